Source: an optimization exercise on an open RTL-to-GDS flow (aim: small area, a short achievable clock period and few clock cycles per item). Production flows keep margins and buffers that such runs may drop. Where RTL was checked, it was by simulation tests only, not by an equivalence proof against the original. The runs stand in the order in which they began. Some may have run side by side, so a run need not build on the results above it, and the first need not be the original design. Not every run is shown, and edits may drop behaviour that the tests do not exercise. Function not checked in runs 2 and 3: the RTL went through the layout flow alone. No activity file was given, so power comes from the tool's default toggle rates.

==> flow/design.v <==
package iir_sched_pkg;
    localparam int unsigned DW_DEF    = 16;
    localparam int unsigned ACC_W_DEF = 36;
    localparam int unsigned NUM_TAPS  = 5;
    localparam logic [2:0] IDX_A0  = 3'd0;
    localparam logic [2:0] IDX_A1  = 3'd1;
    localparam logic [2:0] IDX_A2  = 3'd2;
    localparam logic [2:0] IDX_B1  = 3'd3;
    localparam logic [2:0] IDX_B2  = 3'd4;
    localparam logic [2:0] IDX_SHR = 3'd5;
    localparam logic [2:0] IDX_SHL = 3'd6;
    localparam logic [2:0] IDX_BAD = 3'd7;
    typedef enum logic [1:0] {
        StIdle,
        StMac,
        StWb,
        StDone
    } state_e;
endpackage
import iir_sched_pkg::*;
module iir_mac_unit
#(
    parameter int unsigned DW    = DW_DEF,
    parameter int unsigned ACC_W = ACC_W_DEF
) (
    input  logic                    clk,
    input  logic                    rst,
    input  logic                    en,
    input  logic                    clr,
    input  logic                    sub,
    input  logic signed [DW-1:0]    coef,
    input  logic signed [DW-1:0]    data,
    output logic signed [ACC_W-1:0] acc
);
    logic signed [2*DW-1:0]  prod;
    logic signed [ACC_W-1:0] prod_ext;
    logic signed [ACC_W-1:0] base;
    logic signed [ACC_W-1:0] acc_d;
    logic signed [ACC_W-1:0] acc_q;
    always_comb begin
        prod     = coef * data;
        prod_ext = prod;
        base     = clr ? '0 : acc_q;
        acc_d    = acc_q;
        if (en) begin
            acc_d = sub ? (base - prod_ext) : (base + prod_ext);
        end
    end
    always_ff @(posedge clk or negedge rst) begin
        if (!rst) begin
            acc_q <= '0;
        end else begin
            acc_q <= acc_d;
        end
    end
    assign acc = acc_q;
endmodule
import iir_sched_pkg::*;
module iir_biquad_sched
#(
    parameter int unsigned NSEC  = 4,
    parameter int unsigned DW    = DW_DEF,
    parameter int unsigned ACC_W = ACC_W_DEF
) (
    input  logic                 clk,
    input  logic                 rst,
    input  logic                 sample_valid,
    input  logic signed [DW-1:0] din,
    output logic signed [DW-1:0] dout,
    output logic                 dout_valid,
    output logic                 busy,
    output logic                 overrun,
    input  logic                 cfg_we,
    input  logic [5:0]           cfg_addr,
    input  logic [DW-1:0]        cfg_wdata,
    output logic                 cfg_err,
    input  logic                 hist_clr
);
    localparam logic [2:0] LAST_SEC = NSEC - 1;
    localparam logic [2:0] LAST_TAP = NUM_TAPS - 1;
    iir_sched_pkg::state_e state_q;
    iir_sched_pkg::state_e state_d;
    logic [2:0]           tap_q;
    logic [2:0]           sec_q;
    logic signed [DW-1:0] sec_in_q;
    logic signed [DW-1:0] dout_q;
    logic                 overrun_q;
    logic                 cfg_err_q;
    logic [NSEC-1:0][NUM_TAPS-1:0][DW-1:0] coef_q;
    logic [NSEC-1:0][4:0]                  shr_q;
    logic [NSEC-1:0][3:0]                  shl_q;
    logic [NSEC-1:0][DW-1:0]               x1_q;
    logic [NSEC-1:0][DW-1:0]               x2_q;
    logic [NSEC-1:0][DW-1:0]               y1_q;
    logic [NSEC-1:0][DW-1:0]               y2_q;
    logic [NUM_TAPS-1:0][DW-1:0] cur_coef;
    logic [4:0]           cur_shr;
    logic [3:0]           cur_shl;
    logic signed [DW-1:0] cur_x1, cur_x2, cur_y1, cur_y2;
    logic signed [DW-1:0]    mac_coef, mac_data;
    logic                    mac_en, mac_clr, mac_sub;
    logic signed [ACC_W-1:0] acc;
    logic signed [ACC_W-1:0] acc_sh;
    logic signed [DW-1:0]    y_wb, out_wb;
    logic [2:0] cfg_sec, cfg_idx;
    logic       cfg_bad, cfg_ok, last_sec, idle;
    assign idle     = (state_q == StIdle);
    assign cfg_sec  = cfg_addr[5:3];
    assign cfg_idx  = cfg_addr[2:0];
    assign cfg_bad  = !idle || ({29'd0, cfg_sec} >= NSEC) || (cfg_idx == IDX_BAD);
    assign cfg_ok   = cfg_we && !cfg_bad;
    assign last_sec = (sec_q == LAST_SEC);
    always_comb begin
        cur_coef = '0;
        cur_shr  = '0;
        cur_shl  = '0;
        cur_x1   = '0;
        cur_x2   = '0;
        cur_y1   = '0;
        cur_y2   = '0;
        for (int s = 0; s < NSEC; s++) begin
            if (sec_q == s) begin
                cur_coef = coef_q[s];
                cur_shr  = shr_q[s];
                cur_shl  = shl_q[s];
                cur_x1   = x1_q[s];
                cur_x2   = x2_q[s];
                cur_y1   = y1_q[s];
                cur_y2   = y2_q[s];
            end
        end
    end
    always_comb begin
        mac_coef = '0;
        mac_data = '0;
        case (tap_q)
            3'd0: begin mac_coef = cur_coef[0]; mac_data = sec_in_q; end
            3'd1: begin mac_coef = cur_coef[1]; mac_data = cur_x1;   end
            3'd2: begin mac_coef = cur_coef[2]; mac_data = cur_x2;   end
            3'd3: begin mac_coef = cur_coef[3]; mac_data = cur_y1;   end
            3'd4: begin mac_coef = cur_coef[4]; mac_data = cur_y2;   end
            default: ;
        endcase
        mac_en  = (state_q == StMac);
        mac_clr = (tap_q == 3'd0);
        mac_sub = (tap_q >= 3'd3);
    end
    iir_mac_unit #(
        .DW    (DW),
        .ACC_W (ACC_W)
    ) u_mac (
        .clk  (clk),
        .rst  (rst),
        .en   (mac_en),
        .clr  (mac_clr),
        .sub  (mac_sub),
        .coef (mac_coef),
        .data (mac_data),
        .acc  (acc)
    );
    assign acc_sh = acc >>> cur_shr;
    assign y_wb   = acc_sh[DW-1:0];
    assign out_wb = y_wb << cur_shl;
    always_comb begin
        state_d = state_q;
        unique case (state_q)
            StIdle: if (sample_valid) state_d = StMac;
            StMac:  if (tap_q == LAST_TAP) state_d = StWb;
            StWb:   state_d = last_sec ? StDone : StMac;
            StDone: state_d = StIdle;
        endcase
    end
    always_ff @(posedge clk or negedge rst) begin
        if (!rst) begin
            state_q   <= StIdle;
            tap_q     <= '0;
            sec_q     <= '0;
            sec_in_q  <= '0;
            dout_q    <= '0;
            overrun_q <= 1'b0;
            cfg_err_q <= 1'b0;
        end else begin
            state_q   <= state_d;
            overrun_q <= sample_valid && !idle;
            cfg_err_q <= cfg_we && cfg_bad;
            unique case (state_q)
                StIdle: begin
                    tap_q <= '0;
                    sec_q <= '0;
                    if (sample_valid) sec_in_q <= din;
                end
                StMac: tap_q <= (tap_q == LAST_TAP) ? 3'd0 : tap_q + 3'd1;
                StWb: begin
                    sec_in_q <= out_wb;
                    sec_q    <= sec_q + 3'd1;
                    if (last_sec) dout_q <= out_wb;
                end
                StDone: ;
            endcase
        end
    end
    always_ff @(posedge clk or negedge rst) begin
        if (!rst) begin
            coef_q <= '0;
            shr_q  <= '0;
            shl_q  <= '0;
        end else if (cfg_ok) begin
            for (int s = 0; s < NSEC; s++) begin
                if (cfg_sec == s) begin
                    if (cfg_idx == IDX_SHR) begin
                        shr_q[s] <= cfg_wdata[4:0];
                    end else if (cfg_idx == IDX_SHL) begin
                        shl_q[s] <= cfg_wdata[3:0];
                    end else begin
                        coef_q[s][cfg_idx] <= cfg_wdata;
                    end
                end
            end
        end
    end
    always_ff @(posedge clk or negedge rst) begin
        if (!rst) begin
            for (int s = 0; s < NSEC; s++) begin
                x1_q[s] <= '0;
                x2_q[s] <= '0;
                y1_q[s] <= '0;
                y2_q[s] <= '0;
            end
        end else if (idle && hist_clr) begin
            for (int s = 0; s < NSEC; s++) begin
                x1_q[s] <= '0;
                x2_q[s] <= '0;
                y1_q[s] <= '0;
                y2_q[s] <= '0;
            end
        end else if (state_q == StWb) begin
            for (int s = 0; s < NSEC; s++) begin
                if (sec_q == s) begin
                    x2_q[s] <= x1_q[s];
                    x1_q[s] <= sec_in_q;
                    y2_q[s] <= y1_q[s];
                    y1_q[s] <= y_wb;
                end
            end
        end
    end
    assign dout       = dout_q;
    assign dout_valid = (state_q == StDone);
    assign busy       = !idle;
    assign overrun    = overrun_q;
    assign cfg_err    = cfg_err_q;
endmodule
==> flow/run.sh <==
#!/bin/bash
# synth_recipe.tcl (not shown) runs the flow's synth.tcl, then flattens the netlist and writes it again
# the make line also repeats each setting of config.mk as NAME=value (left out here)
make -C /OpenROAD-flow-scripts/flow DESIGN_CONFIG=/design/flow/config.mk WORK_HOME=/design/flow/orfs CLKGATE_MAP_FILE= SYNTH_SCRIPT=/design/flow/synth_recipe.tcl finish
==> flow/config.mk <==
export PLATFORM = sky130hd
export DESIGN_NAME = iir_biquad_sched
export DESIGN_NICKNAME = iir_biquad_sched
export VERILOG_FILES = /design/flow/design.v
export SDC_FILE = /design/flow/constraint.sdc
export NUM_CORES = 4
export LEC_CHECK = 0
export CAP_MARGIN = 20
export CORE_MARGIN = 2
export CORE_UTILIZATION = 40
export SLEW_MARGIN = 20
==> flow/constraint.sdc <==
create_clock -name core_clock -period 11.0 [get_ports {clk}]
set_input_delay 2.2000 -clock core_clock [delete_from_list [all_inputs] [get_ports {clk}]]
set_output_delay 2.2000 -clock core_clock [all_outputs]
set_load 0.01 [all_outputs]
==> impl_metrics.yaml, run 1 <==
run_status:
  status: "no timing/DRC/antenna violations"
routing:
  drc: 0
  wl_per_cell_um: 27.1
  drt_iter0_markers: 6877
  wl_met1_um: 83100
  ant_nets: 0
  wl_um: 206000
  vias: 49600
  top_layer_used: "met4"
  dr_wl_met3_um: 22400
  drt-pass1-iter-count: 7
  vias_per_cell: 6.52
  dr_wl_met2_um: 89800
clock_network:
  cts_tree: "built"
  clockRootBuffer: "clkbuf_16"
  worstSkewPairLatency_ns: 0.70
  clkTransAtPathRegs_ns: 0.06
  numCtsBuffers: 84
  cts_max_path_buffers: 3
  htreeDepth: 3
  cts.sinks: 690
worst_setup_path:
  cpMaxStageDelayCell: "fa_1"
  r2r_slack_ns: 0.37
  end_kind: "flop"
  max_stage_delay_ns: 0.54
  critPathArrivalTime_ns: 11.18
  cpLargestDelayFamily: "adder cells"
  required_ns: 11.54
  path_common_cell: "fa_1"
  setup.worst_path.start_class: "flop"
  critPathBufInv: 8
  crit_type: "reg -> reg"
  cp_max_fo: 65
synth:
  synth.area.mux_share_pct: 2.11
  synth_seq_cells: 690
  synth_area_leader_cell: "dfrtp_1"
  synthAdderAreaFrac_pct: 13.6
  synth_warnings: 2
  synth_top_area_share_pct: 33.4
  synth_area_um2: 51600
  synthCells: 5880
  synth_xor_area_share_pct: 1.37
  synth-main-ff-cell: "dfrtp_1"
  synth-compound-area-share_pct: 28.2
  synthArstFlopShare_pct: 100
  synth_comb_area_leader: "compound AO/OA/AOI/OAI gates"
  yosysUniqueCellTypes: 113
  syn_avg_cell_area_um2: 8.78
  synth_fp_nets: 6324
  synth_area_leaders: "dfrtp_1 33%, fa_1 10%, nand2_1 5.6%"
  synth-simple-area-share_pct: 14.9
  synth_edf_count: 0
  synth-seq-area-share_pct: 33.4
sta:
  setup_tns_ns: 0
  slew_viol_final: 0
  tightest_slew_ns: 1.20
  clock.fmax_mhz: 94.1
  fin_skew_ns: 0.0339
  whs_ns: 0.483
  slew_headroom_pct: 19.7
  setup_viol: 0
  hold_viol: 0
  post-route-period-util_pct: 96.6
  fin_crit_ns: 10.63
cells_and_area:
  synthToLayoutAreaGrowth_pct: 13.8
  fin_nets: 6332
  final_util_pct: 45.9
  drive_gt1_share_pct: 12.3
  fillers: 12400
die:
  coreArea_um2: 128000
  dieArea_um2: 132000
  fp.dieH_um: 363
  initial_core_util_pct: 40.4
  rows: 131
  die_w_um: 363
  io_pins: 63
global_routing:
  grt_overflow: 0
  antenna_found_initial: 3
  grt_pass1_wl_um: 311000
  grt_max_degree: 180
  first_global_vias: 48000
  gr-usage-all-layers_pct: 30.6
power:
  power_leakage_nw: 25.2
  ir_worst_vdd_uv: 377
  powerDensity_nw_per_um2: 324
  total_power_mw: 19.0
job:
  drv_cap: 0
placement:
  io_buffer_count: 62
  place.gp.congestion: 0.979
  hpwl_um: 139000
min_path:
  min_path_type: "reg -> reg"
[cell usage after synthesis (all sizes together) (25+ instances only)]
master / instances
a21o: 40
a221o: 47
nor3: 67
ha: 137
a22o: 263
nor2: 387
nand2b: 65
mux2: 56
nor2b: 96
clkbuf: 385
a221oi: 63
a211oi: 26
mux2i: 29
a21oi: 374
o21ai: 410
buf: 95
o21a: 75
nand3: 157
nand2: 768
and2: 58
a22oi: 246
fa: 264
a32oi: 77
a31oi: 48
inv: 345
a222oi: 25
xnor2: 56
dfrtp: 690
o22ai: 158
xor2: 25
o221ai: 80
[power by group]
group / internal [mW] / switching (mW) / total, mW
Combinational: 5.43 / 7.30 / 12.7
Clock: 1.69 / 1.22 / 2.91
Sequential: 2.96 / 0.454 / 3.41
Total: 10.1 / 8.98 / 19.0
[stage by stage]
step / setup WS (ns) / cells / cell area, um2
CTS: 0.0461 / 7585 / 58100
global placement: -0.00187 / 7432 / 55200
global route: -0.122 / 7617 / 58700
floorplan: 0.0459 / 5880 / 51600
detailed placement: -0.169 / 7433 / 55200
finish: 0.369 / 7617 / 58700
[area by class of cell]
| class | instances | area [um2] | area share [%] |
|---|---|---|---|
| inverters | 347 | 1310 | 2.22 |
| well taps | 1662 | 2080 | 3.54 |
| multi-input cells | 4363 | 31700 | 53.9 |
| diodes | 1 | 2.50 | 0.00426 |
| clock buffers | 118 | 2460 | 4.19 |
| repair buffers | 402 | 3540 | 6.03 |
| flip-flops and latches | 690 | 17300 | 29.4 |
| clock inverters | 34 | 399 | 0.679 |
[final timing paths]
kind	endpoint	cells after the start	start
min in group asynchronous	coef_q[174]$_DFFE_PN0P_	1	rst
worst min register to register	dout_q[6]$_DFFE_PN0P_	1	dout_q[6]$_DFFE_PN0P_
worst max-delay path	u_mac.acc_q[31]$_DFFE_PN0P_	46	sec_q[1]$_DFFE_PN0P_
max in group asynchronous	coef_q[297]$_DFFE_PN0P_	3	rst
worst min-delay path	dout_q[6]$_DFFE_PN0P_	1	dout_q[6]$_DFFE_PN0P_
worst max register to register	u_mac.acc_q[31]$_DFFE_PN0P_	46	sec_q[1]$_DFFE_PN0P_
[layout by cell type, fill, tap and decap left out, types with 21 or more instances in the layout]
cell type	count
o21a_1	75
nor2_1	361
and2_1	50
mux2i_1	26
nor2b_1	89
dfrtp_1	688
a221o_1	47
o21ai_0	380
ha_1	133
clkbuf_8	22
nand3_1	151
o22ai_1	157
nand4_1	24
nor3_1	56
a22oi_1	243
a31oi_1	44
nand2b_1	62
a222oi_1	25
nand2_1	757
xor2_1	25
a21o_1	39
a221oi_1	58
buf_4	306
clkdlybuf4s50_1	59
a22o_1	262
buf_12	21
o211ai_1	24
fa_1	264
o21ai_1	24
a32oi_1	77
inv_1	344
a21oi_1	356
mux2_2	52
xnor2_1	53
o221ai_1	70
clkbuf_16	87
[kinds of logic (layout without fill, tap and decap cells)]
kind of cell             count (synthesis)  after routing
flip-flops                             690            690
buffers and inverters                  827            901
AO/OA/AOI/OAI                         2078           2078
multiplexers                            92             92
XOR/XNOR                                81             81
AND/OR/NAND/NOR                       1711           1711
other                                    0              1
adder cells (fa/ha/maj)                401            401
[flip-flops by register name (all words and copies together) (netlist names), 20 cells and up, named ones only]
signal,flops
u_mac.acc_q,36
x1_q,64
x2_q,64
y2_q,64
shr_q,20
coef_q,304
y1_q,64
[routing by layer]
metal | up-vias | track usage, %
li1 | 21300 | -
met2 | 3115 | 46.2
met5 | - | 0
met1 | 24600 | 41.6
met3 | 641 | 7.27
met4 | 0 | 13.7
[what timing repair did]
action	in CTS	in global routing
hold buffers	0	0
pin swaps	0	16
setup buffers	0	25
setup endpoints to repair	4	15
cloned	0	2
endpoints found under the hold margin	0	0
resized for setup	3	60
Testbench counts, summed over its fixed seeds: cycles 41,600, items 1,600.
==> run 2: too many edits to list; what changed since run 1 <==
flow/design.v: 252 -> 4675 lines; modules unchanged: 0
  iir_hist_unit: new, 2510 lines, shown in part
  iir_mac_unit: edited, 37 -> 1878 lines, not shown
  iir_biquad_sched: edited, 194 -> 268 lines
  code outside the modules changed too, not shown
==> module iir_hist_unit as of run 2, first 88 of 2510 lines <==
module iir_hist_unit
(
    input  logic [15:0] a1,
    input  logic [15:0] a2,
    input  logic [15:0] b1,
    input  logic [15:0] x1,
    input  logic [15:0] x2,
    input  logic [15:0] y1,
    output logic [33:0] pa,
    output logic [33:0] pb
);
    logic a1_one1;
    logic a1_two2;
    logic a1_neg3;
    logic pp_x1_4;
    logic pp_x1_5;
    logic pp_x1_6;
    logic pp_x1_7;
    logic pp_x1_8;
    logic pp_x1_9;
    logic pp_x1_10;
    logic pp_x1_11;
    logic pp_x1_12;
    logic pp_x1_13;
    logic pp_x1_14;
    logic pp_x1_15;
    logic pp_x1_16;
    logic pp_x1_17;
    logic pp_x1_18;
    logic pp_x1_19;
    logic pp_x1_20;
    logic a1_one21;
    logic a1_two22;
    logic a1_neg23;
    logic pp_x1_24;
    logic pp_x1_25;
    logic pp_x1_26;
    logic pp_x1_27;
    logic pp_x1_28;
    logic pp_x1_29;
    logic pp_x1_30;
    logic pp_x1_31;
    logic pp_x1_32;
    logic pp_x1_33;
    logic pp_x1_34;
    logic pp_x1_35;
    logic pp_x1_36;
    logic pp_x1_37;
    logic pp_x1_38;
    logic pp_x1_39;
    logic pp_x1_40;
    logic a1_one41;
    logic a1_two42;
    logic a1_neg43;
    logic pp_x1_44;
    logic pp_x1_45;
    logic pp_x1_46;
    logic pp_x1_47;
    logic pp_x1_48;
    logic pp_x1_49;
    logic pp_x1_50;
    logic pp_x1_51;
    logic pp_x1_52;
    logic pp_x1_53;
    logic pp_x1_54;
    logic pp_x1_55;
    logic pp_x1_56;
    logic pp_x1_57;
    logic pp_x1_58;
    logic pp_x1_59;
    logic pp_x1_60;
    logic a1_one61;
    logic a1_two62;
    logic a1_neg63;
    logic pp_x1_64;
    logic pp_x1_65;
    logic pp_x1_66;
    logic pp_x1_67;
    logic pp_x1_68;
    logic pp_x1_69;
    logic pp_x1_70;
    logic pp_x1_71;
    logic pp_x1_72;
    logic pp_x1_73;
    logic pp_x1_74;
    logic pp_x1_75;
    logic pp_x1_76;
    logic pp_x1_77;
==> module iir_biquad_sched as of run 2 <==
module iir_biquad_sched (
    input  logic               clk,
    input  logic               rst,
    input  logic               sample_valid,
    input  logic signed [15:0] din,
    output logic signed [15:0] dout,
    output logic               dout_valid,
    output logic               busy,
    output logic               overrun,
    input  logic               cfg_we,
    input  logic [5:0]         cfg_addr,
    input  logic [15:0]        cfg_wdata,
    output logic               cfg_err,
    input  logic               hist_clr
);
    logic [2:0] ph_q;
    logic       busy_q;      
    logic       calc_q;      
    logic       redo_q;      
    logic       dirty_q;     
    logic       overrun_q, cfg_err_q;
    logic [3:0] sel_q;       
    logic [3:0] psel_q;      
    logic [3:0] ysel_q;      
    logic [3:0][4:0][15:0] coef_q;
    logic [3:0][4:0]       shr_q;
    logic [3:0][3:0]       shl_q;
    logic [3:0][15:0]      x1_q, x2_q, y1_q, y2_q;
    logic [3:0][4:0]       cv_q;
    logic [3:0]            fx1_q, fx2_q, fy1_q, fy2_q;
    logic [3:0][4:0]       cv_d;
    logic [3:0]            fx1_d, fx2_d, fy1_d, fy2_d;
    logic [3:0][8:0]       rs_q;
    logic [3:0]            sel_d, psel_d;
    logic [33:0]        sa_q, sb_q, acc_q;
    logic [4:0]         shr_c_q;
    logic [3:0]         shl_c_q;
    logic [5:0]         dsh_c_q;     
    logic [33:0]        pa_q, pb_q;  
    logic [15:0]        xin_q;
    logic open_c;
    assign open_c = !busy_q;
    logic [2:0] cfg_sec, cfg_idx;
    logic       cfg_ok, take, clr, fast, done_sec;
    assign cfg_sec  = cfg_addr[5:3];
    assign cfg_idx  = cfg_addr[2:0];
    assign cfg_ok   = cfg_we && open_c && !cfg_sec[2] && (cfg_idx != 3'd7);
    assign take     = sample_valid && open_c;
    assign clr      = hist_clr && open_c;
    assign fast     = take && !dirty_q && !cfg_ok && !clr;
    assign done_sec = calc_q || fast;
    logic [33:0] acc_y;
    assign acc_q   = sa_q + sb_q;
    logic [15:0] y_prev, out_prev;
    logic [48:0] acc_ext, acc_o;
    assign acc_y   = $signed(acc_q) >>> shr_c_q;
    assign y_prev  = acc_y[15:0];
    assign acc_ext = {acc_q, 15'd0};
    always_comb begin
        acc_o = $signed(acc_ext) >>> dsh_c_q;
        for (int i = 0; i < 16; i++)
            out_prev[i] = (i >= shl_c_q) ? acc_o[i] : 1'b0;
    end
    logic [15:0] c_a0, c_b2, c_y2, c_x;
    logic [15:0] h_a1, h_a2, h_b1, h_x1, h_x2, h_y1;
    always_comb begin
        c_a0 = '0;
        c_b2 = '0;
        c_y2 = '0;
        h_a1 = '0;
        h_a2 = '0;
        h_b1 = '0;
        h_x1 = '0;
        h_x2 = '0;
        h_y1 = '0;
        for (int s = 0; s < 4; s++) begin
            c_a0 = c_a0 | (coef_q[s][0] & {16{rs_q[s][0]}});
            h_a1 = h_a1 | (coef_q[s][1] & {16{rs_q[s][1]}});
            h_a2 = h_a2 | (coef_q[s][2] & {16{rs_q[s][2]}});
            h_b1 = h_b1 | (coef_q[s][3] & {16{rs_q[s][3]}});
            c_b2 = c_b2 | (coef_q[s][4] & {16{rs_q[s][4]}});
            h_x1 = h_x1 | (x1_q[s] & {16{rs_q[s][5]}});
            h_x2 = h_x2 | (x2_q[s] & {16{rs_q[s][6]}});
            h_y1 = h_y1 | (y1_q[s] & {16{rs_q[s][7]}});
            c_y2 = c_y2 | (y2_q[s] & {16{rs_q[s][8]}});
        end
        if (open_c)      c_x = din;
        else if (redo_q) c_x = xin_q;
        else             c_x = out_prev;
    end
    logic [33:0] pa_d, pb_d, sa_d, sb_d;
    iir_hist_unit u_hist (
        .a1(h_a1), .a2(h_a2), .b1(h_b1),
        .x1(h_x1), .x2(h_x2), .y1(h_y1),
        .pa(pa_d), .pb(pb_d)
    );
    iir_mac_unit u_mac (
        .a0(c_a0), .x(c_x), .b2(c_b2), .y2(c_y2), .pa(pa_q), .pb(pb_q), .sa(sa_d), .sb(sb_d)
    );
    logic [4:0] n_shr;
    logic [3:0] n_shl;
    always_comb begin
        n_shr = '0;
        n_shl = '0;
        for (int s = 0; s < 4; s++) begin
            n_shr = n_shr | (shr_q[s] & {5{sel_q[s]}});
            n_shl = n_shl | (shl_q[s] & {4{sel_q[s]}});
        end
    end
    always_ff @(posedge clk) begin
        sa_q    <= sa_d;
        sb_q    <= sb_d;
        shr_c_q <= n_shr;
        shl_c_q <= n_shl;
        dsh_c_q <= {1'b0, n_shr} + 6'd15 - {2'b0, n_shl};
        if (busy_q || take) begin
            pa_q <= pa_d;
            pb_q <= pb_d;
        end
        if (open_c) xin_q <= din;
    end
    always_ff @(posedge clk or negedge rst) begin
        if (!rst) begin
            ph_q      <= 3'd0;
            busy_q    <= 1'b0;
            calc_q    <= 1'b0;
            redo_q    <= 1'b0;
            dirty_q   <= 1'b1;
            sel_q     <= 4'b0001;
            psel_q    <= 4'b0010;
            ysel_q    <= 4'b0000;
            overrun_q <= 1'b0;
            cfg_err_q <= 1'b0;
        end else begin
            overrun_q <= sample_valid && busy_q;
            cfg_err_q <= cfg_we && !cfg_ok;
            ysel_q    <= done_sec ? sel_q : 4'b0000;
            if (cfg_ok || clr) dirty_q <= 1'b1;
            else if (busy_q)   dirty_q <= 1'b0;
            redo_q <= (ph_q == 3'd6);
            sel_q  <= sel_d;
            psel_q <= psel_d;
            if (take && !fast) begin
                ph_q   <= 3'd6;
                busy_q <= 1'b1;
                calc_q <= 1'b0;
            end else if (ph_q == 3'd6) begin
                ph_q   <= 3'd5;
                calc_q <= 1'b1;
            end else if (fast || ph_q == 3'd5) begin
                ph_q   <= 3'd1;
                busy_q <= 1'b1;
                calc_q <= 1'b1;
            end else if (ph_q == 3'd1) begin
                ph_q   <= 3'd2;
            end else if (ph_q == 3'd2) begin
                ph_q   <= 3'd3;
            end else begin
                ph_q   <= (ph_q == 3'd3) ? 3'd4 : 3'd0;
                busy_q <= 1'b0;
                calc_q <= 1'b0;
            end
        end
    end
    always_comb begin
        if (take && !fast) begin
            sel_d = 4'b0001; psel_d = 4'b0001;
        end else if (ph_q == 3'd6) begin
            sel_d = 4'b0001; psel_d = 4'b0010;
        end else if (fast || ph_q == 3'd5) begin
            sel_d = 4'b0010; psel_d = 4'b0100;
        end else if (ph_q == 3'd1) begin
            sel_d = 4'b0100; psel_d = 4'b1000;
        end else if (ph_q == 3'd2) begin
            sel_d = 4'b1000; psel_d = 4'b0001;
        end else begin
            sel_d = 4'b0001; psel_d = 4'b0010;
        end
    end
    always_ff @(posedge clk) begin
        for (int s = 0; s < 4; s++) begin
            rs_q[s][0] <= sel_d[s] & cv_d[s][0];
            for (int k = 1; k < 4; k++) rs_q[s][k] <= psel_d[s] & cv_d[s][k];
            rs_q[s][4] <= sel_d[s] & cv_d[s][4];
            rs_q[s][5] <= psel_d[s] & fx1_d[s];
            rs_q[s][6] <= psel_d[s] & fx2_d[s];
            rs_q[s][7] <= psel_d[s] & fy1_d[s];
            rs_q[s][8] <= sel_d[s] & fy2_d[s];
        end
    end
    always_ff @(posedge clk or negedge rst) begin
        if (!rst) begin
            shr_q <= '0;
            shl_q <= '0;
        end else if (cfg_ok) begin
            for (int s = 0; s < 4; s++) begin
                if (cfg_sec[1:0] == s) begin
                    if (cfg_idx == 3'd5) shr_q[s] <= cfg_wdata[4:0];
                    if (cfg_idx == 3'd6) shl_q[s] <= cfg_wdata[3:0];
                end
            end
        end
    end
    always_ff @(posedge clk) begin
        for (int s = 0; s < 4; s++)
            for (int k = 0; k < 5; k++)
                if (cfg_ok && cfg_sec[1:0] == s && cfg_idx == k) coef_q[s][k] <= cfg_wdata;
    end
    always_comb begin
        cv_d = cv_q;
        for (int s = 0; s < 4; s++)
            for (int k = 0; k < 5; k++)
                if (cfg_ok && cfg_sec[1:0] == s && cfg_idx == k) cv_d[s][k] = 1'b1;
    end
    always_ff @(posedge clk or negedge rst) begin
        if (!rst) cv_q <= '0;
        else      cv_q <= cv_d;
    end
    always_ff @(posedge clk) begin
        for (int s = 0; s < 4; s++) begin
            if (done_sec && sel_q[s]) begin
                x1_q[s] <= c_x;
                x2_q[s] <= x1_q[s];
                y2_q[s] <= y1_q[s];
            end
            if (ysel_q[s]) y1_q[s] <= y_prev;
        end
    end
    always_comb begin
        fx1_d = fx1_q;
        fx2_d = fx2_q;
        fy1_d = fy1_q;
        fy2_d = fy2_q;
        for (int s = 0; s < 4; s++) begin
            if (clr) begin
                fx1_d[s] = 1'b0;
                fx2_d[s] = 1'b0;
                fy1_d[s] = 1'b0;
                fy2_d[s] = 1'b0;
            end else begin
                if (done_sec && sel_q[s]) begin
                    fx1_d[s] = 1'b1;
                    fx2_d[s] = fx1_q[s];
                    fy2_d[s] = fy1_q[s];
                end
                if (ysel_q[s]) fy1_d[s] = 1'b1;
            end
        end
    end
    always_ff @(posedge clk or negedge rst) begin
        if (!rst) begin
            fx1_q <= '0;
            fx2_q <= '0;
            fy1_q <= '0;
            fy2_q <= '0;
        end else begin
            fx1_q <= fx1_d;
            fx2_q <= fx2_d;
            fy1_q <= fy1_d;
            fy2_q <= fy2_d;
        end
    end
    assign dout       = out_prev;
    assign dout_valid = (ph_q == 3'd4);
    assign busy       = busy_q;
    assign overrun    = overrun_q;
    assign cfg_err    = cfg_err_q;
endmodule
--- a/flow/config.mk
+++ b/flow/config.mk
@@ -5,7 +5,9 @@
 export SDC_FILE = /design/flow/constraint.sdc
 export NUM_CORES = 4
 export LEC_CHECK = 0
+export ABC_AREA = 1
 export CAP_MARGIN = 20
 export CORE_MARGIN = 2
 export CORE_UTILIZATION = 40
+export SETUP_SLACK_MARGIN = 4.5
 export SLEW_MARGIN = 20
==> impl_metrics.yaml, run 2 <==
global_routing:
  grt_overflow: 0
  gr-usage-all-layers_pct: 26.8
  first_global_vias: 51300
  antenna_found_initial: 11
  grt_max_degree: 59
  grt_pass1_wl_um: 335000
routing:
  drt-pass1-iter-count: 8
  drc: 0
  wl_um: 232000
  vias_per_cell: 5.62
  drt_iter0_markers: 5943
  vias: 52300
  ant_nets: 0
  wl_per_cell_um: 24.9
synth:
  synth-main-ff-cell: "edfxtp_1"
  synth-seq-area-share_pct: 36.8
  synth_seq_cells: 862
  synth_area_um2: 66000
  synth_area_leader_cell: "edfxtp_1"
  synthArstFlopShare_pct: 10.3
  yosysUniqueCellTypes: 56
  syn_avg_cell_area_um2: 9.38
  synth_area_leaders: "edfxtp_1 30%, fa_1 20%, nand2_1 8.4%"
  synth_warnings: 1
  synth_top_area_share_pct: 29.8
  synth_edf_count: 656
  synth_fp_nets: 7809
  yosysMostFrequentCell: "nand2_1"
  synthTopCellsByCount: "1484 x nand2_1, 1035 x inv_1, 656 x edfxtp_1"
  synthCells: 7039
worst_setup_path:
  r2r_slack_ns: 4.66
  max_stage_delay_ns: 0.57
  required_ns: 11.42
  cp_max_fo: 16
  end_kind: "flop"
  critical_path.cell_chain: "buf_4 -> a22o_1 -> nor2_2 -> buf_6 -> inv_2 -> o21ai_1 -> nand2_1 -> nand2_2 -> o22ai_1 -> xor2_1 -> fa_1 -> fa_1 -> fa_1 -> fa_1 -> inv_1 -> fa_1 -> inv_1 -> fa_1 -> inv_1 -> ha_1 -> ha_1"
  critPathArrivalTime_ns: 6.76
  path_common_cell: "fa_1"
  cpMaxStageDelayCell: "fa_1"
  crit_type: "reg -> reg"
  setup.worst_path.start_class: "flop"
placement:
  place.gp.congestion: 0.967
  io_buffer_count: 62
  hpwl_um: 173000
  dpl-instance-area_um2: 69500
cells_and_area:
  final_common_cell: "nand2_1"
  multi_input_area_um2: 37000
  regMostFlops: "coef_q"
  fillers: 15700
  synthToLayoutAreaGrowth_pct: 11.2
  fin_nets: 7808
  seq_area_um2: 24300
  largest_reg_flops: 320
  final_util_pct: 44.6
  fin_area_um2: 73400
  drive_gt1_share_pct: 9.74
  final_cell_mix: "1419 x nand2_1, 1028 x inv_1, 656 x edfxtp_1"
job:
  drv_cap: 0
sta:
  fin_skew_ns: 0.0650
  post-route-period-util_pct: 57.6
  hold_viol: 0
  tightest_slew_ns: 1.16
  setup_tns_ns: 0
  slew_viol_final: 0
  rsz0062_at_grt: "true"
  setup_viol: 0
  clock.fmax_mhz: 158
  slew_headroom_pct: 22.2
  fin_crit_ns: 6.34
clock_network:
  numCtsBuffers: 91
  clkTransAtPathRegs_ns: 0.06
  htreeDepth: 3
  cts_hold_buffers: 0
  cts.sinks: 862
  worstSkewPairLatency_ns: 0.73
  cts_max_path_buffers: 3
  clockRootBuffer: "clkbuf_16"
  cts_tree: "built"
die:
  initial_core_util_pct: 40.1
  io_pins: 63
  die_w_um: 410
  coreArea_um2: 164000
  dieArea_um2: 168000
  fp.dieH_um: 410
  rows: 149
min_path:
  min_path_type: "reg -> reg"
run_status:
  status: "no timing/DRC/antenna violations"
## run 2: changes by cell type in the layout (fill, tap and decap cells not counted), moves of 271 or more
| cell | delta |
|---|---|
| xor2_1 | +501 |
| inv_1 | +684 |
| dfrtp_1 | -601 |
| fa_1 | +389 |
| edfxtp_1 | +656 |
| o22ai_1 | +328 |
| a21oi_1 | -271 |
| nand2_1 | +662 |
## run 2: cells by family after synthesis
kind of cell,Yosys count,share of synthesized area (%)
adder cells (fa/ha/maj),727,21.2
flip-flops,862,36.8
buffers and inverters,1448,8.62
AO/OA/AOI/OAI,1122,11.3
multiplexers,5,0.0796
AND/OR/NAND/NOR,2329,14.7
XOR/XNOR,546,7.27
## run 2: per-stage QoR
step	hold slack [ns]	setup WS, ns	std cells
after floorplan	0.416	4.60	7039
after global placement	0.426	3.77	9095
after detailed placement	0.432	3.68	9095
after CTS	0.433	4.44	9267
after global routing	0.433	4.39	9304
final	0.420	4.66	9306
## run 2: what timing repair did
item	4_1_cts	5_1_grt
gates cloned	0	7
setup buffers	2	30
endpoints found under the setup margin	55	57
gates resized for setup	42	120
pin swaps	1	16
## run 2: metal layers
layer	wire length (um)	vias up	track usage (%)	part of all wire, %
li1	-	23100	-	-
met1	94600	25900	35.6	41
met2	105000	2650	42.2	45
met3	20300	592	5.35	8.8
met4	12100	2	12.3	5.2
met5	13	-	0	0.0056
## run 2: critical path: cells and delay by family, from the launching register on
family	cells	cell delay, ns
XOR/XNOR	1	0.19
adder cells (fa/ha/maj)	8	3.37
buffers and inverters	6	0.86
AND/OR/NAND/NOR	3	0.63
flip-flops	1	0.30
AO/OA/AOI/OAI	3	0.62
## run 2: worst paths after layout
| check | startpoint | end | depth (start not counted) |
|---|---|---|---|
| min | x1_q[59]$_DFFE_PP_ | x2_q[59]$_DFFE_PP_ | 0 |
| min in group asynchronous | rst | cv_q[11]$_DFF_PN0_ | 1 |
| max reg2reg | rs_q[20]$_DFF_P_ | pb_q[15]$_DFFE_PP_ | 21 |
| max in group asynchronous | rst | cv_q[3]$_DFF_PN0_ | 2 |
| min reg2reg | x1_q[59]$_DFFE_PP_ | x2_q[59]$_DFFE_PP_ | 0 |
| max | rs_q[20]$_DFF_P_ | pb_q[15]$_DFFE_PP_ | 21 |
## run 2: cell type report
type | count | share of cell area [%]
Antenna cell | 2 | 0.00682
Clock buffer | 117 | 3.39
Inverter | 1078 | 5.57
Multi-Input combinational cell | 4736 | 50.5
Sequential cell | 862 | 33.1
Clock inverter | 53 | 0.657
Timing Repair Buffer | 269 | 3.04
Tap cell | 2189 | 3.73
Power of run 2 is not shown: default switching activity piles up to over one toggle a cycle in this logic, so the estimate is an artifact.
==> run 3: changes to the inputs <==
--- a/flow/config.mk
+++ b/flow/config.mk
@@ -8,6 +8,7 @@
 export ABC_AREA = 1
 export CAP_MARGIN = 20
 export CORE_MARGIN = 2
-export CORE_UTILIZATION = 40
+export CORE_UTILIZATION = 60
+export PLACE_DENSITY = 0.72
 export SETUP_SLACK_MARGIN = 4.5
 export SLEW_MARGIN = 20
==> impl_metrics.yaml, run 3 <==
run_status:
  status: "no timing/DRC/antenna violations"
global_routing:
  first_global_vias: 52800
  grt_overflow: 0
  gr-usage-all-layers_pct: 40.7
  grt_pass1_wl_um: 336000
  grt_max_degree: 69
  antenna_found_initial: 5
cells_and_area:
  synthToLayoutAreaGrowth_pct: 9.31
  largest_reg_flops: 320
  layoutNonFillerInstCount: 8505
  drive_gt1_share_pct: 9.26
  final_common_cell: "nand2_1"
  fin_nets: 7785
  regMostFlops: "coef_q"
  final_cell_mix: "1411 x nand2_1, 1033 x inv_1, 656 x edfxtp_1"
  final_util_pct: 66.2
sta:
  slew_viol_final: 0
  setup_viol: 0
  clock.fmax_mhz: 157
  post-route-period-util_pct: 57.8
  whs_ns: 0.428
  fin_skew_ns: 0.0467
  rsz0062_at_grt: "true"
  hold_viol: 0
  slew_headroom_pct: 19.5
  fin_crit_ns: 6.36
  tightest_slew_ns: 1.19
  setup_tns_ns: 0
clock_network:
  htreeDepth: 3
  cts_tree: "built"
  worstSkewPairLatency_ns: 0.69
  numCtsBuffers: 86
  cts.sinks: 862
  cts_hold_buffers: 0
  clkTransAtPathRegs_ns: 0.06
  cts_max_path_buffers: 3
  clockRootBuffer: "clkbuf_16"
synth:
  synth-main-ff-cell: "edfxtp_1"
  synth_xor_area_share_pct: 7.27
  synth_seq_cells: 862
  synth.area.mux_share_pct: 0.0796
  synthArstFlopShare_pct: 10.3
  synth_top_area_share_pct: 29.8
  synth_area_leader_cell: "edfxtp_1"
  synth_warnings: 1
  synth_comb_area_leader: "adder cells"
  synth_edf_count: 656
  synth_fp_nets: 7809
  synthAdderAreaFrac_pct: 21.2
  synthCells: 7039
  synth-seq-area-share_pct: 36.8
  yosysMostFrequentCell: "nand2_1"
  synth_area_um2: 66000
  synth-simple-area-share_pct: 14.7
  synth-compound-area-share_pct: 11.3
  synthTopCellsByCount: "1484 x nand2_1, 1035 x inv_1, 656 x edfxtp_1"
  yosysUniqueCellTypes: 56
  syn_avg_cell_area_um2: 9.38
  synth_area_leaders: "edfxtp_1 30%, fa_1 20%, nand2_1 8.4%"
die:
  fp.dieH_um: 336
  initial_core_util_pct: 60.5
  io_pins: 63
  rows: 121
  die_w_um: 336
  dieArea_um2: 113000
  coreArea_um2: 109000
placement:
  io_buffer_count: 62
  place.gp.congestion: 1.03
  hpwl_um: 170000
  dp.cells: 8310
routing:
  drt_iter0_markers: 6406
  ant_nets: 0
  drc: 0
  drt-pass1-iter-count: 9
  wl_per_cell_um: 27.4
  vias: 53700
  wl_um: 233000
  vias_per_cell: 6.31
job:
  drv_cap: 0
worst_setup_path:
  critPathArrivalTime_ns: 6.74
  rr_worst_depth: 19
  cpMaxStageDelayCell: "fa_1"
  setup.worst_path.start_class: "flop"
  end_kind: "flop"
  cp-startpoint: "rs_q[20]$_DFF_P_"
  reg2reg_from: "rs_q[20]$_DFF_P_"
  critical_path.cell_chain: "a22o_1 -> nor2_4 -> buf_6 -> inv_1 -> o21ai_1 -> nand2_1 -> nand2_4 -> o22ai_1 -> xor2_1 -> fa_1 -> fa_1 -> fa_1 -> inv_1 -> fa_1 -> inv_1 -> fa_1 -> inv_1 -> fa_1 -> fa_1"
  critPathCapture: "pb_q[16]$_DFFE_PP_"
  cp_max_fo: 19
  crit-reg2reg-capture: "pb_q[16]$_DFFE_PP_"
  max_stage_delay_ns: 0.54
  path_common_cell: "fa_1"
  required_ns: 11.38
  crit_type: "reg -> reg"
  r2r_slack_ns: 4.64
min_path:
  min_path_type: "reg -> reg"
[run 3: cell counts after synthesis]
No cell type changed its count.
[run 3: repair_timing]
action                                  CTS  global route
cloned                                    0             9
endpoints found under the hold margin     0             0
endpoints found under the setup margin   51            55
setup buffers                             0            22
pin swaps                                 0            21
gates resized for setup                  45           130
[run 3: how the worst min path moves through the flow]
stage / startpoint / to / slack [ns] / cells after the start
floorplan: cv_q[0]$_DFF_PN0_ / cv_q[0]$_DFF_PN0_ / 0.42 / 2
global placement: cv_q[11]$_DFF_PN0_ / cv_q[11]$_DFF_PN0_ / 0.43 / 2
detailed placement: cv_q[5]$_DFF_PN0_ / cv_q[5]$_DFF_PN0_ / 0.43 / 2
CTS: y1_q[6]$_DFFE_PP_ / y2_q[6]$_DFFE_PP_ / 0.42 / 0
global route: y1_q[6]$_DFFE_PP_ / y2_q[6]$_DFFE_PP_ / 0.44 / 0
finish: y1_q[6]$_DFFE_PP_ / y2_q[6]$_DFFE_PP_ / 0.43 / 0
[run 3: kinds of logic after synthesis]
group	Yosys count
muxes	5
buffers and inverters	1448
xor gates and xnor gates	546
AOI/OAI and AO/OA	1122
and+or+nand+nor	2329
DFF	862
adders and majority gates	727
[run 3: per-layer routing]
layer | routed length, um | global-route usage, % | up-vias
met4 | 17300 | 24.1 | 4
met1 | 84200 | 51.3 | 26200
met2 | 105000 | 63.4 | 3557
li1 | - | - | 23000
met5 | 25 | 0 | -
met3 | 27000 | 10.8 | 884
[run 3: cell type report]
cell class	instances	area, um2
well taps	1414	1770
clock buffers	116	2340
inverters	1078	4070
repair buffers	249	2020
multi-input cells	4738	37100
clock inverters	44	492
fillers	8770	36900
diodes	4	10.0
flip-flops and latches	862	24300
[run 3: through the flow]
step | cell area [um2] | worst slack (ns)
finish | 72100 | 4.64
global route | 72100 | 4.46
CTS | 71400 | 4.46
detailed placement | 68500 | 3.67
global placement | 68500 | 3.75
floorplan | 66000 | 4.60
[run 3: critical path, delay by kind of cell, from the launching register on]
| family | cells | cell delay, ns |
|---|---|---|
| AND/OR/NAND/NOR | 3 | 0.54 |
| buffers and inverters | 5 | 0.78 |
| adder cells (fa/ha/maj) | 7 | 3.33 |
| flip-flops | 1 | 0.43 |
| AO/OA/AOI/OAI | 3 | 0.77 |
| XOR/XNOR | 1 | 0.17 |
Power of run 3 is left out for the same reason.
==> run 4: too many edits to list; what changed since run 3 <==
flow/design.v: 4675 -> 4731 lines; modules unchanged: 0
  iir_hist_unit: edited, 2510 -> 2510 lines, shown in part
  iir_mac_unit: edited, 1878 -> 1930 lines, not shown
  iir_biquad_sched: edited, 268 -> 272 lines
==> module iir_hist_unit as of run 4, first 88 of 2510 lines <==
module iir_hist_unit
(
    input  logic [15:0] a1,
    input  logic [15:0] a2,
    input  logic [15:0] b1,
    input  logic [15:0] x1,
    input  logic [15:0] x2,
    input  logic [15:0] y1,
    output logic [33:0] pa,
    output logic [33:0] pb
);
    logic a1_one1;
    logic a1_two2;
    logic a1_neg3;
    logic pp_x1_4;
    logic pp_x1_5;
    logic pp_x1_6;
    logic pp_x1_7;
    logic pp_x1_8;
    logic pp_x1_9;
    logic pp_x1_10;
    logic pp_x1_11;
    logic pp_x1_12;
    logic pp_x1_13;
    logic pp_x1_14;
    logic pp_x1_15;
    logic pp_x1_16;
    logic pp_x1_17;
    logic pp_x1_18;
    logic pp_x1_19;
    logic pp_x1_20;
    logic a1_one21;
    logic a1_two22;
    logic a1_neg23;
    logic pp_x1_24;
    logic pp_x1_25;
    logic pp_x1_26;
    logic pp_x1_27;
    logic pp_x1_28;
    logic pp_x1_29;
    logic pp_x1_30;
    logic pp_x1_31;
    logic pp_x1_32;
    logic pp_x1_33;
    logic pp_x1_34;
    logic pp_x1_35;
    logic pp_x1_36;
    logic pp_x1_37;
    logic pp_x1_38;
    logic pp_x1_39;
    logic pp_x1_40;
    logic a1_one41;
    logic a1_two42;
    logic a1_neg43;
    logic pp_x1_44;
    logic pp_x1_45;
    logic pp_x1_46;
    logic pp_x1_47;
    logic pp_x1_48;
    logic pp_x1_49;
    logic pp_x1_50;
    logic pp_x1_51;
    logic pp_x1_52;
    logic pp_x1_53;
    logic pp_x1_54;
    logic pp_x1_55;
    logic pp_x1_56;
    logic pp_x1_57;
    logic pp_x1_58;
    logic pp_x1_59;
    logic pp_x1_60;
    logic a1_one61;
    logic a1_two62;
    logic a1_neg63;
    logic pp_x1_64;
    logic pp_x1_65;
    logic pp_x1_66;
    logic pp_x1_67;
    logic pp_x1_68;
    logic pp_x1_69;
    logic pp_x1_70;
    logic pp_x1_71;
    logic pp_x1_72;
    logic pp_x1_73;
    logic pp_x1_74;
    logic pp_x1_75;
    logic pp_x1_76;
    logic pp_x1_77;
==> module iir_biquad_sched, changes in run 4 <==
@@ -50,14 +50,18 @@
     assign fast     = take && !dirty_q && !cfg_ok && !clr;
     assign done_sec = calc_q || fast;
     logic [33:0] acc_y;
+    logic signed [33:0] acc_s;
+    logic signed [48:0] acc_es;
     assign acc_q   = sa_q + sb_q;
+    assign acc_s   = acc_q;
     logic [15:0] y_prev, out_prev;
     logic [48:0] acc_ext, acc_o;
-    assign acc_y   = $signed(acc_q) >>> shr_c_q;
+    assign acc_y   = acc_s >>> shr_c_q;
     assign y_prev  = acc_y[15:0];
     assign acc_ext = {acc_q, 15'd0};
-    always_comb begin
-        acc_o = $signed(acc_ext) >>> dsh_c_q;
+    assign acc_es  = acc_ext;
+    always_comb begin
+        acc_o = acc_es >>> dsh_c_q;
         for (int i = 0; i < 16; i++)
             out_prev[i] = (i >= shl_c_q) ? acc_o[i] : 1'b0;
     end
--- a/flow/config.mk
+++ b/flow/config.mk
@@ -8,7 +8,6 @@
 export ABC_AREA = 1
 export CAP_MARGIN = 20
 export CORE_MARGIN = 2
-export CORE_UTILIZATION = 60
-export PLACE_DENSITY = 0.72
-export SETUP_SLACK_MARGIN = 4.5
+export CORE_UTILIZATION = 40
+export SETUP_SLACK_MARGIN = 5
 export SLEW_MARGIN = 20
==> impl_metrics.yaml, run 4 <==
routing:
  vias: 53400
  wl_um: 242000
  vias_per_cell: 5.67
  ant_nets: 0
  drc: 0
  drt_iter0_markers: 6661
  drt-pass1-iter-count: 7
  wl_per_cell_um: 25.7
global_routing:
  grt_overflow: 0
  grt_pass1_wl_um: 344000
  gr-usage-all-layers_pct: 27.7
  grt_max_degree: 60
  antenna_found_initial: 11
  first_global_vias: 51500
die:
  io_pins: 63
  fp.dieH_um: 410
  dieArea_um2: 168000
  coreArea_um2: 164000
  initial_core_util_pct: 40.2
  die_w_um: 410
  rows: 149
clock_network:
  htreeDepth: 3
  cts_tree: "built"
  numCtsBuffers: 92
  cts_max_path_buffers: 3
  worstSkewPairLatency_ns: 0.74
  cts_hold_buffers: 0
  cts.sinks: 862
  clockRootBuffer: "clkbuf_16"
  clkTransAtPathRegs_ns: 0.06
synth:
  synth_area_leaders: "edfxtp_1 30%, fa_1 20%, nand2_1 8.5%"
  synthTopCellsByCount: "1494 x nand2_1, 1025 x inv_1, 656 x edfxtp_1"
  synth_area_leader_cell: "edfxtp_1"
  synth_area_um2: 66100
  yosysUniqueCellTypes: 55
  synthArstFlopShare_pct: 10.3
  synth_edf_count: 656
  syn_avg_cell_area_um2: 9.36
  yosysMostFrequentCell: "nand2_1"
  synth_warnings: 1
  synth_top_area_share_pct: 29.8
  synth_seq_cells: 862
  synth-seq-area-share_pct: 36.7
  synth-main-ff-cell: "edfxtp_1"
  synth_fp_nets: 7842
  synthCells: 7059
sta:
  slew_headroom_pct: 22.6
  clock.fmax_mhz: 170
  setup_viol: 0
  hold_viol: 0
  post-route-period-util_pct: 53.6
  setup_tns_ns: 0
  fin_crit_ns: 5.90
  fin_skew_ns: 0.0730
  layout_setup_ws_ns: 5.10
  rsz0062_at_grt: "true"
  whs_ns: 0.406
  tightest_slew_ns: 1.16
  slew_viol_final: 0
min_path:
  whs_path_depth: 0
  min_path_type: "reg -> reg"
  worstHoldStart: "x1_q[63]$_DFFE_PP_"
  hold_end: "x2_q[63]$_DFFE_PP_"
worst_setup_path:
  required_ns: 11.48
  critPathArrivalTime_ns: 6.38
  r2r_slack_ns: 5.10
  rr_worst_depth: 18
  reg2reg_from: "rs_q[21]$_DFF_P_"
  crit_type: "reg -> reg"
  crit-reg2reg-capture: "pb_q[15]$_DFFE_PP_"
  end_kind: "flop"
  setup.worst_path.start_class: "flop"
  cp_max_fo: 17
placement:
  place.gp.congestion: 0.935
  hpwl_um: 174000
  io_buffer_count: 62
  preCtsSetupSlack_ns: 3.59
cells_and_area:
  final_common_cell: "nand2_1"
  fin_nets: 7935
  drive_gt1_share_pct: 14.4
  n_antenna_cell: 0
  synthToLayoutAreaGrowth_pct: 15.0
  final_util_pct: 46.2
  final_cell_mix: "1320 x nand2_1, 1015 x inv_1, 656 x edfxtp_1"
  fillers: 15600
  largest_reg_flops: 320
  regMostFlops: "coef_q"
run_status:
  status: "no timing/DRC/antenna violations"
job:
  drv_cap: 0
[run 4: changes by cell type after synthesis, moves of 10 or more]
cell / delta
nand3_1: +20
ha_1: +13
clkbuf_1: +11
nand2_1: +10
o21ai_1: -10
inv_1: -10
buf_2: -17
[run 4: cell families after synthesis]
logic type	synth area share [%]
buffers and inverters	8.54
multiplexers	0.0170
XOR/XNOR	7.21
flip-flops	36.7
AO/OA/AOI/OAI	11.2
adder cells (fa/ha/maj)	21.4
AND/OR/NAND/NOR	14.9
[run 4: final cells by class]
cell class	count	area, um2	share of cell area, %
tap	2189	2740	3.60
sequential	862	24300	32.0
multi-input combinational	4774	38800	51.1
clock inverter	45	602	0.792
timing repair buffer	347	2850	3.75
inverter	1075	4100	5.39
clock buffer	128	2590	3.40
[run 4: routing by layer]
| metal | share of wire, % | track usage (%) | wire (um) | vias up |
|---|---|---|---|---|
| li1 | - | - | - | 23400 |
| met1 | 40 | 37.1 | 97900 | 26600 |
| met2 | 46 | 44.2 | 110000 | 2817 |
| met3 | 9.6 | 5.03 | 23300 | 629 |
| met4 | 4.4 | 11.5 | 10700 | 0 |
| met5 | 0 | 0 | 0 | - |
[run 4: metrics by stage]
stage                     instance area [um2]  cells
after floorplan                         66100   7059
after global placement                  69600   9114
after detailed placement                69600   9115
after CTS                               73900   9330
after global routing                    76000   9420
final                                   76000   9420
[run 4: worst max path at each step]
stage                      from                 end  slack [ns]  cells after the start
2_1_floorplan       cfg_addr[2]  fx2_q[0]$_DFF_PN0_        4.89                     12
3_3_place_gp   rs_q[22]$_DFF_P_    sb_q[17]$_DFF_P_        3.56                     20
3_5_place_dp   rs_q[22]$_DFF_P_    sb_q[17]$_DFF_P_        3.59                     20
4_1_cts         sb_q[0]$_DFF_P_    sb_q[17]$_DFF_P_        5.00                     36
5_1_grt        sa_q[10]$_DFF_P_    sb_q[21]$_DFF_P_        4.91                     32
6_report       rs_q[21]$_DFF_P_  pb_q[15]$_DFFE_PP_        5.10                     18
[run 4: critical path, cell delays in order, from the launching register on]
cell and delay, ns:
dfxtp_4 0.42, a22o_1 0.28, nor2_4 0.34, inv_4 0.22
o21ai_1 0.23, nand2_1 0.15, nand2_4 0.24, o22ai_1 0.13
xor2_1 0.19, fa_1 0.54, inv_1 0.06, fa_1 0.50
inv_1 0.06, fa_1 0.37, fa_1 0.47, fa_1 0.43
fa_1 0.50, inv_1 0.05, fa_1 0.42
[run 4: what timing repair did]
| action | 4_1_cts | 5_1_grt |
|---|---|---|
| setup endpoints to repair | 93 | 61 |
| pin swaps | 43 | 85 |
| setup buffers | 34 | 77 |
| gates resized for setup | 243 | 353 |
| gates cloned | 8 | 11 |
Testbench counts for the RTL of run 4, summed over its fixed seeds: cycles 6,424, items 1,600.
Power of run 4 is left out for the same reason.
==> run 5: changes to the inputs <==
==> flow/flow/run.sh (new file) <==
#!/bin/bash
# Standard layout, with one step added after the standard synthesis:
# flow/invopt.py re-chooses the polarity of the full adders (and xor/xnor
# gates) of the synthesized netlist to drop the inverters between them, and
# flow/combeq.py checks on random vectors that the new netlist computes the
# same register inputs and outputs. Registers are left as synthesized.
set -euo pipefail
R=$PWD/orfs/results/sky130hd/iir_biquad_sched/base
bash standard.sh "$R/1_2_yosys.v" > synth.log 2>&1
cp "$R/1_2_yosys.v" yosys_standard.v
python3 flow/invopt.py yosys_standard.v yosys_invopt.v > invopt.log 2>&1
python3 flow/combeq.py yosys_standard.v yosys_invopt.v 16 > combeq.log 2>&1
grep -q 'equal$' combeq.log
cp yosys_invopt.v "$R/1_2_yosys.v"
touch "$R/1_2_yosys.v"
bash standard.sh finish SETUP_SLACK_MARGIN=6 > finish.log 2>&1
==> flow/flow/combeq.py (new file) <==
#!/usr/bin/env python3
"""Random-vector check that two mapped netlists compute the same register
inputs and outputs from the same register outputs and inputs."""
import re, sys, random, collections
LIB = '/OpenROAD-flow-scripts/flow/platforms/sky130hd/lib/sky130_fd_sc_hd__tt_025C_1v80.lib'
lib = open(LIB).read()
funcs = {}   # cell -> {outpin: pyexpr}
seq = set()
for m in re.finditer(r'\n\s*cell\s*\(\s*"?(\w+)"?\s*\)\s*\{', lib):
    name = m.group(1)
    end = lib.find('\n    cell (', m.end())
    body = lib[m.end(): end if end > 0 else len(lib)]
    if re.search(r'\bff\s*\(|\blatch\s*\(', body):
        seq.add(name)
        continue
    outs = {}
    for pm in re.finditer(r'pin\s*\(\s*"?(\w+)"?\s*\)\s*\{(.*?)\n\s{8}\}', body, re.S):
        fm = re.search(r'function\s*:\s*"([^"]*)"', pm.group(2))
        if fm and re.search(r'direction\s*:\s*"?output', pm.group(2)):
            e = fm.group(1)
            e = e.replace('!', ' ~').replace('&', ' & ').replace('|', ' | ').replace('^', ' ^ ')
            e = re.sub(r'(\w)\s+(?=[\w(~])', r'\1 & ', e)   # implicit AND by space
            e = re.sub(r'\)\s+(?=[\w(~])', ') & ', e)
            outs[pm.group(1)] = e
    funcs[name] = outs

def load(path):
    src = open(path).read()
    cells = []
    for m in re.finditer(r'^[ \t]*(sky130_fd_sc_hd__\w+)[ \t]+(\S+)[ \t]*\((.*?)\);', src, re.S | re.M):
        pins = {p: n.strip() for p, n in re.findall(r'\.(\w+)\(([^()]*)\)', m.group(3))}
        cells.append((m.group(1), m.group(2), pins))
    return cells

MASK = (1 << 64) - 1
def run(cells, init):
    val = dict(init)
    comb = []
    for (t, name, pins) in cells:
        if t in seq:
            continue
        comb.append((t, name, pins))
    # topological evaluation by repeated passes
    pending = comb
    while pending:
        nxt = []
        for (t, name, pins) in pending:
            fn = funcs[t]
            ins = {p: n for p, n in pins.items() if p not in fn}
            if all((n in val) or ("'" in n) for n in ins.values()):
                env = {}
                for p, n in ins.items():
                    if "'" in n:
                        env[p] = MASK if n.endswith('1') else 0
                    else:
                        env[p] = val[n]
                for op, e in fn.items():
                    if op in pins:
                        val[pins[op]] = eval(e, {}, env) & MASK
            else:
                nxt.append((t, name, pins))
        if len(nxt) == len(pending):
            raise SystemExit(f'loop or undriven: {nxt[:3]}')
        pending = nxt
    return val

a, b = load(sys.argv[1]), load(sys.argv[2])
# sources: register outputs and input ports (nets read but never driven)
def sources(cells):
    drv = set(); used = set()
    for (t, name, pins) in cells:
        for p, n in pins.items():
            if (t in seq and p in ('Q', 'Q_N')) or (t not in seq and p in funcs[t]):
                drv.add(n)
            else:
                used.add(n)
    return drv, used
da, ua = sources(a)
regq = set()
for (t, name, pins) in a:
    if t in seq:
        for p in ('Q', 'Q_N'):
            if p in pins: regq.add(pins[p])
inputs = (ua - da) | regq
inputs = {n for n in inputs if "'" not in n}
def regpins(cells):
    d = {}
    for (t, name, pins) in cells:
        if t in seq:
            for p, n in pins.items():
                if p not in ('Q', 'Q_N'): d[(name, p)] = n
    return d
ra, rb = regpins(a), regpins(b)
assert set(ra) == set(rb), 'register pins differ'
checks = set()
outs_re = re.search(r'module\s+\w+\s*\(([^)]*)\)', open(sys.argv[1]).read())
src = open(sys.argv[1]).read()
for m in re.finditer(r'^\s*output\s+(\[(\d+):(\d+)\]\s*)?(\w+)\s*;', src, re.M):
    if m.group(1):
        for i in range(int(m.group(3)), int(m.group(2)) + 1): checks.add(f'{m.group(4)}[{i}]')
    else:
        checks.add(m.group(4))
bad = 0
for rnd in range(int(sys.argv[3]) if len(sys.argv) > 3 else 8):
    init = {n: random.getrandbits(64) for n in inputs}
    va, vb = run(a, init), run(b, init)
    for n in checks:
        if n in va and va[n] != vb.get(n):
            bad += 1
            if bad < 5: print('differs:', n)
    for k in ra:
        x = va.get(ra[k], 0 if "'" in ra[k] else None) if "'" not in ra[k] else ra[k]
        y = vb.get(rb[k], 0 if "'" in rb[k] else None) if "'" not in rb[k] else rb[k]
        if "'" not in ra[k] and ra[k] not in va: x = init.get(ra[k])
        if "'" not in rb[k] and rb[k] not in vb: y = init.get(rb[k])
        if x != y:
            bad += 1
            if bad < 5: print('differs at', k, ra[k], rb[k])
print('checked', len(checks), 'outputs and', len(ra), 'register pins;', 'MISMATCH' if bad else 'equal')
==> flow/flow/invopt.py (new file) <==
#!/usr/bin/env python3
"""Choose the polarity of the full adders (and xor/xnor gates) of a mapped
sky130 netlist so as to need as few inverters as possible; rewrite it.

A full adder is self-dual, FA(~a, ~b, ~c) = (~s, ~co), so flipping one
complements its inputs and outputs; an xor2 swapped for an xnor2 (same
size) complements its output. Inverter chains are collapsed to (root net,
parity); each root net then needs one inverter when any of its loads wants
the complement of what its driver now produces. Simulated annealing picks
the flips. Registers and ports are never touched.

usage: invopt3.py in.v out.v
"""
import re, sys, math, random, collections

src = open(sys.argv[1]).read()
cell_re = re.compile(r'^[ \t]*(sky130_fd_sc_hd__\w+)[ \t]+(\S+)[ \t]*\((.*?)\);[ \t]*\n', re.S | re.M)
pin_re = re.compile(r'\.(\w+)\(([^()]*)\)')

cells = collections.OrderedDict()
first = last = None
for m in cell_re.finditer(src):
    if first is None:
        first = m.start()
    last = m.end()
    pins = collections.OrderedDict((p, n.strip()) for p, n in pin_re.findall(m.group(3)))
    cells[m.group(2)] = [m.group(1), pins]
mid = src[first:last]
assert mid.count(');') == len(cells), 'unexpected text between cells'
assert 'assign' not in src, 'assign statements not handled'

OUTS = {'X', 'Y', 'SUM', 'COUT', 'Q', 'Q_N', 'HI', 'LO'}
def isinv(t): return re.match(r'sky130_fd_sc_hd__(clk)?inv_\d+$', t) is not None
def isfa(t): return re.match(r'sky130_fd_sc_hd__fa_\d+$', t) is not None
XSWAP = {}
for s in ('1', '2', '4'):
    XSWAP[f'sky130_fd_sc_hd__xor2_{s}'] = f'sky130_fd_sc_hd__xnor2_{s}'
    XSWAP[f'sky130_fd_sc_hd__xnor2_{s}'] = f'sky130_fd_sc_hd__xor2_{s}'

ports = set()
for m in re.finditer(r'^\s*(input|output|inout)\b([^;]*);', src, re.M):
    for n in re.sub(r'\[[^\]]*\]', '', m.group(2)).split(','):
        if n.strip():
            ports.add(n.strip())
def isport(n):
    b = n.split('[')[0].strip()
    return b in ports or b.lstrip('\\') in ports
def isconst(n):
    return "'" in n

driver = {}
loads = collections.defaultdict(list)
for name, (t, pins) in cells.items():
    for p, n in pins.items():
        if p in OUTS:
            driver[n] = (name, p)
        else:
            loads[n].append((name, p))

def root_of(n):
    while n in driver and isinv(cells[driver[n][0]][0]):
        n = cells[driver[n][0]][1]['A']
    return n

def walk(root):
    out, invs, ok = [], [], True
    stack = [(root, 0)]
    while stack:
        n, par = stack.pop()
        if n != root and isport(n):
            ok = False
        for (c, p) in loads.get(n, []):
            if isinv(cells[c][0]):
                invs.append(c)
                stack.append((cells[c][1]['Y'], par ^ 1))
            else:
                out.append((c, p, par))
    return out, invs, ok

# variables: full adders (inputs and outputs) and xor/xnor (output only)
var = collections.OrderedDict()
for c, (t, pins) in cells.items():
    if isfa(t) or t in XSWAP:
        var[c] = len(var)
vin = lambda c: isfa(cells[c][0])   # flipping c complements its inputs

cand = set()
for c in var:
    t, pins = cells[c]
    for p, n in pins.items():
        if p in OUTS or vin(c):
            cand.add(root_of(n))
fixed = set()
roots = {}
for r in cand:
    if isconst(r):
        # constant inputs: keep the adder as it is
        for (c, p) in loads.get(r, []):
            if c in var: fixed.add(c)
        continue
    ld, invs, ok = walk(r)
    d = driver.get(r)
    if not ok or isport(r):
        if d and d[0] in var: fixed.add(d[0])
        for (c, p, par) in ld:
            if c in var and vin(c): fixed.add(c)
        continue
    roots[r] = (ld, invs)

f = [0] * len(var)
fixed_idx = {var[c] for c in fixed}
root_list = list(roots)
def drv_var(r):
    d = driver.get(r)
    return var[d[0]] if d and d[0] in var else None
rd = {r: drv_var(r) for r in root_list}
rl = {r: [(var[c] if (c in var and vin(c)) else None, par) for (c, p, par) in roots[r][0]] for r in root_list}
def cost(r):
    d = rd[r]
    fd = f[d] if d is not None else 0
    for (i, par) in rl[r]:
        if par ^ fd ^ (f[i] if i is not None else 0):
            return 1
    return 0
touch = collections.defaultdict(list)
for r in root_list:
    s = set()
    if rd[r] is not None: s.add(rd[r])
    for (i, par) in rl[r]:
        if i is not None: s.add(i)
    for i in s: touch[i].append(r)

before = sum(len(roots[r][1]) for r in root_list)
cur = {r: cost(r) for r in root_list}
total = sum(cur.values())
start = total
random.seed(1)
best, bestf = total, f[:]
free = [i for i in range(len(var)) if i not in fixed_idx and touch[i]]
N = 300000
for it in range(N):
    T = max(0.03, 0.8 * (1 - it / (0.8 * N)))
    i = random.choice(free)
    f[i] ^= 1
    newc = {r: cost(r) for r in touch[i]}
    delta = sum(newc[r] - cur[r] for r in newc)
    if delta <= 0 or random.random() < math.exp(-delta / T):
        cur.update(newc)
        total += delta
        if total < best:
            best, bestf = total, f[:]
    else:
        f[i] ^= 1
f = bestf
sys.stderr.write(f'inverters on the adder nets: {before} -> {best} (flips {sum(f)}, fixed {len(fixed)})\n')

# rewrite
for r in root_list:
    for c in roots[r][1]:
        del cells[c]
for c, i in var.items():
    if f[i] and cells[c][0] in XSWAP:
        cells[c][0] = XSWAP[cells[c][0]]
        # xor2 drives X, xnor2 drives Y
        old = cells[c][1]
        cells[c][1] = collections.OrderedDict(
            (('Y' if p == 'X' else 'X' if p == 'Y' else p), n) for p, n in old.items())
k = 0
newwires = []
for r in root_list:
    d = rd[r]
    fd = f[d] if d is not None else 0
    inv_net = None
    for (c, p, par) in roots[r][0]:
        fc = f[var[c]] if (c in var and vin(c)) else 0
        if par ^ fd ^ fc:
            if inv_net is None:
                k += 1
                inv_net = f'_invopt_n{k}_'
                newwires.append(inv_net)
                cells[f'_invopt_c{k}_'] = ['sky130_fd_sc_hd__inv_1',
                                           collections.OrderedDict([('A', r), ('Y', inv_net)])]
            cells[c][1][p] = inv_net
        else:
            cells[c][1][p] = r

def fmt(n):
    return n + ' ' if n.startswith('\\') else n
decl = ''.join(f'  wire {w};\n' for w in newwires)
body = ''.join(f'  {t} {name} (\n' + ',\n'.join(f'    .{p}({fmt(nn)})' for p, nn in pins.items()) + '\n  );\n'
               for name, (t, pins) in cells.items())
open(sys.argv[2], 'w').write(src[:first] + decl + body + src[last:])
==> flow/standard.sh (new file) <==
#!/bin/bash
# synth_recipe.tcl (not shown) runs the flow's synth.tcl, then flattens the netlist and writes it again
# the make line also repeats each setting of config.mk as NAME=value (left out here)
make -C /OpenROAD-flow-scripts/flow DESIGN_CONFIG=/design/flow/config.mk WORK_HOME=/design/flow/orfs CLKGATE_MAP_FILE= SYNTH_SCRIPT=/design/flow/synth_recipe.tcl "${@:-finish}"
removed: flow/run.sh
==> impl_metrics.yaml, run 5 <==
run_status:
  status: "no timing/DRC/antenna violations"
cells_and_area:
  drive_gt1_share_pct: 27.3
  multi_input_area_um2: 42300
  fillers: 14100
  final_cell_mix: "1178 x nand2_1, 656 x edfxtp_1, 456 x inv_1"
  regMostFlops: "coef_q"
  synthToLayoutAreaGrowth_pct: 24.0
  final_common_cell: "nand2_1"
  largest_reg_flops: 320
  fin_nets: 7624
  seq_area_um2: 24400
worst_setup_path:
  crit_type: "in -> reg"
  critPathArrivalTime_ns: 6.34
  critical_path.cell_chain: "clkdlybuf4s50_1 -> nand2_1 -> nand2_8 -> nand2_4 -> buf_4 -> nand3_1 -> nand2_2 -> fa_1 -> inv_2 -> fa_2 -> fa_2 -> fa_1 -> fa_1"
  end_kind: "flop"
  cpMaxStageDelayCell: "fa_1"
  path_common_cell: "fa_1"
  setup.worst_path.start_class: "input pin"
  max_stage_delay_ns: 0.56
  r2r_slack_ns: 5.34
  reg2reg_from: "sb_q[0]$_DFF_P_"
  required_ns: 11.56
  crit-reg2reg-capture: "sb_q[20]$_DFF_P_"
  cp_max_fo: 5
  rr_worst_depth: 31
sta:
  setup_viol: 0
  setup_tns_ns: 0
  slew_headroom_pct: 17.8
  clock.fmax_mhz: 173
  tightest_slew_ns: 1.23
  fin_skew_ns: 0.0915
  rsz0062_at_grt: "true"
  slew_viol_final: 0
  post-route-period-util_pct: 52.5
  hold_viol: 0
  fin_crit_ns: 5.78
die:
  io_pins: 63
  rows: 146
  coreArea_um2: 159000
  fp.dieH_um: 404
  dieArea_um2: 163000
  die_w_um: 404
  initial_core_util_pct: 40.4
global_routing:
  first_global_vias: 52500
  grt_pass1_wl_um: 356000
  antenna_found_initial: 12
  grt_overflow: 0
  grt_max_degree: 73
  gr-usage-all-layers_pct: 29.9
placement:
  io_buffer_count: 62
  hpwl_um: 170000
  place.gp.congestion: 0.977
routing:
  vias: 53000
  ant_nets: 0
  drc: 0
  wl_per_cell_um: 27.8
  drt_iter0_markers: 5967
  wl_um: 250000
  drt-pass1-iter-count: 6
  vias_per_cell: 5.90
min_path:
  worstHoldStart: "y1_q[22]$_DFFE_PP_"
  min_path_type: "reg -> reg"
  hold_end: "y2_q[22]$_DFFE_PP_"
  whs_path_depth: 0
synth:
  synth_fp_nets: 7315
  synthCells: 6532
  synth_warnings: 1
  syn_avg_cell_area_um2: 9.81
  synth_area_um2: 64100
clock_network:
  clockRootBuffer: "clkbuf_16"
  cts.sinks: 862
  cts_tree: "built"
  htreeDepth: 3
  numCtsBuffers: 90
  worstSkewPairLatency_ns: 0.74
  cts_max_path_buffers: 3
  clkTransAtPathRegs_ns: 0.06
  cts_hold_buffers: 0
job:
  drv_cap: 0
-- run 5: cell count changes in the layout (fill, tap and decap cells not counted), sizes merged, moves of 3 or more --
| cell | delta |
|---|---|
| xor2 | -212 |
| nand2 | +6 |
| clkdlybuf4s15 | +3 |
| dlygate4sd2 | -6 |
| clkbuf | -12 |
| clkinv | +11 |
| clkdlybuf4s50 | -3 |
| inv | -531 |
| xnor2 | +212 |
| buf | +220 |
| bufinv | -4 |
-- run 5: area by class of cell --
cell class	instances	share of cell area, %
Tap cell	2072	3.26
Inverter	548	2.81
Clock inverter	48	0.631
Multi-Input combinational cell	4780	53.2
Sequential cell	862	30.7
Clock buffer	119	3.02
Antenna cell	2	0.00629
Timing Repair Buffer	559	6.41
-- run 5: how the worst max path moves through the flow --
stage,startpoint,end,cells past startpoint
floorplan,rs_q[4]$_DFF_P_,sb_q[17]$_DFF_P_,18
global placement,rs_q[22]$_DFF_P_,sb_q[17]$_DFF_P_,16
detailed placement,rs_q[22]$_DFF_P_,sb_q[17]$_DFF_P_,16
CTS,sb_q[0]$_DFF_P_,dout[3],19
global route,sb_q[0]$_DFF_P_,sb_q[17]$_DFF_P_,29
finish,din[12],sb_q[17]$_DFF_P_,13
-- run 5: metrics by stage --
step | instance area (um2) | setup WS (ns) | hold WS, ns | util, % | cells
4_1_cts | 76700 | 5.31 | 0.422 | 48.3 | 8887
6_report | 79500 | 5.22 | 0.417 | 50.1 | 8990
5_1_grt | 79500 | 5.14 | 0.441 | 50.1 | 8988
3_3_place_gp | 68500 | 4.45 | 0.426 | 43.1 | 8442
2_1_floorplan | 66500 | 5.60 | 0.416 | - | 6532
3_5_place_dp | 68500 | 4.29 | 0.432 | 43.1 | 8442
-- run 5: per-layer routing --
layer / global-route usage [%] / vias to the layer above / routed length (um)
li1: - / 22800 / -
met1: 38.1 / 26500 / 95300
met2: 48.1 / 2905 / 115000
met3: 5.87 / 782 / 22600
met4: 16.0 / 6 / 17300
met5: 0 / - / 32
-- run 5: timing repair --
action | in CTS | in global routing
setup endpoints to repair | 117 | 111
setup buffers | 260 | 93
gates resized for setup | 801 | 495
pin swaps | 270 | 232
cloned | 18 | 8
-- run 5: worst max-delay path: cells and delay by family --
family,cells,cell delay [ns]
buffers and inverters,3,0.73
AND/OR/NAND/NOR,5,1.11
adder cells (fa/ha/maj),5,2.28
Power of run 5 is left out for the same reason.
==> run 6: changes to the inputs <==
--- a/flow/flow/run.sh
+++ b/flow/flow/run.sh
@@ -13,4 +13,4 @@
 grep -q 'equal$' combeq.log
 cp yosys_invopt.v "$R/1_2_yosys.v"
 touch "$R/1_2_yosys.v"
-bash standard.sh finish SETUP_SLACK_MARGIN=6 > finish.log 2>&1
+bash standard.sh finish > finish.log 2>&1
==> impl_metrics.yaml, run 6 <==
run_status:
  status: "no timing/DRC/antenna violations"
clock_network:
  cts_tree: "built"
  cts.sinks: 862
  clockRootBuffer: "clkbuf_16"
  numCtsBuffers: 94
  clkTransAtPathRegs_ns: 0.06
  cts_max_path_buffers: 3
  htreeDepth: 3
  worstSkewPairLatency_ns: 0.75
global_routing:
  gr-usage-all-layers_pct: 27.0
  first_global_vias: 49000
  grt_pass1_wl_um: 326000
  grt_overflow: 0
  antenna_found_initial: 5
  grt_max_degree: 78
cells_and_area:
  final_cell_mix: "1327 x nand2_1, 656 x edfxtp_1, 635 x fa_1"
  regMostFlops: "coef_q"
  drive_gt1_share_pct: 15.0
  fillers: 14700
  largest_reg_flops: 320
  final_common_cell: "nand2_1"
  seq_area_um2: 24300
  fin_nets: 7385
  synthToLayoutAreaGrowth_pct: 14.9
  multi_input_area_um2: 38500
worst_setup_path:
  end_kind: "flop"
  cp_max_fo: 11
  critPathBufInv: 1
  crit-reg2reg-capture: "sb_q[20]$_DFF_P_"
  path_common_cell: "nand2_1"
  setup.worst_path.start_class: "flop"
  crit_type: "reg -> reg"
  r2r_slack_ns: 5.06
  cpLargestDelayFamily: "adder cells"
  max_stage_delay_ns: 0.55
  rr_worst_depth: 30
  cpMaxStageDelayCell: "fa_1"
  required_ns: 11.61
  critPathArrivalTime_ns: 6.55
  reg2reg_from: "sb_q[20]$_DFF_P_"
sta:
  tightest_slew_ns: 1.17
  setup_tns_ns: 0
  fin_crit_ns: 5.94
  rsz0062_at_grt: "true"
  setup_viol: 0
  clock.fmax_mhz: 168
  slew_viol_final: 0
  hold_viol: 0
  slew_headroom_pct: 21.8
  fin_skew_ns: 0.0881
  post-route-period-util_pct: 54.0
  layout_setup_ws_ns: 5.06
routing:
  vias_per_cell: 5.80
  wl_um: 229000
  drc: 0
  vias: 50800
  drt-pass1-iter-count: 8
  drt_iter0_markers: 5464
  wl_per_cell_um: 26.2
  ant_nets: 0
min_path:
  worstHoldStart: "x1_q[25]$_DFFE_PP_"
  whs_path_depth: 0
  min_path_type: "reg -> reg"
  hold_end: "x2_q[25]$_DFFE_PP_"
die:
  die_w_um: 404
  fp.dieH_um: 404
  io_pins: 63
  rows: 146
  initial_core_util_pct: 40.4
  coreArea_um2: 159000
  dieArea_um2: 163000
synth:
  syn_avg_cell_area_um2: 9.81
  synth_fp_nets: 7315
  synth_area_um2: 64100
  synth_warnings: 1
  synthCells: 6532
placement:
  hpwl_um: 167000
  preCtsSetupSlack_ns: 4.04
  place.gp.congestion: 0.976
  io_buffer_count: 62
job:
  drv_cap: 0
run 6: repair_timing:
item / 4_1_cts / 5_1_grt
gates cloned: 1 / 13
resized for setup: 205 / 316
setup buffers: 39 / 60
pin swaps: 24 / 57
setup endpoints to repair: 94 / 52
hold buffers: 0 / 0
run 6: per-stage QoR:
| step | hold WS (ns) | area, um2 | std cells | utilization [%] |
|---|---|---|---|---|
| final | 0.425 | 73600 | 8755 | 46.4 |
| after global routing | 0.416 | 73600 | 8753 | 46.4 |
| after CTS | 0.409 | 71700 | 8679 | 45.2 |
| after detailed placement | 0.432 | 67400 | 8464 | 42.5 |
| after global placement | 0.426 | 67400 | 8464 | 42.5 |
| after floorplan | 0.416 | 64100 | 6532 | - |
run 6: worst reg2reg max path, delay by kind of cell (launching register included):
| family | cells | cell delay, ns |
|---|---|---|
| adder cells (fa/ha/maj) | 6 | 2.85 |
| AND/OR/NAND/NOR | 23 | 2.59 |
| flip-flops | 1 | 0.32 |
| buffers and inverters | 1 | 0.05 |
run 6: worst max path at each step:
| stage | startpoint | end | slack [ns] | depth (start not counted) |
|---|---|---|---|---|
| CTS | sa_q[0]$_DFF_P_ | dout[11] | 4.87 | 20 |
| detailed placement | rs_q[22]$_DFF_P_ | sb_q[17]$_DFF_P_ | 4.04 | 15 |
| floorplan | cfg_addr[2] | fx2_q[0]$_DFF_PN0_ | 4.89 | 12 |
| global route | sa_q[23]$_DFF_P_ | sb_q[20]$_DFF_P_ | 4.80 | 32 |
| finish | sb_q[20]$_DFF_P_ | sb_q[20]$_DFF_P_ | 5.06 | 30 |
| global placement | rs_q[22]$_DFF_P_ | sb_q[17]$_DFF_P_ | 4.07 | 15 |
run 6: metal layers:
metal,global-route usage [%],part of all wire [%],vias to the layer above,wire length (um)
met1,37.8,42,25400,95400
met2,41.0,44,2500,102000
li1,-,-,22300,-
met5,0,0.061,-,140
met3,4.89,9.0,517,20700
met4,11.7,5.0,6,11500
run 6: layout make-up:
cell class                      instances  share of cell area [%]
Timing Repair Buffer                  327                    3.72
Timing Repair inverter                  1                 0.00680
Clock buffer                          126                    3.58
Antenna cell                            2                 0.00680
Inverter                              548                    2.93
Clock inverter                         49                   0.933
Tap cell                             2072                    3.52
Sequential cell                       862                    33.0
Multi-Input combinational cell       4768                    52.3
Power of run 6 is left out for the same reason.
==> run 7: changes to the inputs <==
--- a/flow/flow/run.sh
+++ b/flow/flow/run.sh
@@ -13,4 +13,4 @@
 grep -q 'equal$' combeq.log
 cp yosys_invopt.v "$R/1_2_yosys.v"
 touch "$R/1_2_yosys.v"
-bash standard.sh finish > finish.log 2>&1
+bash standard.sh finish SETUP_SLACK_MARGIN=6 > finish.log 2>&1
--- a/flow/config.mk
+++ b/flow/config.mk
@@ -8,6 +8,7 @@
 export ABC_AREA = 1
 export CAP_MARGIN = 20
 export CORE_MARGIN = 2
-export CORE_UTILIZATION = 40
+export CORE_UTILIZATION = 55
+export PLACE_DENSITY = 0.7
 export SETUP_SLACK_MARGIN = 5
 export SLEW_MARGIN = 20
==> impl_metrics.yaml, run 7 <==
run_status:
  status: "no timing/DRC/antenna violations"
routing:
  drt_iter0_markers: 7427
  ant_nets: 0
  wl_um: 236000
  vias: 54500
  drt-pass1-iter-count: 7
  wl_per_cell_um: 27.7
  drc: 0
  vias_per_cell: 6.39
worst_setup_path:
  crit_type: "in -> reg"
  critical_path.cell_chain: "clkdlybuf4s50_1 -> nand2_1 -> nand2_8 -> nand2_4 -> nand2_1 -> nand2_1 -> nand2_2 -> fa_2 -> fa_2 -> inv_2 -> fa_2 -> fa_2 -> fa_2"
  max_stage_delay_ns: 0.56
  cpLargestDelayFamily: "adder cells"
  required_ns: 11.57
  setup.worst_path.start_class: "input pin"
  path_common_cell: "fa_2"
  cpMaxStageDelayCell: "fa_2"
  critPathArrivalTime_ns: 6.38
  critPathBufInv: 2
  cp_max_fo: 5
  end_kind: "flop"
clock_network:
  htreeDepth: 3
  cts_max_path_buffers: 3
  clockRootBuffer: "clkbuf_16"
  cts_hold_buffers: 0
  worstSkewPairLatency_ns: 0.72
  cts_tree: "built"
  cts.sinks: 862
  clkTransAtPathRegs_ns: 0.07
  numCtsBuffers: 90
placement:
  io_buffer_count: 62
  place.gp.congestion: 0.982
  hpwl_um: 159000
  dpl-instance-area_um2: 67600
die:
  io_pins: 63
  fp.dieH_um: 345
  dieArea_um2: 119000
  initial_core_util_pct: 55.3
  rows: 125
  die_w_um: 345
  coreArea_um2: 116000
global_routing:
  first_global_vias: 53300
  grt_max_degree: 65
  antenna_found_initial: 2
  grt_overflow: 0
  grt_pass1_wl_um: 341000
  gr-usage-all-layers_pct: 38.6
sta:
  setup_viol: 0
  hold_viol: 0
  fin_skew_ns: 0.0487
  clock.fmax_mhz: 172
  fin_crit_ns: 5.81
  setup_tns_ns: 0
  post-route-period-util_pct: 52.8
  rsz0062_at_grt: "true"
  slew_viol_final: 0
  slew_headroom_pct: 17.4
  tightest_slew_ns: 1.24
cells_and_area:
  fin_nets: 7705
  regMostFlops: "coef_q"
  final_cell_mix: "1230 x nand2_1, 656 x edfxtp_1, 464 x inv_1"
  largest_reg_flops: 320
  synthToLayoutAreaGrowth_pct: 24.3
  drive_gt1_share_pct: 27.6
  fillers: 8396
  final_common_cell: "nand2_1"
  fin_area_um2: 79700
synth:
  synth_warnings: 1
  synth_fp_nets: 7315
  synthCells: 6532
  synth_area_um2: 64100
  syn_avg_cell_area_um2: 9.81
job:
  drv_cap: 0
min_path:
  min_path_type: "reg -> reg"
-- run 7: area by class of cell --
cell class	count	area, um2	area share (%)
sequential	862	24400	30.6
timing repair buffer	645	6060	7.61
multi-input combinational	4774	42000	52.7
timing repair inverter	1	5.00	0.00628
clock inverter	51	594	0.746
inverter	548	2240	2.82
tap	1524	1910	2.39
antenna	5	12.5	0.0157
clock buffer	118	2480	3.11
-- run 7: routing by layer --
layer  GRT usage (%)  part of all wire, %
met1            48.5                   35
met2            58.8                   45
met3            9.25                   11
met4            27.5                  8.9
met5               0               0.0097
-- run 7: what timing repair did --
item,CTS,global route
setup buffers,392,65
resized for setup,826,398
setup endpoints to repair,156,139
pin swaps,329,194
gates cloned,20,2
-- run 7: worst paths after layout --
kind                       cells after the start                    end  slack, ns                from
max                                           13       sb_q[20]$_DFF_P_       5.19              din[9]
max in group asynchronous                      2     fx1_q[3]$_DFF_PN0_       8.34                 rst
max reg2reg                                   17       sb_q[18]$_DFF_P_       5.24    rs_q[22]$_DFF_P_
min reg2reg                                    0     y2_q[30]$_DFFE_PP_       0.45  y1_q[30]$_DFFE_PP_
min in group asynchronous                      1  shr_q[16]$_DFFE_PN0P_       1.47                 rst
min                                            0     y2_q[30]$_DFFE_PP_       0.45  y1_q[30]$_DFFE_PP_
-- run 7: per-stage QoR --
stage               worst slack (ns)  instances  utilization [%]  hold slack, ns
floorplan                       5.60       6532                -           0.416
global placement                4.17       7873             58.3           0.426
detailed placement              4.14       7873             58.4           0.432
CTS                             5.31       8454             66.9           0.446
global route                    5.10       8523             68.7           0.452
finish                          5.19       8528             68.8           0.447
Power of run 7 is left out for the same reason.
==> run 8: changes to the inputs <==
--- a/flow/flow/run.sh
+++ b/flow/flow/run.sh
@@ -13,4 +13,4 @@
 grep -q 'equal$' combeq.log
 cp yosys_invopt.v "$R/1_2_yosys.v"
 touch "$R/1_2_yosys.v"
-bash standard.sh finish SETUP_SLACK_MARGIN=6 > finish.log 2>&1
+bash standard.sh finish > finish.log 2>&1
--- a/flow/config.mk
+++ b/flow/config.mk
@@ -8,7 +8,7 @@
 export ABC_AREA = 1
 export CAP_MARGIN = 20
 export CORE_MARGIN = 2
-export CORE_UTILIZATION = 55
-export PLACE_DENSITY = 0.7
+export CORE_UTILIZATION = 40
 export SETUP_SLACK_MARGIN = 5
 export SLEW_MARGIN = 20
+export TNS_END_PERCENT = 5
==> impl_metrics.yaml, run 8 <==
die:
  coreArea_um2: 159000
  rows: 146
  initial_core_util_pct: 40.4
  fp.dieH_um: 404
  io_pins: 63
  die_w_um: 404
  dieArea_um2: 163000
sta:
  slew_headroom_pct: 24.3
  post-route-period-util_pct: 55.5
  setup_tns_ns: 0
  fin_skew_ns: 0.0608
  clock.fmax_mhz: 164
  slew_viol_final: 0
  rsz0062_at_grt: "true"
  setup_viol: 0
  hold_viol: 0
  tightest_slew_ns: 1.13
  fin_crit_ns: 6.11
clock_network:
  htreeDepth: 3
  cts.sinks: 862
  clkTransAtPathRegs_ns: 0.06
  numCtsBuffers: 94
  clockRootBuffer: "clkbuf_16"
  cts_max_path_buffers: 3
  cts_tree: "built"
  worstSkewPairLatency_ns: 0.74
routing:
  vias: 50500
  wl_um: 230000
  wl_per_cell_um: 26.4
  drt_iter0_markers: 6113
  ant_nets: 0
  drc: 0
  vias_per_cell: 5.79
  drt-pass1-iter-count: 6
worst_setup_path:
  r2r_slack_ns: 4.89
  crit_type: "reg -> reg"
  max_stage_delay_ns: 0.51
  cp_max_fo: 17
  critPathArrivalTime_ns: 6.56
  critical_path.cell_chain: "a22o_1 -> nor2_2 -> buf_4 -> clkinvlp_4 -> o21ai_0 -> nand2_2 -> o22ai_1 -> xor2_1 -> fa_1 -> fa_1 -> fa_1 -> fa_1 -> fa_1 -> fa_1 -> fa_1 -> inv_1"
  setup.worst_path.start_class: "flop"
  required_ns: 11.45
  path_common_cell: "fa_1"
  end_kind: "flop"
  cpMaxStageDelayCell: "fa_1"
cells_and_area:
  fin_nets: 7350
  largest_reg_flops: 320
  final_common_cell: "nand2_1"
  final_cell_mix: "1348 x nand2_1, 656 x edfxtp_1, 647 x fa_1"
  drive_gt1_share_pct: 14.0
  fillers: 14700
  regMostFlops: "coef_q"
  synthToLayoutAreaGrowth_pct: 13.8
synth:
  synth_area_um2: 64100
  synth_warnings: 1
  synth_fp_nets: 7315
  syn_avg_cell_area_um2: 9.81
  synthCells: 6532
global_routing:
  gr-usage-all-layers_pct: 27.2
  grt_overflow: 0
  grt_max_degree: 78
  grt_pass1_wl_um: 328000
  first_global_vias: 49300
  antenna_found_initial: 5
placement:
  place.gp.congestion: 0.982
  hpwl_um: 168000
  io_buffer_count: 62
job:
  drv_cap: 0
run_status:
  status: "no timing/DRC/antenna violations"
min_path:
  min_path_type: "reg -> reg"
## run 8: path summary, 6_finish.rpt
path / start / endpoint / depth (start not counted)
setup reg to reg: rs_q[21]$_DFF_P_ / pb_q[20]$_DFFE_PP_ / 16
hold reg to reg: y1_q[1]$_DFFE_PP_ / y2_q[1]$_DFFE_PP_ / 0
min in group asynchronous: rst / cv_q[12]$_DFF_PN0_ / 1
setup / recovery: rs_q[21]$_DFF_P_ / pb_q[20]$_DFFE_PP_ / 16
max in group asynchronous: rst / sel_q[0]$_DFF_PN1_ / 3
hold / removal: y1_q[1]$_DFFE_PP_ / y2_q[1]$_DFFE_PP_ / 0
## run 8: area by class of cell
type                    count  area, um2  area share (%)
diodes                      1       2.50         0.00343
inverters                 548       2140            2.93
clock inverters            36        409           0.561
multi-input cells        4766      38400            52.6
clock buffers             140       2720            3.73
repair buffers            295       2420            3.31
flip-flops and latches    862      24300            33.3
well taps                2072       2590            3.55
## run 8: critical path, delay by kind of cell (launching register included)
kind / cells / cell delay [ns]
adders and majority gates: 7 / 3.29
DFF: 1 / 0.43
buffers and inverters: 3 / 0.64
xor gates and xnor gates: 1 / 0.25
and+or+nand+nor: 2 / 0.45
AOI/OAI and AO/OA: 3 / 0.76
## run 8: metrics by stage
step	worst slack (ns)	cell area (um2)	hold WS, ns	utilization (%)	instances
6_report	4.89	73000	0.444	46.0	8720
5_1_grt	4.73	73000	0.454	46.0	8719
4_1_cts	4.76	71200	0.445	44.9	8672
3_5_place_dp	4.05	67400	0.431	42.5	8464
3_3_place_gp	4.12	67400	0.425	42.5	8464
2_1_floorplan	4.89	64100	0.416	-	6532
## run 8: repair_timing
item / 4_1_cts / 5_1_grt
endpoints found under the setup margin: 90 / 66
setup buffers: 32 / 35
resized for setup: 136 / 317
hold buffers: 0 / 0
pin swaps: 9 / 66
cloned: 0 / 11
## run 8: metal layers
layer / vias to the layer above / share of wire, % / GRT usage [%]
li1: 22200 / - / -
met1: 25300 / 42 / 38.5
met2: 2479 / 44 / 41.7
met3: 457 / 8.6 / 4.14
met4: 4 / 4.8 / 11.2
met5: - / 0.011 / 0
Power of run 8 is left out for the same reason.
==> run 9: changes to the inputs <==
--- a/flow/config.mk
+++ b/flow/config.mk
@@ -6,9 +6,8 @@
 export NUM_CORES = 4
 export LEC_CHECK = 0
 export ABC_AREA = 1
-export CAP_MARGIN = 20
+export CAP_MARGIN = 5
 export CORE_MARGIN = 2
 export CORE_UTILIZATION = 40
 export SETUP_SLACK_MARGIN = 5
-export SLEW_MARGIN = 20
-export TNS_END_PERCENT = 5
+export SLEW_MARGIN = 5
==> impl_metrics.yaml, run 9 <==
run_status:
  status: "no timing/DRC/antenna violations"
cells_and_area:
  synthToLayoutAreaGrowth_pct: 15.2
  fillers: 14700
  final_cell_mix: "1329 x nand2_1, 656 x edfxtp_1, 639 x fa_1"
  drive_gt1_share_pct: 15.2
  largest_reg_flops: 320
  final_util_pct: 46.5
  final_common_cell: "nand2_1"
  layoutNonFillerInstCount: 8773
  regMostFlops: "coef_q"
  fin_nets: 7402
synth:
  syn_avg_cell_area_um2: 9.81
  synth_area_um2: 64100
  synth_fp_nets: 7315
  synthCells: 6532
  synth_warnings: 1
clock_network:
  cts_max_path_buffers: 3
  cts.sinks: 862
  clkTransAtPathRegs_ns: 0.06
  htreeDepth: 3
  cts_hold_buffers: 0
  clockRootBuffer: "clkbuf_16"
  cts_tree: "built"
  numCtsBuffers: 93
  worstSkewPairLatency_ns: 0.75
sta:
  slew_headroom_pct: 20.9
  slew_viol_final: 0
  rsz0062_at_grt: "true"
  setup_tns_ns: 0
  post-route-period-util_pct: 53.3
  clock.fmax_mhz: 171
  fin_crit_ns: 5.86
  hold_viol: 0
  fin_skew_ns: 0.0755
  setup_viol: 0
  tightest_slew_ns: 1.18
min_path:
  min_path_type: "reg -> reg"
  worstHoldStart: "y1_q[6]$_DFFE_PP_"
  hold_end: "y2_q[6]$_DFFE_PP_"
  whs_path_depth: 0
placement:
  io_buffer_count: 62
  place.gp.congestion: 0.960
  hpwl_um: 168000
  dp.cells: 8464
global_routing:
  grt_pass1_wl_um: 329000
  gr-usage-all-layers_pct: 27.4
  antenna_found_initial: 2
  grt_overflow: 0
  first_global_vias: 49200
  grt_max_degree: 60
worst_setup_path:
  crit-reg2reg-capture: "pb_q[20]$_DFFE_PP_"
  critPathArrivalTime_ns: 3.66
  cp_max_fo: 4
  required_ns: 8.80
  setup.worst_path.start_class: "flop"
  r2r_slack_ns: 5.15
  crit_type: "reg -> out"
  rr_worst_depth: 17
  end_kind: "output pin"
  reg2reg_from: "rs_q[3]$_DFF_P_"
die:
  fp.dieH_um: 404
  dieArea_um2: 163000
  rows: 146
  io_pins: 63
  coreArea_um2: 159000
  initial_core_util_pct: 40.4
  die_w_um: 404
routing:
  drt_iter0_markers: 6053
  dr_wl_met3_um: 22400
  ant_nets: 0
  vias: 50900
  dr_wl_met2_um: 103000
  top_layer_used: "met4"
  wl_um: 232000
  wl_per_cell_um: 26.4
  drc: 0
  drt-pass1-iter-count: 8
  vias_per_cell: 5.81
  wl_met1_um: 96400
job:
  drv_cap: 0
run 9: how the worst max path moves through the flow:
stage                startpoint                 end  slack, ns  cells past startpoint
4_1_cts         sa_q[0]$_DFF_P_            dout[14]       4.90                     20
6_report        sb_q[0]$_DFF_P_            dout[13]       5.14                     21
2_1_floorplan       cfg_addr[2]  fx2_q[0]$_DFF_PN0_       4.89                     12
3_3_place_gp   rs_q[30]$_DFF_P_  pb_q[18]$_DFFE_PP_       4.11                     16
3_5_place_dp   rs_q[30]$_DFF_P_  pb_q[17]$_DFFE_PP_       4.05                     16
5_1_grt         sb_q[0]$_DFF_P_    sb_q[21]$_DFF_P_       4.92                     31
run 9: metrics by stage:
| step | cell area (um2) | setup slack [ns] | hold WS (ns) |
|---|---|---|---|
| final | 73900 | 5.14 | 0.419 |
| after global routing | 73900 | 4.92 | 0.439 |
| after CTS | 71800 | 4.90 | 0.427 |
| after detailed placement | 67400 | 4.05 | 0.432 |
| after global placement | 67400 | 4.11 | 0.426 |
| after floorplan | 64100 | 4.89 | 0.416 |
run 9: worst max-delay path, stage by stage (launching register included):
cell and delay [ns]:
dfxtp_1 0.33, ha_4 0.18, fa_2 0.36, nand2_2 0.08, nand2_2 0.07, and2_4 0.15, nand2_2 0.08, nand3_4 0.11
nand2_2 0.11, nand2_1 0.07, nand2_1 0.10, nand3_1 0.09, nand3_1 0.12, nand3_1 0.16, nand3_1 0.15, nand3_1 0.09
nand2_1 0.08, nand2_1 0.08, nand2_4 0.15, buf_4 0.12, inv_1 0.03, dlygate4sd2_1 0.27
run 9: metal layers:
metal  up-vias  global-route usage [%]
met5         -                       0
met4         0                    10.6
met3       450                    4.96
met2      2655                    41.8
met1     25500                    38.7
li1      22300                       -
run 9: cell type report:
class,instances,area (um2),share of cell area (%)
multi-input cells,4771,38700,52.4
flip-flops and latches,862,24300,32.9
repair buffers,343,2820,3.81
clock buffers,127,2610,3.53
well taps,2072,2590,3.51
inverters,548,2140,2.89
clock inverters,49,648,0.877
diodes,1,2.50,0.00339
run 9: what timing repair did:
item	in CTS	in global routing
setup buffers	37	79
cloned	7	9
pin swaps	32	70
gates resized for setup	234	322
endpoints found under the setup margin	91	57
Power of run 9 is left out for the same reason.
==> run 10: changes to the inputs <==
--- a/flow/config.mk
+++ b/flow/config.mk
@@ -6,8 +6,9 @@
 export NUM_CORES = 4
 export LEC_CHECK = 0
 export ABC_AREA = 1
-export CAP_MARGIN = 5
+export CAP_MARGIN = 20
 export CORE_MARGIN = 2
 export CORE_UTILIZATION = 40
+export CTS_BUF_LIST = sky130_fd_sc_hd__clkbuf_4 sky130_fd_sc_hd__clkbuf_8
 export SETUP_SLACK_MARGIN = 5
-export SLEW_MARGIN = 5
+export SLEW_MARGIN = 20
==> impl_metrics.yaml, run 10 <==
global_routing:
  grt_pass1_wl_um: 329000
  grt_max_degree: 78
  first_global_vias: 49600
  gr-usage-all-layers_pct: 27.2
  grt_overflow: 0
  antenna_found_initial: 5
routing:
  drc: 0
  vias_per_cell: 5.78
  wl_per_cell_um: 26.1
  dr_wl_met2_um: 104000
  wl_met1_um: 95500
  drt-pass1-iter-count: 10
  ant_nets: 0
  wl_um: 232000
  dr_wl_met3_um: 22600
  top_layer_used: "met4"
  vias: 51300
  drt_iter0_markers: 6142
cells_and_area:
  largest_reg_flops: 320
  multi_input_area_um2: 38800
  drive_gt1_share_pct: 16.9
  fillers: 14900
  final_cell_mix: "1324 x nand2_1, 656 x edfxtp_1, 639 x fa_1"
  fin_nets: 7449
  final_common_cell: "nand2_1"
  regMostFlops: "coef_q"
  synthToLayoutAreaGrowth_pct: 15.0
  seq_area_um2: 24300
worst_setup_path:
  reg2reg_from: "sa_q[0]$_DFF_P_"
  cp_max_fo: 4
  end_kind: "output pin"
  r2r_slack_ns: 5.10
  crit_type: "reg -> out"
  critPathArrivalTime_ns: 3.71
  rr_worst_depth: 29
  setup.worst_path.start_class: "flop"
  crit-reg2reg-capture: "sb_q[14]$_DFF_P_"
  required_ns: 8.80
die:
  dieArea_um2: 163000
  initial_core_util_pct: 40.4
  fp.dieH_um: 404
  coreArea_um2: 159000
  die_w_um: 404
  rows: 146
  io_pins: 63
clock_network:
  cts_tree: "built"
  numCtsBuffers: 150
  worstSkewPairLatency_ns: 0.93
  htreeDepth: 4
  clkTransAtPathRegs_ns: 0.06
  cts_max_path_buffers: 3
  cts_hold_buffers: 0
  clockRootBuffer: "clkbuf_8"
  cts.sinks: 862
sta:
  layout_setup_ws_ns: 5.09
  slew_headroom_pct: 19.9
  hold_viol: 0
  setup_tns_ns: 0
  clock.fmax_mhz: 169
  tightest_slew_ns: 1.20
  rsz0062_at_grt: "true"
  post-route-period-util_pct: 53.7
  whs_ns: 0.446
  setup_viol: 0
  fin_crit_ns: 5.91
  slew_viol_final: 0
  fin_skew_ns: 0.0817
synth:
  synthCells: 6532
  syn_avg_cell_area_um2: 9.81
  synth_warnings: 1
  synth_fp_nets: 7315
  synth_area_um2: 64100
placement:
  io_buffer_count: 62
  place.gp.congestion: 0.973
  hpwl_um: 167000
  preCtsSetupSlack_ns: 4.14
run_status:
  status: "no timing/DRC/antenna violations"
min_path:
  min_path_type: "reg -> reg"
  worstHoldStart: "y1_q[28]$_DFFE_PP_"
  hold_end: "y2_q[28]$_DFFE_PP_"
  whs_path_depth: 0
job:
  drv_cap: 0
run 10: worst max-delay path by stage:
stage	endpoint	start	slack, ns
finish	dout[2]	sa_q[0]$_DFF_P_	5.09
global route	sb_q[21]$_DFF_P_	sa_q[0]$_DFF_P_	4.86
CTS	dout[7]	sb_q[0]$_DFF_P_	4.98
detailed placement	sb_q[16]$_DFF_P_	rs_q[22]$_DFF_P_	4.14
global placement	sb_q[18]$_DFF_P_	rs_q[22]$_DFF_P_	4.19
floorplan	fx2_q[0]$_DFF_PN0_	cfg_addr[2]	4.89
run 10: what timing repair did:
action                                  in CTS  in global routing
resized for setup                          277                314
setup buffers                               46                 60
cloned                                       0                 13
endpoints found under the setup margin      88                 56
pin swaps                                   46                 80
run 10: stage by stage:
| step | instance area, um2 | std cells | utilization [%] |
|---|---|---|---|
| 2_1_floorplan | 64100 | 6532 | - |
| 4_1_cts | 71800 | 8788 | 45.2 |
| 5_1_grt | 73700 | 8864 | 46.4 |
| 6_report | 73700 | 8866 | 46.4 |
| 3_3_place_gp | 67500 | 8467 | 42.5 |
| 3_5_place_dp | 67500 | 8467 | 42.5 |
run 10: worst max-delay path: stages (launching register included):
cell and delay, ns:
dfxtp_2 0.33, ha_4 0.16, fa_2 0.41, nand2_2 0.10, nand2_2 0.07, nand3_2 0.09, nand2_4 0.07, nand2_1 0.09
nand4_1 0.19, nand2_2 0.16, nand2_1 0.10, nand3_2 0.14, nand3_2 0.12, nand2_1 0.10, nand2_1 0.05, nand3_1 0.10
nand2_2 0.07, nand3_4 0.11, inv_1 0.04, dlygate4sd2_1 0.27
run 10: cell type report:
| class | count | area share [%] |
|---|---|---|
| diodes | 5 | 0.0170 |
| clock buffers | 209 | 3.52 |
| clock inverters | 66 | 0.759 |
| inverters | 548 | 2.91 |
| multi-input cells | 4768 | 52.6 |
| flip-flops and latches | 862 | 33.0 |
| well taps | 2072 | 3.52 |
| repair buffers | 336 | 3.73 |
run 10: metal layers:
metal  vias up  GRT usage (%)
met5         -              0
met4         0           10.4
met1     25700           38.2
met3       459           5.34
li1      22500              -
met2      2639           41.7
Power of run 10 is left out for the same reason.
==> run 11: changes to the inputs <==
--- a/flow/config.mk
+++ b/flow/config.mk
@@ -9,6 +9,7 @@
 export CAP_MARGIN = 20
 export CORE_MARGIN = 2
 export CORE_UTILIZATION = 40
-export CTS_BUF_LIST = sky130_fd_sc_hd__clkbuf_4 sky130_fd_sc_hd__clkbuf_8
+export CTS_BUF_LIST = sky130_fd_sc_hd__clkbuf_2 sky130_fd_sc_hd__clkbuf_4
+export CTS_CLUSTER_SIZE = 20
 export SETUP_SLACK_MARGIN = 5
 export SLEW_MARGIN = 20
==> impl_metrics.yaml, run 11 <==
synth:
  synthCells: 6532
  synth_warnings: 1
  syn_avg_cell_area_um2: 9.81
  synth_fp_nets: 7315
  synth_area_um2: 64100
clock_network:
  cts_hold_buffers: 0
  cts_max_path_buffers: 3
  numCtsBuffers: 223
  worstSkewPairLatency_ns: 1.28
  htreeDepth: 4
  cts_tree: "built"
  clockRootBuffer: "clkbuf_4"
  clkTransAtPathRegs_ns: 0.08
  cts.sinks: 862
placement:
  place.gp.congestion: 0.973
  hpwl_um: 166000
  io_buffer_count: 62
worst_setup_path:
  r2r_slack_ns: 4.93
  setup.worst_path.start_class: "flop"
  end_kind: "output pin"
  cp_max_fo: 3
  crit-reg2reg-capture: "sb_q[20]$_DFF_P_"
  critPathArrivalTime_ns: 3.91
  reg2reg_from: "sa_q[30]$_DFF_P_"
  rr_worst_depth: 30
  required_ns: 8.80
  crit_type: "reg -> out"
job:
  drv_cap: 0
sta:
  hold_viol: 0
  setup_viol: 0
  slew_headroom_pct: 20.6
  fin_skew_ns: 0.119
  fin_crit_ns: 6.11
  rsz0062_at_grt: "true"
  setup_tns_ns: 0
  slew_viol_final: 0
  clock.fmax_mhz: 164
  tightest_slew_ns: 1.19
  post-route-period-util_pct: 55.5
global_routing:
  top_usage_layer: "met2"
  grt_pass1_wl_um: 329000
  grt_max_degree: 78
  grtUsageMet3_pct: 5.39
  use_met2_pct: 41.3
  use_met1_pct: 37.9
  antenna_found_initial: 5
  first_global_vias: 50200
  gr-usage-all-layers_pct: 27.2
  grt_overflow: 0
die:
  dieArea_um2: 163000
  io_pins: 63
  die_w_um: 404
  coreArea_um2: 159000
  fp.dieH_um: 404
  rows: 146
  initial_core_util_pct: 40.4
cells_and_area:
  regMostFlops: "coef_q"
  final_common_cell: "nand2_1"
  fin_nets: 7515
  synthToLayoutAreaGrowth_pct: 14.9
  largest_reg_flops: 320
  final_cell_mix: "1321 x nand2_1, 656 x edfxtp_1, 632 x fa_1"
  drive_gt1_share_pct: 19.2
routing:
  vias_per_cell: 5.73
  wl_um: 225000
  vias: 51600
  drc: 0
  wl_per_cell_um: 25.0
  drt_iter0_markers: 5610
  drt-pass1-iter-count: 6
  ant_nets: 0
run_status:
  status: "no timing/DRC/antenna violations"
min_path:
  hold_end: "y2_q[12]$_DFFE_PP_"
  min_path_type: "reg -> reg"
  whs_path_depth: 0
  worstHoldStart: "y1_q[12]$_DFFE_PP_"
[run 11: worst max path at each step]
stage                                start                 end
final                      sa_q[0]$_DFF_P_             dout[4]
after global routing      sa_q[13]$_DFF_P_            dout[12]
after CTS                  sb_q[0]$_DFF_P_             dout[9]
after detailed placement  rs_q[22]$_DFF_P_    sb_q[17]$_DFF_P_
after global placement    rs_q[22]$_DFF_P_    sb_q[17]$_DFF_P_
after floorplan                cfg_addr[2]  fx2_q[0]$_DFF_PN0_
[run 11: area by class of cell]
cell class	instances	area, um2
repair buffers	338	2720
clock buffers	358	2690
flip-flops and latches	862	24300
fillers	14900	85100
clock inverters	60	365
multi-input cells	4759	38800
diodes	7	17.5
well taps	2072	2590
inverters	548	2140
[run 11: worst max-delay path, cell delays in order (launching register included)]
cell      delay, ns
dfxtp_2        0.33
ha_4           0.16
fa_2           0.37
nand2_2        0.10
nand2_4        0.06
and2_4         0.15
nand2_4        0.06
nand3_4        0.13
nand2_4        0.14
nand2_4        0.08
nand2_4        0.09
nand3_2        0.08
nand3_2        0.12
nand3_4        0.12
buf_6          0.15
nand3_2        0.05
nand2_2        0.06
a21boi_4       0.16
nand2_2        0.08
inv_2          0.06
buf_6          0.09
[run 11: timing repair]
item,in CTS,in global routing
gates resized for setup,412,241
setup buffers,60,43
endpoints found under the setup margin,90,67
cloned,2,2
pin swaps,87,82
[run 11: metrics by stage]
stage	cells	util [%]	setup WS [ns]	hold slack, ns	area (um2)
2_1_floorplan	6532	-	4.89	0.416	64100
3_3_place_gp	8471	42.5	4.08	0.426	67500
3_5_place_dp	8471	42.5	4.05	0.431	67500
4_1_cts	8951	45.6	4.70	0.435	72400
5_1_grt	9002	46.4	4.70	0.443	73600
6_report	9004	46.4	4.89	0.430	73700
[run 11: layer usage]
metal / routed length, um / part of all wire [%]
met1: 93100 / 41
met2: 101000 / 45
met3: 21200 / 9.4
met4: 9870 / 4.4
met5: 0 / 0
Power of run 11 is left out for the same reason.

## separate check: timing with driven ports
The results above use ideal ports. As a check the final layouts listed here were re-extracted and re-timed, cells and wires unchanged. Step 1: set_driving_cell puts a clkbuf_16 on clk and a buf_2 on each other input, an assumption about the parent block. Step 2 times the ports against the registers' clock, not the clock port: input delays grow and output delays shrink by t, the midpoint of the rising clock arrivals with the driver on. Slacks: no drivers / after step 1 / after step 2; pairs: no drivers / after step 1.
| run | t (ns) | setup WS [ns] | worst slew at a driven data input, ns |
|---|---|---|---|
| run 1 | 0.767 | 0.369 / 0.369 / 0.369 | 0.07 |
| run 2 | 0.782 | 4.662 / 4.651 / 4.591 | 0.05 |
| run 3 | 0.742 | 4.639 / 4.630 / 4.529 | 0.06 |
| run 4 | 0.789 | 5.104 / 5.036 / 4.704 | 0.05 |
| run 5 | 0.766 | 5.221 / 5.262 / 4.499 | 0.04 |
| run 6 | 0.791 | 5.062 / 5.043 / 4.582 | 0.05 |
| run 7 | 0.778 | 5.192 / 5.224 / 4.472 | 0.09 |
| run 8 | 0.793 | 4.891 / 4.876 / 4.594 | 0.05 |
| run 9 | 0.788 | 5.136 / 5.055 / 4.567 | 0.05 |
| run 10 | 0.968 | 5.090 / 5.016 / 4.584 | 0.05 |
| run 11 | 1.292 | 4.895 / 4.822 / 4.614 | 0.05 |
After both steps every run listed still meets setup and hold. For run 5, which loses most, drivers alone change the setup slack by +0.041 ns; drivers and shift together by -0.722 ns.
